From an optimization exercise on the open Yosys and OpenROAD flow, aimed at small area, a short achievable clock period and few clock cycles per item; shortcuts taken in it are not production practice.
At most, simulation tests tie the RTL to the original design; equivalence was not proved.
Order is by start time. A run may have started before the one above it ended, and the first run may already hold edits.
Some runs may be left out. An edit can pass the tests and still lose a function that they never use.
For runs 1 to 4 and 7 to 12, only the layout was checked, not whether the RTL still works.
Power is estimated from default activity; no workload was simulated.

**flow/design.v**
```verilog
package ftss_pkg;
    localparam logic [2:0] PH_IDLE   = 3'd0;
    localparam logic [2:0] PH_Y_OUT  = 3'd1;
    localparam logic [2:0] PH_X_OUT  = 3'd2;
    localparam logic [2:0] PH_PAUSE1 = 3'd3;
    localparam logic [2:0] PH_Y_BACK = 3'd4;
    localparam logic [2:0] PH_X_BACK = 3'd5;
    localparam logic [2:0] PH_PAUSE2 = 3'd6;
    localparam logic [7:0] FRAME_HEADER  = 8'hA5;
    localparam logic [7:0] FRAME_TRAILER = 8'h5B;
    localparam logic [7:0]  RST_ORIGIN_X      = 8'd15;
    localparam logic [7:0]  RST_ORIGIN_Y      = 8'd60;
    localparam logic [21:0] RST_SCALE_X       = 22'd860052;
    localparam logic [21:0] RST_SCALE_Y       = 22'd1147739;
    localparam logic [11:0] RST_STEP_LIMIT    = 12'd2000;
    localparam logic [15:0] RST_HALF_PERIOD_X = 16'd1000;
    localparam logic [15:0] RST_HALF_PERIOD_Y = 16'd650;
    localparam logic [17:0] RST_PAUSE_TICKS   = 18'd200000;
endpackage
module framed_target_stepper_sequencer #(
    parameter int STEP_WIDTH = 12
) (
    input  logic        aclk,
    input  logic        aresetn,
    input  logic        s_tvalid,
    output logic        s_tready,
    input  logic [7:0]  s_tdata,
    input  logic        s_tuser,
    output logic        m_tvalid,
    input  logic        m_tready,
    output logic [7:0]  m_tdata,
    input  logic        cfg_valid,
    output logic        cfg_ready,
    input  logic [2:0]  cfg_index,
    input  logic [21:0] cfg_wdata
);
    logic rst_q;
    always_ff @(posedge aclk) rst_q <= !aresetn;
    logic [7:0]  ox, oy;
    logic [21:0] sx, sy;
    logic [11:0] lim;
    logic [15:0] hx, hy;
    logic [17:0] pt;
    logic        cfg_rdy;
    logic [2:0]  cfg_idx_q;
    assign cfg_ready = cfg_rdy;
    always_ff @(posedge aclk) begin
        cfg_rdy   <= aresetn && cfg_valid && !cfg_rdy;
        cfg_idx_q <= cfg_index;
    end
    always_ff @(posedge aclk) begin
        if (rst_q) begin
            ox  <= ftss_pkg::RST_ORIGIN_X;
            oy  <= ftss_pkg::RST_ORIGIN_Y;
            sx  <= ftss_pkg::RST_SCALE_X;
            sy  <= ftss_pkg::RST_SCALE_Y;
            lim <= ftss_pkg::RST_STEP_LIMIT;
            hx  <= ftss_pkg::RST_HALF_PERIOD_X;
            hy  <= ftss_pkg::RST_HALF_PERIOD_Y;
            pt  <= ftss_pkg::RST_PAUSE_TICKS;
        end else if (cfg_rdy) begin
            case (cfg_idx_q)
                3'd0: ox  <= cfg_wdata[7:0];
                3'd1: oy  <= cfg_wdata[7:0];
                3'd2: sx  <= cfg_wdata[21:0];
                3'd3: sy  <= cfg_wdata[21:0];
                3'd4: lim <= cfg_wdata[11:0];
                3'd5: hx  <= cfg_wdata[15:0];
                3'd6: hy  <= cfg_wdata[15:0];
                default: pt <= cfg_wdata[17:0];
            endcase
        end
    end
    logic       rdy, in_v, in_u;
    logic [7:0] in_d;
    logic       in_fire, consume;
    assign s_tready = rdy;
    assign in_fire  = s_tvalid && rdy;
    always_ff @(posedge aclk) begin
        if (in_fire) begin
            in_u <= s_tuser;
            in_d <= s_tdata;
        end
    end
    logic [1:0]  cnt;           
    logic        hdr;           
    logic [7:0]  tx, ty;        
    logic [2:0]  ph;
    logic [11:0] ny, nx;        
    logic [11:0] sl;            
    logic [17:0] c1;            
    logic        pulse;
    logic [1:0]  dir;           
    logic        mul_busy;
    logic [3:0]  mcnt;
    logic [21:0] accx, accy;
    logic        seenx, seeny;
    function automatic logic [2:0] next_phase(logic [2:0] p);
        case (p)
            ftss_pkg::PH_Y_OUT:  next_phase = ftss_pkg::PH_X_OUT;
            ftss_pkg::PH_X_OUT:  next_phase = ftss_pkg::PH_PAUSE1;
            ftss_pkg::PH_PAUSE1: next_phase = ftss_pkg::PH_Y_BACK;
            ftss_pkg::PH_Y_BACK: next_phase = ftss_pkg::PH_X_BACK;
            ftss_pkg::PH_X_BACK: next_phase = ftss_pkg::PH_PAUSE2;
            default:             next_phase = ftss_pkg::PH_IDLE;
        endcase
    endfunction
    function automatic logic [4:0] enter(logic [2:0] p_in, logic y_nz, logic x_nz,
                                         logic p_nz, logic [1:0] dir_in);
        logic [2:0] p, r;
        logic [1:0] d;
        logic       done;
        p    = p_in;
        d    = dir_in;
        r    = ftss_pkg::PH_IDLE;
        done = 1'b0;
        for (int i = 0; i < 7; i++) begin
            if (!done) begin
                if (p == ftss_pkg::PH_Y_BACK) d[1] = ~d[1];
                if (p == ftss_pkg::PH_X_BACK) d[0] = ~d[0];
                case (p)
                    ftss_pkg::PH_Y_OUT, ftss_pkg::PH_Y_BACK:
                        if (y_nz) begin r = p; done = 1'b1; end
                    ftss_pkg::PH_X_OUT, ftss_pkg::PH_X_BACK:
                        if (x_nz) begin r = p; done = 1'b1; end
                    ftss_pkg::PH_PAUSE1, ftss_pkg::PH_PAUSE2:
                        if (p_nz) begin r = p; done = 1'b1; end
                    default: done = 1'b1;
                endcase
                p = next_phase(p);
            end
        end
        enter = {r, d};
    endfunction
    logic        is_idle, is_y, is_p;
    logic [17:0] thr;
    logic        hit;
    logic [4:0]  ent;
    logic [2:0]  e_ph;
    logic        e_y, e_step;
    assign is_idle = (ph == ftss_pkg::PH_IDLE);
    assign is_y    = (ph == ftss_pkg::PH_Y_OUT) || (ph == ftss_pkg::PH_Y_BACK);
    assign is_p    = (ph == ftss_pkg::PH_PAUSE1) || (ph == ftss_pkg::PH_PAUSE2);
    assign thr     = is_p ? pt : {2'b00, is_y ? hy : hx};
    assign hit     = (c1 >= thr);
    assign ent     = enter(mul_busy ? ftss_pkg::PH_Y_OUT : next_phase(ph), |ny, |nx, |pt, dir);
    assign e_ph    = ent[4:2];
    assign e_y     = (e_ph == ftss_pkg::PH_Y_OUT) || (e_ph == ftss_pkg::PH_Y_BACK);
    assign e_step  = e_y || (e_ph == ftss_pkg::PH_X_OUT) || (e_ph == ftss_pkg::PH_X_BACK);
    logic [8:0] dx9, dy9;
    assign dx9 = {1'b0, tx} - {1'b0, ox};
    assign dy9 = {1'b0, ty} - {1'b0, oy};
    logic       bitx, bity;
    logic [22:0] sumx, sumy;
    assign bitx = tx[0] ^ (dir[0] & seenx);
    assign bity = ty[0] ^ (!dir[1] & seeny);
    assign sumx = {1'b0, accx} + (bitx ? {1'b0, sx} : 23'd0);
    assign sumy = {1'b0, accy} + (bity ? {1'b0, sy} : 23'd0);
    logic [13:0] px, py;
    assign px = accx[21:8];
    assign py = accy[21:8];
    logic       out_v, skid_v;
    logic [5:0] out_r, skid_r;
    logic       out_fire;
    assign out_fire = out_v && m_tready;
    assign m_tvalid = out_v;
    assign m_tdata  = {2'b00, out_r};
    logic        proc, push, fe, start_mul, do_enter;
    logic [1:0]  cnt_n;
    logic        hdr_n;
    logic [7:0]  tx_n, ty_n;
    logic [2:0]  ph_n;
    logic [11:0] ny_n, nx_n, sl_n;
    logic [17:0] c1_n;
    logic        pulse_n;
    logic [1:0]  dir_n;
    logic        mul_busy_n;
    logic [3:0]  mcnt_n;
    logic [21:0] accx_n, accy_n;
    logic        seenx_n, seeny_n;
    logic [5:0]  res;
    assign proc = in_v && !skid_v && !mul_busy;
    always_comb begin
        cnt_n      = cnt;
        hdr_n      = hdr;
        tx_n       = tx;
        ty_n       = ty;
        ph_n       = ph;
        ny_n       = ny;
        nx_n       = nx;
        sl_n       = sl;
        c1_n       = c1;
        pulse_n    = pulse;
        dir_n      = dir;
        mul_busy_n = mul_busy;
        mcnt_n     = mcnt;
        accx_n     = accx;
        accy_n     = accy;
        seenx_n    = seenx;
        seeny_n    = seeny;
        push       = 1'b0;
        fe         = 1'b0;
        start_mul  = 1'b0;
        do_enter   = 1'b0;
        consume    = 1'b0;
        if (mul_busy) begin
            if (!mcnt[3]) begin
                accx_n  = sumx[22:1];
                accy_n  = sumy[22:1];
                seenx_n = seenx | tx[0];
                seeny_n = seeny | ty[0];
                tx_n    = {1'b0, tx[7:1]};
                ty_n    = {1'b0, ty[7:1]};
                mcnt_n  = mcnt + 4'd1;
            end else if (!mcnt[0]) begin
                nx_n   = (px > {2'b00, lim}) ? lim : px[11:0];
                ny_n   = (py > {2'b00, lim}) ? lim : py[11:0];
                mcnt_n = mcnt + 4'd1;
            end else if (!skid_v) begin
                do_enter   = 1'b1;
                c1_n       = 18'd1;
                push       = 1'b1;
                mul_busy_n = 1'b0;
            end
        end else if (proc) begin
            consume = 1'b1;
            if (in_u) begin
                push = 1'b1;
                if (!is_idle) begin
                    if (!hit) begin
                        c1_n = c1 + 18'd1;
                    end else begin
                        c1_n = 18'd1;
                        if (is_p) begin
                            do_enter = 1'b1;
                        end else if (pulse) begin
                            pulse_n = 1'b0;
                            sl_n    = sl - 12'd1;
                            if (sl == 12'd1) do_enter = 1'b1;
                        end else begin
                            pulse_n = 1'b1;
                        end
                    end
                end
            end else if (!is_idle) begin
                push  = 1'b1;
                cnt_n = 2'd0;
            end else if (cnt != 2'd3) begin
                push  = 1'b1;
                cnt_n = cnt + 2'd1;
                if (cnt == 2'd0) hdr_n = (in_d == ftss_pkg::FRAME_HEADER);
                if (cnt == 2'd1) tx_n  = in_d;
                if (cnt == 2'd2) ty_n  = in_d;
            end else begin
                cnt_n = 2'd0;
                if (hdr && in_d == ftss_pkg::FRAME_TRAILER) begin
                    start_mul  = 1'b1;
                    mul_busy_n = 1'b1;
                    mcnt_n     = 4'd0;
                    dir_n      = {!dy9[8], dx9[8]};
                    tx_n       = dx9[7:0];
                    ty_n       = dy9[7:0];
                    accx_n     = '0;
                    accy_n     = '0;
                    seenx_n    = 1'b0;
                    seeny_n    = 1'b0;
                end else begin
                    push = 1'b1;
                    fe   = 1'b1;
                end
            end
        end
        if (do_enter) begin
            ph_n    = e_ph;
            dir_n   = ent[1:0];
            pulse_n = e_step;
            sl_n    = e_y ? ny : nx;
        end
        res[0] = pulse_n && (ph_n == ftss_pkg::PH_X_OUT || ph_n == ftss_pkg::PH_X_BACK);
        res[1] = dir_n[0];
        res[2] = pulse_n && (ph_n == ftss_pkg::PH_Y_OUT || ph_n == ftss_pkg::PH_Y_BACK);
        res[3] = dir_n[1];
        res[4] = (ph_n != ftss_pkg::PH_IDLE);
        res[5] = fe;
    end
    always_ff @(posedge aclk) begin
        tx    <= tx_n;
        ty    <= ty_n;
        ny    <= ny_n;
        nx    <= nx_n;
        sl    <= sl_n;
        c1    <= c1_n;
        pulse <= pulse_n;
        hdr   <= hdr_n;
        mcnt  <= mcnt_n;
        accx  <= accx_n;
        accy  <= accy_n;
        seenx <= seenx_n;
        seeny <= seeny_n;
        if (rst_q) begin
            cnt      <= 2'd0;
            ph       <= ftss_pkg::PH_IDLE;
            dir      <= 2'b00;
            mul_busy <= 1'b0;
        end else begin
            cnt      <= cnt_n;
            ph       <= ph_n;
            dir      <= dir_n;
            mul_busy <= mul_busy_n;
        end
    end
    logic in_v_n, skid_v_n, out_v_n;
    assign in_v_n = !rst_q && (in_fire || (in_v && !consume));
    always_ff @(posedge aclk) begin
        in_v <= in_v_n;
        rdy  <= aresetn && (!in_v_n || (!skid_v_n && !mul_busy_n) || rst_q);
    end
    always_comb begin
        out_v_n  = out_v;
        skid_v_n = skid_v;
        if (skid_v) begin
            if (out_fire) begin
                out_v_n  = 1'b1;
                skid_v_n = 1'b0;
            end
        end else if (!out_v || out_fire) begin
            out_v_n = push;
        end else if (push) begin
            skid_v_n = 1'b1;
        end
        if (!aresetn || rst_q) begin
            out_v_n  = 1'b0;
            skid_v_n = 1'b0;
        end
    end
    always_ff @(posedge aclk) begin
        out_v  <= out_v_n;
        skid_v <= skid_v_n;
        if (skid_v) begin
            if (out_fire) out_r <= skid_r;
        end else if (!out_v || out_fire) begin
            if (push) out_r <= res;
        end else if (push) begin
            skid_r <= res;
        end
    end
endmodule
```
**flow/run.sh**
```bash
#!/bin/bash
# synth_recipe.tcl (not shown) runs the flow's synth.tcl, then flattens the netlist and writes it again
# the make line also repeats each setting of config.mk as NAME=value (left out here)
make -C /OpenROAD-flow-scripts/flow DESIGN_CONFIG=/design/flow/config.mk WORK_HOME=/design/flow/orfs CLKGATE_MAP_FILE= SYNTH_SCRIPT=/design/flow/synth_recipe.tcl finish
```
**flow/config.mk**
```make
export PLATFORM = sky130hd
export DESIGN_NAME = framed_target_stepper_sequencer
export DESIGN_NICKNAME = framed_target_stepper_sequencer
export VERILOG_FILES = /design/flow/design.v
export SDC_FILE = /design/flow/constraint.sdc
export NUM_CORES = 4
export LEC_CHECK = 0
export CAP_MARGIN = 20
export CORE_MARGIN = 2
export CORE_UTILIZATION = 40
export SLEW_MARGIN = 20
```
**flow/constraint.sdc**
```tcl
create_clock -name core_clock -period 11.0 [get_ports {aclk}]
set_input_delay 2.2000 -clock core_clock [delete_from_list [all_inputs] [get_ports {aclk}]]
set_output_delay 2.2000 -clock core_clock [all_outputs]
set_load 0.01 [all_outputs]
```
==> results.toml, run 1 <==
[outcome]
status = "finished clean"

[worst_setup_path]
r2r_start = "mul_busy"
rr_endpoint = "sl[5]"
reg2reg_setup_slack_ns = 1.89
cp_slowest_cell = "a211oi_4"
reg2reg_depth = 34
start_kind = "flip-flop"
critPathKind = "flip-flop to flip-flop"
path_buf_inv = 9
crit_path_end_kind = "flip-flop"
critPathTopFamily = "compound AO/OA/AOI/OAI gates"
crit_top_cell = "ha_1"
worstPathRequired_ns = 11.27
arrival_ns = 9.38
slowest_delay_ns = 0.73
critPathMaxFanout = 36

[drt]
firstDrtPassIters = 5
drtIter0Drc = 1128
ant_nets = 0
dr_total_vias = 14280
routed_via_density = 5.499
drt_wl_total_um = 47380
wl_per_cell_um = 18.25
drc = 0

[clocking]
ctsHoldBuffers = 0
worstSkewPairLatency_ns = 0.56
tritoncts = "done"
cts-resized-gates = 0
cts_buffers = 34
clock-root-buffer = "clkbuf_16"
h-tree-depth = 2
post_cts_buffers = 0
clkTransAtPathRegs_ns = 0.06
clock_sinks = 282
clock_path_buffers = 3

[synthesis]
ys_warn_count = 1
synthAdderAreaFrac_pct = 8.779
synth_compound_area_share_pct = 16.45
synth_cell_types = 89
ys_ff_latch = 282
syn_inst = 1981
ys.flop_type = "edfxtp_1"
syn_area_um2 = 17270
synthSimpleGateAreaFrac_pct = 22.82
postSynthAreaPerCell_um2 = 8.720
synth_xor_area_share_pct = 3.694
synth.mux.area_fraction_pct = 2.774
synth-edff-count = 142
async_flop_share_pct = 0
synth_comb_area_leader = "simple AND/OR/NAND/NOR gates"
yosysSeqAreaShare_pct = 40.91

[sta]
maxSlewViolCount = 0
min_period_ns = 9.111
hold_viol = 0
finClkSkew_ns = 0.02724
setup_ws_ns = 1.889
finalCritPeriodShare_pct = 82.83
fin_tns_setup_ns = 0
max_freq_mhz = 109.8
setup_viol = 0
slew_headroom_pct = 25.88
rsz0062_at_grt = "no"
tightestPinTransition_ns = 1.107

[global_routing]
grt_max_degree = 95
grt-ovfl-total = 0
grt_pass1_wl_um = 75240
antenna_found_initial = 0
grt_pass1_vias = 13900
grt_usage_pct = 21.45

[worst_hold_path]
min_from = "sx[5]"
hold_path_depth = 2
hold_path.class = "flip-flop to flip-flop"
hold-path-endpoint = "sx[5]"

[placed_design]
post-place-ws_ns = 2.109
dp_hpwl_um = 33800
gp_congestion = 0.8686
port_buffers = 47
placed_cells = 2535

[pwr]
ir_worst_vdd_v = 0.0001101
p_total_mw = 2.351
power_leakage_nw = 7.232
powerDensity_nw_per_um2 = 121.5

[final_layout]
syn_to_final_growth_pct = 12.05
drive_above_1_share_pct = 7.058
antennaDiodeCount = 0
fin_cells = 2597
final_nets = 2143
final_cell_mix = "343 x nand2_1, 187 x a21oi_1, 142 x edfxtp_1"
layout_commonest_cell = "nand2_1"

[floorplanning]
die_w_um = 211.8
die_y_um = 211.8
initial_utilization_pct = 40.28
coreArea_um2 = 42890
die-area_um2 = 44860
rows = 76
pin_count = 50

[run]
timing.max_cap.violations = 0
[power by group]
group | leakage [nW] | total, mW | switching, mW | internal, mW
clock network | 0.559 | 1.14 | 0.469 | 0.669
registers | 2.33 | 1.12 | 0.0113 | 1.11
logic | 4.34 | 0.0954 | 0.0555 | 0.0399
[sequential cells by signal, summed over array words and instances, names as in the netlist, 16 cells and up]
name  flops
c1       18
accx     22
hx       16
sy       22
hy       16
pt       18
sx       22
accy     22
[tightest hold or removal path, cell delays in order (launching register included)]
cell and delay [ns]:
dfxtp_1 0.30, nand2_1 0.05, a21oi_1 0.05
[through the flow]
step           instance area, um2  hold WS, ns  util, %
2_1_floorplan               17280       0.4294        -
3_3_place_gp                18220       0.4397    42.49
3_5_place_dp                18230       0.4432    42.50
4_1_cts                     19340       0.4513    45.11
5_1_grt                     19360       0.4659    45.13
6_report                    19360       0.4494    45.13
[logic make-up after synthesis]
| group | Yosys count |
|---|---|
| flops | 282 |
| simple gates | 823 |
| compound gates | 449 |
| fa+ha+maj | 119 |
| other cells | 1 |
| buf+inv | 190 |
| xor+xnor | 72 |
| mux | 45 |
[how the worst max path moves through the flow]
stage                       end      from  slack [ns]  cells past startpoint
after CTS                 sl[5]  mul_busy        2.02                     34
after detailed placement  sl[1]  mul_busy        2.11                     34
after floorplan           sl[1]     ph[0]        2.93                     39
final                     sl[5]  mul_busy        1.89                     34
after global placement    sl[3]  mul_busy        2.23                     34
after global routing      sl[5]  mul_busy        1.36                     32
[final cells by class]
cell class                      instances  area (um2)
Multi-Input combinational cell       1510        9474
Clock buffer                           39       909.6
Sequential cell                       282        7072
Fill cell                            4155       23530
Timing Repair Buffer                   66       613.1
Inverter                               92       345.3
Tap cell                              585       732.0
Clock inverter                         23       210.2
[cell usage after synthesis (22+ instances only)]
| master | number | area [um2] |
|---|---|---|
| a21o_1 | 36 | 270.3 |
| dfxtp_1 | 140 | 2803 |
| nor2_1 | 135 | 506.7 |
| xor2_1 | 33 | 289.0 |
| o21ai_0 | 78 | 390.4 |
| edfxtp_1 | 142 | 4264 |
| nor4_1 | 24 | 150.1 |
| ha_1 | 114 | 1426 |
| mux2_2 | 23 | 259.0 |
| xnor2_1 | 38 | 332.8 |
| nand2_1 | 343 | 1287 |
| a21oi_1 | 187 | 935.9 |
| clkbuf_1 | 68 | 255.2 |
| inv_1 | 87 | 326.6 |
| nand3b_1 | 41 | 307.8 |
| nand2b_1 | 25 | 156.4 |
| nor3_1 | 59 | 295.3 |
| mux2i_1 | 22 | 220.2 |
| nand3_1 | 41 | 205.2 |
| nor2b_1 | 69 | 431.7 |
[routing by layer]
layer / up-vias / routed length, um / part of all wire, % / track usage [%]
met5: - / 0 / 0 / 0
met4: 0 / 1477 / 3.1 / 7.625
met3: 82 / 2457 / 5.2 / 3.323
met2: 388 / 21350 / 45 / 34.79
met1: 6778 / 22100 / 47 / 29.02
li1: 7034 / - / - / -
==> run 2: changes to the inputs <==
--- a/flow/design.v
+++ b/flow/design.v
@@ -19,2 +19,32 @@
 endpackage
+module ftss_ks_add #(
+    parameter int W = 8
+) (
+    input  logic [W-1:0] a,
+    input  logic [W-1:0] b,
+    input  logic         cin,
+    output logic [W-1:0] sum,
+    output logic         cout
+);
+    localparam int L = $clog2(W + 1);
+    logic [W:0] g [0:L];
+    logic [W:0] p [0:L];
+    logic [W-1:0] hp;
+    assign hp = a ^ b;
+    assign g[0] = {a & b, cin};
+    assign p[0] = {hp, 1'b0};
+    for (genvar k = 0; k < L; k++) begin : g_lvl
+        for (genvar i = 0; i <= W; i++) begin : g_bit
+            if (i >= (1 << k)) begin : g_op
+                assign g[k+1][i] = g[k][i] | (p[k][i] & g[k][i - (1 << k)]);
+                assign p[k+1][i] = p[k][i] & p[k][i - (1 << k)];
+            end else begin : g_pass
+                assign g[k+1][i] = g[k][i];
+                assign p[k+1][i] = p[k][i];
+            end
+        end
+    end
+    assign sum  = hp ^ g[L][W-1:0];
+    assign cout = g[L][W];
+endmodule
 module framed_target_stepper_sequencer #(
@@ -84,2 +114,3 @@
     end
+    localparam int YO = 0, XO = 1, P1 = 2, YB = 3, XB = 4, P2 = 5;
     logic [1:0]  cnt;           
@@ -87,3 +118,3 @@
     logic [7:0]  tx, ty;        
-    logic [2:0]  ph;
+    logic [5:0]  ph;
     logic [11:0] ny, nx;        
@@ -95,68 +126,77 @@
     logic [3:0]  mcnt;
-    logic [21:0] accx, accy;
     logic        seenx, seeny;
-    function automatic logic [2:0] next_phase(logic [2:0] p);
-        case (p)
-            ftss_pkg::PH_Y_OUT:  next_phase = ftss_pkg::PH_X_OUT;
-            ftss_pkg::PH_X_OUT:  next_phase = ftss_pkg::PH_PAUSE1;
-            ftss_pkg::PH_PAUSE1: next_phase = ftss_pkg::PH_Y_BACK;
-            ftss_pkg::PH_Y_BACK: next_phase = ftss_pkg::PH_X_BACK;
-            ftss_pkg::PH_X_BACK: next_phase = ftss_pkg::PH_PAUSE2;
-            default:             next_phase = ftss_pkg::PH_IDLE;
-        endcase
-    endfunction
-    function automatic logic [4:0] enter(logic [2:0] p_in, logic y_nz, logic x_nz,
+    function automatic logic [7:0] enter(logic [5:0] s, logic y_nz, logic x_nz,
                                          logic p_nz, logic [1:0] dir_in);
-        logic [2:0] p, r;
-        logic [1:0] d;
-        logic       done;
-        p    = p_in;
-        d    = dir_in;
-        r    = ftss_pkg::PH_IDLE;
-        done = 1'b0;
-        for (int i = 0; i < 7; i++) begin
-            if (!done) begin
-                if (p == ftss_pkg::PH_Y_BACK) d[1] = ~d[1];
-                if (p == ftss_pkg::PH_X_BACK) d[0] = ~d[0];
-                case (p)
-                    ftss_pkg::PH_Y_OUT, ftss_pkg::PH_Y_BACK:
-                        if (y_nz) begin r = p; done = 1'b1; end
-                    ftss_pkg::PH_X_OUT, ftss_pkg::PH_X_BACK:
-                        if (x_nz) begin r = p; done = 1'b1; end
-                    ftss_pkg::PH_PAUSE1, ftss_pkg::PH_PAUSE2:
-                        if (p_nz) begin r = p; done = 1'b1; end
-                    default: done = 1'b1;
-                endcase
-                p = next_phase(p);
-            end
+        logic [5:0] f, r;
+        logic       act, fy, fx;
+        f   = {p_nz, x_nz, y_nz, p_nz, x_nz, y_nz};
+        act = 1'b0;
+        fy  = 1'b0;
+        fx  = 1'b0;
+        for (int j = 0; j < 6; j++) begin
+            act = act | s[j];
+            if (j == YB) fy = act;
+            if (j == XB) fx = act;
+            r[j] = act & f[j];
+            act  = act & !f[j];
         end
-        enter = {r, d};
+        enter = {r, dir_in[1] ^ fy, dir_in[0] ^ fx};
     endfunction
-    logic        is_idle, is_y, is_p;
+    logic        is_idle, is_y, is_x, is_p;
     logic [17:0] thr;
     logic        hit;
-    logic [4:0]  ent;
-    logic [2:0]  e_ph;
+    logic [7:0]  ent;
+    logic [5:0]  e_ph;
     logic        e_y, e_step;
-    assign is_idle = (ph == ftss_pkg::PH_IDLE);
-    assign is_y    = (ph == ftss_pkg::PH_Y_OUT) || (ph == ftss_pkg::PH_Y_BACK);
-    assign is_p    = (ph == ftss_pkg::PH_PAUSE1) || (ph == ftss_pkg::PH_PAUSE2);
-    assign thr     = is_p ? pt : {2'b00, is_y ? hy : hx};
-    assign hit     = (c1 >= thr);
-    assign ent     = enter(mul_busy ? ftss_pkg::PH_Y_OUT : next_phase(ph), |ny, |nx, |pt, dir);
-    assign e_ph    = ent[4:2];
-    assign e_y     = (e_ph == ftss_pkg::PH_Y_OUT) || (e_ph == ftss_pkg::PH_Y_BACK);
-    assign e_step  = e_y || (e_ph == ftss_pkg::PH_X_OUT) || (e_ph == ftss_pkg::PH_X_BACK);
-    logic [8:0] dx9, dy9;
-    assign dx9 = {1'b0, tx} - {1'b0, ox};
-    assign dy9 = {1'b0, ty} - {1'b0, oy};
-    logic       bitx, bity;
-    logic [22:0] sumx, sumy;
+    assign is_idle = !(|ph);
+    assign is_y    = ph[YO] | ph[YB];
+    assign is_x    = ph[XO] | ph[XB];
+    assign is_p    = ph[P1] | ph[P2];
+    assign thr     = ({18{is_p}} & pt) | ({18{is_y}} & {2'b00, hy}) | ({18{is_x}} & {2'b00, hx});
+    logic cmp_now, eq_inc, hit_q, hit_n;
+    ftss_ks_add #(.W(18)) u_cmp (.a(c1), .b(~thr), .cin(1'b1), .sum(), .cout(cmp_now));
+    logic [17:0] r_in;
+    logic [17:0] eq_bit;
+    assign r_in = c1 ^ thr;
+    assign eq_bit[0] = r_in[0];
+    for (genvar i = 1; i < 18; i++) begin : g_eq
+        if (i == 1) begin : g_one
+            assign eq_bit[i] = (r_in[1] == c1[0]);
+        end else begin : g_rest
+            assign eq_bit[i] = (r_in[i] == (c1[i-1] & r_in[i-1]));
+        end
+    end
+    assign eq_inc = &eq_bit;
+    logic le1_p, le1_y, le1_x;
+    assign le1_p = !(|pt[17:1]);
+    assign le1_y = !(|hy[15:1]);
+    assign le1_x = !(|hx[15:1]);
+    assign hit = hit_q;
+    logic [17:0] c1_inc;
+    ftss_ks_add #(.W(18)) u_inc (.a(c1), .b(18'd0), .cin(1'b1), .sum(c1_inc), .cout());
+    logic [11:0] sl_dec;
+    ftss_ks_add #(.W(12)) u_dec (.a(sl), .b(12'hfff), .cin(1'b0), .sum(sl_dec), .cout());
+    assign ent    = enter(mul_busy ? 6'b000001 : {ph[4:0], 1'b0}, |ny, |nx, |pt, dir);
+    assign e_ph   = ent[7:2];
+    assign e_y    = e_ph[YO] | e_ph[YB];
+    assign e_step = e_y | e_ph[XO] | e_ph[XB];
+    logic [7:0] dx, dy;
+    logic       bx, by;
+    ftss_ks_add #(.W(8)) u_dx (.a(tx), .b(~ox), .cin(1'b1), .sum(dx), .cout(bx));
+    ftss_ks_add #(.W(8)) u_dy (.a(ty), .b(~oy), .cin(1'b1), .sum(dy), .cout(by));
+    logic        bitx, bity;
+    logic [21:0] accx, accy, sumx, sumy;
+    logic        cox, coy;
+    assign accx = {nx, c1[9:0]};
+    assign accy = {ny, sl[9:0]};
     assign bitx = tx[0] ^ (dir[0] & seenx);
     assign bity = ty[0] ^ (!dir[1] & seeny);
-    assign sumx = {1'b0, accx} + (bitx ? {1'b0, sx} : 23'd0);
-    assign sumy = {1'b0, accy} + (bity ? {1'b0, sy} : 23'd0);
+    ftss_ks_add #(.W(22)) u_mx (.a(accx), .b({22{bitx}} & sx), .cin(1'b0), .sum(sumx), .cout(cox));
+    ftss_ks_add #(.W(22)) u_my (.a(accy), .b({22{bity}} & sy), .cin(1'b0), .sum(sumy), .cout(coy));
     logic [13:0] px, py;
+    logic        gx, gy;
     assign px = accx[21:8];
     assign py = accy[21:8];
+    ftss_ks_add #(.W(14)) u_lx (.a({2'b00, lim}), .b(~px), .cin(1'b1), .sum(), .cout(gx));
+    ftss_ks_add #(.W(14)) u_ly (.a({2'b00, lim}), .b(~py), .cin(1'b1), .sum(), .cout(gy));
     logic       out_v, skid_v;
@@ -167,3 +207,4 @@
     assign m_tdata  = {2'b00, out_r};
-    logic        proc, push, fe, start_mul, do_enter;
+    logic        proc, push, fe, do_enter;
+    logic        c1_one, c1_inc_sel;
     logic [1:0]  cnt_n;
@@ -171,3 +212,3 @@
     logic [7:0]  tx_n, ty_n;
-    logic [2:0]  ph_n;
+    logic [5:0]  ph_n;
     logic [11:0] ny_n, nx_n, sl_n;
@@ -178,3 +219,2 @@
     logic [3:0]  mcnt_n;
-    logic [21:0] accx_n, accy_n;
     logic        seenx_n, seeny_n;
@@ -196,4 +236,2 @@
         mcnt_n     = mcnt;
-        accx_n     = accx;
-        accy_n     = accy;
         seenx_n    = seenx;
@@ -202,9 +240,10 @@
         fe         = 1'b0;
-        start_mul  = 1'b0;
         do_enter   = 1'b0;
         consume    = 1'b0;
+        c1_one     = 1'b0;
+        c1_inc_sel = 1'b0;
         if (mul_busy) begin
             if (!mcnt[3]) begin
-                accx_n  = sumx[22:1];
-                accy_n  = sumy[22:1];
+                {nx_n, c1_n[9:0]} = {cox, sumx[21:1]};
+                {ny_n, sl_n[9:0]} = {coy, sumy[21:1]};
                 seenx_n = seenx | tx[0];
@@ -215,4 +254,4 @@
             end else if (!mcnt[0]) begin
-                nx_n   = (px > {2'b00, lim}) ? lim : px[11:0];
-                ny_n   = (py > {2'b00, lim}) ? lim : py[11:0];
+                nx_n   = gx ? px[11:0] : lim;
+                ny_n   = gy ? py[11:0] : lim;
                 mcnt_n = mcnt + 4'd1;
@@ -221,2 +260,3 @@
                 c1_n       = 18'd1;
+                c1_one     = 1'b1;
                 push       = 1'b1;
@@ -230,5 +270,7 @@
                     if (!hit) begin
-                        c1_n = c1 + 18'd1;
+                        c1_n       = c1_inc;
+                        c1_inc_sel = 1'b1;
                     end else begin
-                        c1_n = 18'd1;
+                        c1_n   = 18'd1;
+                        c1_one = 1'b1;
                         if (is_p) begin
@@ -237,3 +279,3 @@
                             pulse_n = 1'b0;
-                            sl_n    = sl - 12'd1;
+                            sl_n    = sl_dec;
                             if (sl == 12'd1) do_enter = 1'b1;
@@ -256,10 +298,11 @@
                 if (hdr && in_d == ftss_pkg::FRAME_TRAILER) begin
-                    start_mul  = 1'b1;
                     mul_busy_n = 1'b1;
                     mcnt_n     = 4'd0;
-                    dir_n      = {!dy9[8], dx9[8]};
-                    tx_n       = dx9[7:0];
-                    ty_n       = dy9[7:0];
-                    accx_n     = '0;
-                    accy_n     = '0;
+                    dir_n      = {by, !bx};
+                    tx_n       = dx;
+                    ty_n       = dy;
+                    nx_n       = '0;
+                    ny_n       = '0;
+                    c1_n[9:0]  = '0;
+                    sl_n[9:0]  = '0;
                     seenx_n    = 1'b0;
@@ -278,7 +321,14 @@
         end
-        res[0] = pulse_n && (ph_n == ftss_pkg::PH_X_OUT || ph_n == ftss_pkg::PH_X_BACK);
+        if (c1_one)
+            hit_n = ((ph_n[P1] | ph_n[P2]) & le1_p) | ((ph_n[YO] | ph_n[YB]) & le1_y) |
+                    ((ph_n[XO] | ph_n[XB]) & le1_x);
+        else if (c1_inc_sel)
+            hit_n = cmp_now | eq_inc;
+        else
+            hit_n = cmp_now;
+        res[0] = pulse_n && (ph_n[XO] || ph_n[XB]);
         res[1] = dir_n[0];
-        res[2] = pulse_n && (ph_n == ftss_pkg::PH_Y_OUT || ph_n == ftss_pkg::PH_Y_BACK);
+        res[2] = pulse_n && (ph_n[YO] || ph_n[YB]);
         res[3] = dir_n[1];
-        res[4] = (ph_n != ftss_pkg::PH_IDLE);
+        res[4] = |ph_n;
         res[5] = fe;
@@ -295,9 +345,8 @@
         mcnt  <= mcnt_n;
-        accx  <= accx_n;
-        accy  <= accy_n;
         seenx <= seenx_n;
         seeny <= seeny_n;
+        hit_q <= hit_n;
         if (rst_q) begin
             cnt      <= 2'd0;
-            ph       <= ftss_pkg::PH_IDLE;
+            ph       <= 6'd0;
             dir      <= 2'b00;
@@ -315,3 +364,3 @@
         in_v <= in_v_n;
-        rdy  <= aresetn && (!in_v_n || (!skid_v_n && !mul_busy_n) || rst_q);
+        rdy  <= aresetn && (!in_v_n || (!skid_v_n && !mul_busy_n));
     end
==> results.toml, run 2 <==
[outcome]
status = "finished clean"

[clocking]
clock_sinks = 242
h-tree-depth = 1
clkTransAtPathRegs_ns = 0.06
tritoncts = "done"
clock_path_buffers = 3
post_cts_buffers = 0
cts_buffers = 28
worstSkewPairLatency_ns = 0.56
cts-resized-gates = 0
ctsHoldBuffers = 0
clock-root-buffer = "clkbuf_16"

[synthesis]
postSynthAreaPerCell_um2 = 8.517
synth_xor_area_share_pct = 4.831
synth_cell_types = 78
synth_top_cell_by_area = "edfxtp_1"
ys_warn_count = 16
synthAdderAreaFrac_pct = 10.93
synth_comb_area_leader = "simple AND/OR/NAND/NOR gates"
synth.mux.area_fraction_pct = 1.374
syn_area_um2 = 15200
ys_top_cells_by_area = "edfxtp_1 19%, dfxtp_1 19%, ha_1 11%"
yosysSeqAreaShare_pct = 38.32
synthTopCellsByCount = "321 x nand2_1, 167 x a21oi_1, 144 x dfxtp_1, 128 x ha_1, 123 x nor2_1"
synth-edff-count = 98
synth_top_area_share_pct = 19.36
synth_compound_area_share_pct = 18.21
async_flop_share_pct = 0
ys.flop_type = "dfxtp_1"
ys_ff_latch = 242
yosysMostFrequentCell = "nand2_1"
synthSimpleGateAreaFrac_pct = 21.92
syn_inst = 1785

[drt]
ant_nets = 0
drc = 0
drt_wl_total_um = 44350
dr_total_vias = 12960
wl_per_cell_um = 19.10
routed_via_density = 5.580
firstDrtPassIters = 6
drtIter0Drc = 935

[pwr]
combPwrFrac_pct = 4.6
power_leakage_nw = 6.721
intPower_mw = 1.499
sw_frac_of_total_pct = 23.24
p_sw_mw = 0.4538
p_clk_share_pct = 46.6
powerDensity_nw_per_um2 = 114.9
ir_worst_vdd_v = 0.0001105
seq_power_share_pct = 48.7

[sta]
setup_ws_ns = 6.694
rsz0062_at_grt = "no"
finalCritPeriodShare_pct = 39.14
tightestPinTransition_ns = 1.117
min_period_ns = 4.306
max_freq_mhz = 232.3
hold_viol = 0
fin_tns_setup_ns = 0
finClkSkew_ns = 0.01102
maxSlewViolCount = 0
slew_headroom_pct = 25.50
setup_viol = 0

[final_layout]
final_nets = 1959
syn_to_final_growth_pct = 11.80
top_regs = "sx: 22 flops, sy: 22 flops"
antennaDiodeCount = 0
drive_above_1_share_pct = 4.638
layout_commonest_cell = "nand2_1"
final_cell_mix = "321 x nand2_1, 167 x a21oi_1, 142 x dfxtp_1"
fillerInstances = 3731
finish.utilization_pct = 45.23
fin_cells = 2322

[run]
timing.max_cap.violations = 0

[floorplanning]
pin_count = 50
die_w_um = 199.0
die-area_um2 = 39580
coreArea_um2 = 37580
initial_utilization_pct = 40.46
die_y_um = 199.0
rows = 71

[worst_hold_path]
hold_path.class = "flip-flop to flip-flop"
min_from = "sx[17]"
hold_path_depth = 2

[worst_setup_path]
critPathMaxFanout = 50
reg2reg_setup_slack_ns = 6.69
start_kind = "flip-flop"
crit_path_end_kind = "flip-flop"
r2r_start = "mul_busy"
reg2reg_depth = 12
cp-startpoint = "mul_busy"
arrival_ns = 4.61
worstPathRequired_ns = 11.31
critPathKind = "flip-flop to flip-flop"

[placed_design]
placed_cells = 2269
port_buffers = 47
dp_hpwl_um = 32440
gp_congestion = 0.8956
post-place-ws_ns = 6.512

[global_routing]
grt_usage_pct = 22.56
grt-ovfl-total = 0
grt_max_degree = 117
antenna_found_initial = 0
grt_pass1_vias = 12530
grt_pass1_wl_um = 69380
==> run 2: changes by cell type after synthesis, moves of 16 or more <==
cell | before | now
nor3_1 | 59 | 28
a222oi_1 | 0 | 16
mux2_2 | 23 | 6
edfxtp_1 | 142 | 98
and3_1 | 21 | 3
nand3_1 | 41 | 25
a21oi_1 | 187 | 167
nand2_1 | 343 | 321
==> run 2: metrics by stage <==
step | hold slack (ns) | power (mW) | cell area (um2)
after floorplan | 0.4294 | 1.016 | 15210
after global placement | 0.4373 | 1.059 | 16070
after detailed placement | 0.4432 | 1.060 | 16080
after CTS | 0.4517 | 1.971 | 16970
after global routing | 0.4740 | 2.012 | 17000
final | 0.4493 | 1.952 | 17000
==> run 2: cell families (layout without fill, tap and decap cells) <==
group,count (synthesis),count (layout)
buffers and inverters,168,193
XOR/XNOR,83,83
flip-flops,242,242
AND/OR/NAND/NOR,707,707
AO/OA/AOI/OAI,433,433
adder cells (fa/ha/maj),131,131
other,1,2
multiplexers,20,20
==> run 2: metal layers <==
| layer | GRT usage, % | vias to the layer above | routed length, um | share of wire [%] |
|---|---|---|---|---|
| met2 | 37.62 | 395 | 20650 | 47 |
| met5 | 0 | - | 0 | 0 |
| met4 | 6.855 | 0 | 1169 | 2.6 |
| met1 | 30.53 | 6165 | 19690 | 44 |
| li1 | - | 6328 | - | - |
| met3 | 2.781 | 68 | 2837 | 6.4 |
==> run 2: critical path, cell delays in order (launching register included) <==
cell      delay [ns]
dfxtp_2         0.59
buf_4           0.55
clkinv_1        0.13
buf_4           0.29
nand2_1         0.27
nor2_1          0.13
a21oi_4         0.21
or2_1           0.53
nor2_1          0.20
o21ai_0         0.37
nand2_1         0.12
or3_4           0.35
mux2_2          0.26
==> run 2: path summary, 6_finish.rpt <==
| kind | endpoint |
|---|---|
| min reg2reg | sx[17] |
| max | out_r[4] |
| min | sx[17] |
| max reg2reg | out_r[4] |
==> run 2: power groups by stage <==
stage / combinational [mW] / clock [mW] / sequential [mW]
2_1_floorplan: 0.0515 / 0 / 0.965
6_report: 0.0908 / 0.911 / 0.951
5_1_grt: 0.0986 / 0.961 / 0.952
3_5_place_dp: 0.0902 / 0 / 0.970
4_1_cts: 0.0906 / 0.930 / 0.951
3_3_place_gp: 0.0892 / 0 / 0.970
==> run 2: area by class of cell <==
type / instances / area, um2 / share of cell area [%]
Multi-Input combinational cell: 1376 / 8741 / 51.43
Sequential cell: 242 / 5831 / 34.31
Clock inverter: 19 / 122.6 / 0.7214
Tap cell: 511 / 639.4 / 3.762
Inverter: 78 / 292.8 / 1.723
Clock buffer: 33 / 772.0 / 4.542
Timing Repair Buffer: 63 / 598.1 / 3.519
==> run 3: changes to the inputs <==
--- a/flow/design.v
+++ b/flow/design.v
@@ -49,2 +49,35 @@
 endmodule
+module ftss_bk_add #(
+    parameter int W = 8
+) (
+    input  logic [W-1:0] a,
+    input  logic [W-1:0] b,
+    input  logic         cin,
+    output logic [W-1:0] sum,
+    output logic         cout
+);
+    localparam int N = W + 1;
+    localparam int L = $clog2(N);
+    logic [W-1:0] hp;
+    logic [N-1:0] g, p;
+    assign hp = a ^ b;
+    always_comb begin
+        g = {a & b, cin};
+        p = {hp, 1'b0};
+        for (int d = 0; d < L; d++) begin
+            for (int i = (2 << d) - 1; i < N; i += (2 << d)) begin
+                g[i] = g[i] | (p[i] & g[i - (1 << d)]);
+                p[i] = p[i] & p[i - (1 << d)];
+            end
+        end
+        for (int d = L - 2; d >= 0; d--) begin
+            for (int i = 3 * (1 << d) - 1; i < N; i += (2 << d)) begin
+                g[i] = g[i] | (p[i] & g[i - (1 << d)]);
+                p[i] = p[i] & p[i - (1 << d)];
+            end
+        end
+    end
+    assign sum  = hp ^ g[W-1:0];
+    assign cout = g[W];
+endmodule
 module framed_target_stepper_sequencer #(
@@ -156,3 +189,3 @@
     logic cmp_now, eq_inc, hit_q, hit_n;
-    ftss_ks_add #(.W(18)) u_cmp (.a(c1), .b(~thr), .cin(1'b1), .sum(), .cout(cmp_now));
+    ftss_bk_add #(.W(18)) u_cmp (.a(c1), .b(~thr), .cin(1'b1), .sum(), .cout(cmp_now));
     logic [17:0] r_in;
@@ -175,5 +208,5 @@
     logic [17:0] c1_inc;
-    ftss_ks_add #(.W(18)) u_inc (.a(c1), .b(18'd0), .cin(1'b1), .sum(c1_inc), .cout());
+    ftss_bk_add #(.W(18)) u_inc (.a(c1), .b(18'd0), .cin(1'b1), .sum(c1_inc), .cout());
     logic [11:0] sl_dec;
-    ftss_ks_add #(.W(12)) u_dec (.a(sl), .b(12'hfff), .cin(1'b0), .sum(sl_dec), .cout());
+    ftss_bk_add #(.W(12)) u_dec (.a(sl), .b(12'hfff), .cin(1'b0), .sum(sl_dec), .cout());
     assign ent    = enter(mul_busy ? 6'b000001 : {ph[4:0], 1'b0}, |ny, |nx, |pt, dir);
@@ -184,4 +217,4 @@
     logic       bx, by;
-    ftss_ks_add #(.W(8)) u_dx (.a(tx), .b(~ox), .cin(1'b1), .sum(dx), .cout(bx));
-    ftss_ks_add #(.W(8)) u_dy (.a(ty), .b(~oy), .cin(1'b1), .sum(dy), .cout(by));
+    ftss_bk_add #(.W(8)) u_dx (.a(tx), .b(~ox), .cin(1'b1), .sum(dx), .cout(bx));
+    ftss_bk_add #(.W(8)) u_dy (.a(ty), .b(~oy), .cin(1'b1), .sum(dy), .cout(by));
     logic        bitx, bity;
@@ -191,4 +224,5 @@
     assign accy = {ny, sl[9:0]};
-    assign bitx = tx[0] ^ (dir[0] & seenx);
-    assign bity = ty[0] ^ (!dir[1] & seeny);
+    logic        bxq, byq, bxq_n, byq_n;
+    assign bitx = bxq;
+    assign bity = byq;
     ftss_ks_add #(.W(22)) u_mx (.a(accx), .b({22{bitx}} & sx), .cin(1'b0), .sum(sumx), .cout(cox));
@@ -199,4 +233,4 @@
     assign py = accy[21:8];
-    ftss_ks_add #(.W(14)) u_lx (.a({2'b00, lim}), .b(~px), .cin(1'b1), .sum(), .cout(gx));
-    ftss_ks_add #(.W(14)) u_ly (.a({2'b00, lim}), .b(~py), .cin(1'b1), .sum(), .cout(gy));
+    ftss_bk_add #(.W(14)) u_lx (.a({2'b00, lim}), .b(~px), .cin(1'b1), .sum(), .cout(gx));
+    ftss_bk_add #(.W(14)) u_ly (.a({2'b00, lim}), .b(~py), .cin(1'b1), .sum(), .cout(gy));
     logic       out_v, skid_v;
@@ -238,2 +272,4 @@
         seeny_n    = seeny;
+        bxq_n      = tx[1] ^ (dir[0] & (seenx | tx[0]));
+        byq_n      = ty[1] ^ (!dir[1] & (seeny | ty[0]));
         push       = 1'b0;
@@ -309,2 +345,4 @@
                     seeny_n    = 1'b0;
+                    bxq_n      = dx[0];
+                    byq_n      = dy[0];
                 end else begin
@@ -348,2 +386,4 @@
         hit_q <= hit_n;
+        bxq   <= bxq_n;
+        byq   <= byq_n;
         if (rst_q) begin
==> results.toml, run 3 <==
[pwr]
power_leakage_nw = 6.772
ir_worst_vdd_v = 0.0001172
powerDensity_nw_per_um2 = 117.2
p_total_mw = 1.987

[synthesis]
ys_ff_latch = 244
ys_top_cells_by_area = "edfxtp_1 19%, dfxtp_1 19%, ha_1 11%"
synth_top_area_share_pct = 19.49
yosysMostFrequentCell = "nand2_1"
ys_warn_count = 8
ys.flop_type = "dfxtp_1"
syn_area_um2 = 15100
synth-edff-count = 98
synth_cell_types = 68
async_flop_share_pct = 0
postSynthAreaPerCell_um2 = 8.709
yosysSeqAreaShare_pct = 38.84
syn_inst = 1734
synthTopCellsByCount = "300 x nand2_1, 179 x a21oi_1, 146 x dfxtp_1, 129 x ha_1, 107 x nor2_1"
synth_top_cell_by_area = "edfxtp_1"

[floorplanning]
die_y_um = 198.3
pin_count = 50
coreArea_um2 = 37400
die_w_um = 198.3
die-area_um2 = 39320
rows = 71
initial_utilization_pct = 40.38

[drt]
drc = 0
dr_total_vias = 12700
ant_nets = 0
wl_per_cell_um = 19.42
routed_via_density = 5.588
drt_wl_total_um = 44130
drtIter0Drc = 1198
firstDrtPassIters = 6

[final_layout]
drive_above_1_share_pct = 4.827
syn_to_final_growth_pct = 12.23
antennaDiodeCount = 0
top_regs = "sx: 22 flops, sy: 22 flops"
finish.utilization_pct = 45.31
layout_commonest_cell = "nand2_1"
multi_input_comb_area_um2 = 8621
fillerInstances = 3671
seq_area_um2 = 5871
fin_area_um2 = 16950
final_nets = 1920
final_cell_mix = "300 x nand2_1, 179 x a21oi_1, 144 x dfxtp_1"

[sta]
tightestPinTransition_ns = 1.044
hold_viol = 0
maxSlewViolCount = 0
setup_viol = 0
slew_headroom_pct = 30.20
finalCritPeriodShare_pct = 35.00
fin_tns_setup_ns = 0
finClkSkew_ns = 0.03467
min_period_ns = 3.850
setup_ws_ns = 7.150
max_freq_mhz = 259.8
rsz0062_at_grt = "no"

[worst_setup_path]
critPathTopFamily = "buffers and inverters"
cp_slowest_cell = "clkdlybuf4s50_1"
arrival_ns = 1.65
path_buf_inv = 1
critPathMaxFanout = 8
slowest_delay_ns = 0.64
cp_cell_sequence = "clkdlybuf4s50_1"
worstPathRequired_ns = 8.80
crit_path_end_kind = "output pin"
start_kind = "flip-flop"
critPathKind = "flip-flop to output pin"

[global_routing]
grt_pass1_wl_um = 69230
grt_max_degree = 71
antenna_found_initial = 0
grt_usage_pct = 22.68
grt_pass1_vias = 12240
grt-ovfl-total = 0

[clocking]
post_cts_buffers = 0
clock_path_buffers = 3
cts_buffers = 28
cts-resized-gates = 0
clock_sinks = 244
clock-root-buffer = "clkbuf_16"
worstSkewPairLatency_ns = 0.56
tritoncts = "done"
clkTransAtPathRegs_ns = 0.06
h-tree-depth = 1
ctsHoldBuffers = 0

[placed_design]
dp_hpwl_um = 32170
place_area_um2 = 16010
port_buffers = 47
gp_congestion = 0.8776
post-place-ws_ns = 7.322

[run]
timing.max_cap.violations = 0

[outcome]
status = "finished clean"

[worst_hold_path]
hold_path.class = "flip-flop to flip-flop"
==> run 3: changes by cell type in the layout (fill, tap and decap cells not counted), sizes merged, moves of 14 or more <==
| cell | previous run | this run |
|---|---|---|
| nand2 | 321 | 300 |
| clkbuf | 33 | 50 |
| o21ai | 78 | 61 |
| clkinv | 16 | 2 |
| and2 | 8 | 46 |
| o21a | 29 | 8 |
| nor2b | 67 | 25 |
| nor2 | 124 | 108 |
==> run 3: per-layer routing <==
layer	up-vias	global-route usage, %	wire, um
li1	6182	-	-
met1	6035	31.12	20110
met2	395	37.04	20140
met3	84	3.100	2438
met4	0	6.906	1436
met5	-	0	0
==> run 3: cells by family (layout without fill, tap and decap cells) <==
logic type,Yosys count,count (layout),share of synthesized area (%)
fa+ha+maj,142,142,12.41
other cells,1,2,0.02483
compound gates,414,414,17.38
xor+xnor,70,70,4.060
simple gates,668,668,21.01
flops,244,244,38.84
mux,29,29,1.972
buf+inv,166,192,4.292
==> run 3: final cells by class <==
class	count	share of cell area (%)
clock buffers	50	5.338
clock inverters	2	0.1255
inverters	75	1.661
multi-input cells	1325	50.87
flip-flops and latches	244	34.64
well taps	511	3.773
repair buffers	65	3.595
==> run 3: metrics by stage <==
step	hold slack (ns)	std cells
6_report	0.4492	2272
5_1_grt	0.4668	2272
3_5_place_dp	0.4420	2219
3_3_place_gp	0.4406	2219
2_1_floorplan	0.4289	1735
4_1_cts	0.4500	2271
==> run 3: power breakdown <==
part | total, mW | internal (mW) | switching (mW)
sequential | 0.962 | 0.948 | 0.0145
clock | 0.930 | 0.552 | 0.378
combinational | 0.0946 | 0.0400 | 0.0547
==> run 3: worst paths after layout <==
kind / startpoint / endpoint / slack, ns / depth (start not counted)
worst min-delay path: sx[13] / sx[13] / 0.45 / 2
worst max-delay path: cfg_rdy / cfg_ready / 7.15 / 1
worst max register to register: byq / ny[11] / 7.26 / 10
worst min register to register: sx[13] / sx[13] / 0.45 / 2
==> run 4: changes to the inputs <==
--- a/flow/design.v
+++ b/flow/design.v
@@ -113,24 +113,30 @@
     end
+    logic [21:0] wd_lo, wd_hi;
+    logic [7:0]  cfg_we;
+    assign wd_lo = cfg_wdata & ~{22{rst_q}};
+    assign wd_hi = cfg_wdata | {22{rst_q}};
+    function automatic logic [21:0] wd_rst(logic [21:0] rv, logic [21:0] lo, logic [21:0] hi);
+        wd_rst = (rv & hi) | (~rv & lo);
+    endfunction
+    logic [21:0] d_ox, d_oy, d_sx, d_sy, d_lim, d_hx, d_hy, d_pt;
+    assign d_ox  = wd_rst(22'(ftss_pkg::RST_ORIGIN_X), wd_lo, wd_hi);
+    assign d_oy  = wd_rst(22'(ftss_pkg::RST_ORIGIN_Y), wd_lo, wd_hi);
+    assign d_sx  = wd_rst(ftss_pkg::RST_SCALE_X, wd_lo, wd_hi);
+    assign d_sy  = wd_rst(ftss_pkg::RST_SCALE_Y, wd_lo, wd_hi);
+    assign d_lim = wd_rst(22'(ftss_pkg::RST_STEP_LIMIT), wd_lo, wd_hi);
+    assign d_hx  = wd_rst(22'(ftss_pkg::RST_HALF_PERIOD_X), wd_lo, wd_hi);
+    assign d_hy  = wd_rst(22'(ftss_pkg::RST_HALF_PERIOD_Y), wd_lo, wd_hi);
+    assign d_pt  = wd_rst(22'(ftss_pkg::RST_PAUSE_TICKS), wd_lo, wd_hi);
+    always_comb begin
+        for (int k = 0; k < 8; k++) cfg_we[k] = rst_q || (cfg_rdy && cfg_idx_q == 3'(k));
+    end
     always_ff @(posedge aclk) begin
-        if (rst_q) begin
-            ox  <= ftss_pkg::RST_ORIGIN_X;
-            oy  <= ftss_pkg::RST_ORIGIN_Y;
-            sx  <= ftss_pkg::RST_SCALE_X;
-            sy  <= ftss_pkg::RST_SCALE_Y;
-            lim <= ftss_pkg::RST_STEP_LIMIT;
-            hx  <= ftss_pkg::RST_HALF_PERIOD_X;
-            hy  <= ftss_pkg::RST_HALF_PERIOD_Y;
-            pt  <= ftss_pkg::RST_PAUSE_TICKS;
-        end else if (cfg_rdy) begin
-            case (cfg_idx_q)
-                3'd0: ox  <= cfg_wdata[7:0];
-                3'd1: oy  <= cfg_wdata[7:0];
-                3'd2: sx  <= cfg_wdata[21:0];
-                3'd3: sy  <= cfg_wdata[21:0];
-                3'd4: lim <= cfg_wdata[11:0];
-                3'd5: hx  <= cfg_wdata[15:0];
-                3'd6: hy  <= cfg_wdata[15:0];
-                default: pt <= cfg_wdata[17:0];
-            endcase
-        end
+        if (cfg_we[0]) ox  <= d_ox[7:0];
+        if (cfg_we[1]) oy  <= d_oy[7:0];
+        if (cfg_we[2]) sx  <= d_sx;
+        if (cfg_we[3]) sy  <= d_sy;
+        if (cfg_we[4]) lim <= d_lim[11:0];
+        if (cfg_we[5]) hx  <= d_hx[15:0];
+        if (cfg_we[6]) hy  <= d_hy[15:0];
+        if (cfg_we[7]) pt  <= d_pt[17:0];
     end
@@ -255,3 +261,4 @@
     logic [5:0]  res;
-    assign proc = in_v && !skid_v && !mul_busy;
+    logic proc_q, mit_q, mmin_q, mend_q;
+    assign proc = proc_q;
     always_comb begin
@@ -280,23 +287,24 @@
         c1_inc_sel = 1'b0;
-        if (mul_busy) begin
-            if (!mcnt[3]) begin
-                {nx_n, c1_n[9:0]} = {cox, sumx[21:1]};
-                {ny_n, sl_n[9:0]} = {coy, sumy[21:1]};
-                seenx_n = seenx | tx[0];
-                seeny_n = seeny | ty[0];
-                tx_n    = {1'b0, tx[7:1]};
-                ty_n    = {1'b0, ty[7:1]};
-                mcnt_n  = mcnt + 4'd1;
-            end else if (!mcnt[0]) begin
-                nx_n   = gx ? px[11:0] : lim;
-                ny_n   = gy ? py[11:0] : lim;
-                mcnt_n = mcnt + 4'd1;
-            end else if (!skid_v) begin
-                do_enter   = 1'b1;
-                c1_n       = 18'd1;
-                c1_one     = 1'b1;
-                push       = 1'b1;
-                mul_busy_n = 1'b0;
-            end
-        end else if (proc) begin
+        if (mit_q) begin
+            {nx_n, c1_n[9:0]} = {cox, sumx[21:1]};
+            {ny_n, sl_n[9:0]} = {coy, sumy[21:1]};
+            seenx_n = seenx | tx[0];
+            seeny_n = seeny | ty[0];
+            tx_n    = {1'b0, tx[7:1]};
+            ty_n    = {1'b0, ty[7:1]};
+            mcnt_n  = mcnt + 4'd1;
+        end
+        if (mmin_q) begin
+            nx_n   = gx ? px[11:0] : lim;
+            ny_n   = gy ? py[11:0] : lim;
+            mcnt_n = mcnt + 4'd1;
+        end
+        if (mend_q) begin
+            do_enter   = 1'b1;
+            c1_n       = 18'd1;
+            c1_one     = 1'b1;
+            push       = 1'b1;
+            mul_busy_n = 1'b0;
+        end
+        if (proc) begin
             consume = 1'b1;
@@ -403,2 +411,15 @@
     always_ff @(posedge aclk) begin
+        if (rst_q) begin
+            proc_q <= 1'b0;
+            mit_q  <= 1'b0;
+            mmin_q <= 1'b0;
+            mend_q <= 1'b0;
+        end else begin
+            proc_q <= in_v_n && !skid_v_n && !mul_busy_n;
+            mit_q  <= mul_busy_n && !mcnt_n[3];
+            mmin_q <= mul_busy_n && (mcnt_n == 4'd8);
+            mend_q <= mul_busy_n && (mcnt_n == 4'd9) && !skid_v_n;
+        end
+    end
+    always_ff @(posedge aclk) begin
         in_v <= in_v_n;
==> flow/flow/run.sh (new file) <==
#!/bin/bash
# Standard ORFS layout, with plain buffers (not delay buffers) on the ports.
set -euo pipefail
cfg=${FLOW_CONFIG:-config.mk}
cat flow/extra.mk >> "$cfg"
bash standard.sh finish > std_flow.log 2>&1
==> flow/flow/extra.mk (new file) <==
export BUFFER_PORTS_ARGS = -buffer_cell sky130_fd_sc_hd__buf_2
==> flow/standard.sh (new file) <==
#!/bin/bash
# synth_recipe.tcl (not shown) runs the flow's synth.tcl, then flattens the netlist and writes it again
# the make line also repeats each setting of config.mk as NAME=value (left out here)
make -C /OpenROAD-flow-scripts/flow DESIGN_CONFIG=/design/flow/config.mk WORK_HOME=/design/flow/orfs CLKGATE_MAP_FILE= SYNTH_SCRIPT=/design/flow/synth_recipe.tcl "${@:-finish}"
--- a/flow/config.mk
+++ b/flow/config.mk
@@ -11 +11,2 @@
 export SLEW_MARGIN = 20
+export BUFFER_PORTS_ARGS = -buffer_cell sky130_fd_sc_hd__buf_2
removed: flow/run.sh
==> results.toml, run 4 <==
[worst_setup_path]
critPathKind = "flip-flop to output pin"
cp-startpoint = "cfg_rdy"
arrival_ns = 1.30
critPathTopFamily = "flip-flops"
start_kind = "flip-flop"
worstPathRequired_ns = 8.80
crit_path_end_kind = "output pin"
slowest_delay_ns = 0.55
cp_cell_sequence = "buf_2"
r2r_start = "ph[2]"
critPathMaxFanout = 7
cp_slowest_cell = "dfxtp_1"
path_buf_inv = 1

[global_routing]
use_met2_pct = 35.50
grt_pass1_wl_um = 64850
grt_pass1_vias = 11200
grt-ovfl-total = 0
grt_usage_pct = 21.41
grt.met1_usage_pct = 29.96
met3_usage_pct = 1.925
grt_max_degree = 62
top_usage_layer = "met2"
antenna_found_initial = 1

[drt]
routed_via_density = 5.739
wl_per_cell_um = 20.56
drtIter0Drc = 838
drc = 0
firstDrtPassIters = 6
drt_wl_total_um = 41590
dr_total_vias = 11610
ant_nets = 0

[clocking]
cts_buffers = 27
worstSkewPairLatency_ns = 0.55
clkTransAtPathRegs_ns = 0.06
clock_sinks = 248
clock_path_buffers = 3
post_cts_buffers = 0
cts-resized-gates = 0
ctsHoldBuffers = 0
tritoncts = "done"
clock-root-buffer = "clkbuf_16"
h-tree-depth = 1

[pwr]
sw_frac_of_total_pct = 25.98
ir_worst_vdd_v = 0.0001181
power_leakage_nw = 6.617
combPwrFrac_pct = 12.1
powerDensity_nw_per_um2 = 133.6
p_clk_share_pct = 38.8
seq_power_share_pct = 49.1
intPower_mw = 1.633
p_sw_mw = 0.5730

[floorplanning]
pin_count = 50
coreArea_um2 = 37310
die-area_um2 = 39170
die_w_um = 197.9
die_y_um = 197.9
initial_utilization_pct = 40.31
rows = 71

[outcome]
status = "finished clean"

[synthesis]
syn_inst = 1509
ys_top_cells_by_area = "edfxtp_1 29%, dfxtp_1 14%, ha_1 11%"
synth_cell_types = 83
ys_warn_count = 8
async_flop_share_pct = 0
postSynthAreaPerCell_um2 = 9.967
yosysSeqAreaShare_pct = 42.73
synthTopCellsByCount = "146 x edfxtp_1, 129 x ha_1, 119 x nor2_1, 109 x a21oi_1, 102 x dfxtp_1"
synth_top_cell_by_area = "edfxtp_1"
ys_ff_latch = 248
syn_area_um2 = 15040
synth_top_area_share_pct = 29.15
yosysMostFrequentCell = "edfxtp_1"
synth-edff-count = 146
ys.flop_type = "edfxtp_1"

[placed_design]
port_buffers = 47
dp_hpwl_um = 31100
gp_congestion = 0.8871
place_area_um2 = 15690

[sta]
setup_viol = 0
finClkSkew_ns = 0.01322
tightestPinTransition_ns = 1.130
fin_tns_setup_ns = 0
hold_viol = 0
fin_hold_ws_ns = 0.4625
max_freq_mhz = 285.5
finalCritPeriodShare_pct = 31.84
slew_headroom_pct = 24.66
maxSlewViolCount = 0
min_period_ns = 3.502
rsz0062_at_grt = "no"

[final_layout]
fillerInstances = 3566
syn_to_final_growth_pct = 9.766
layout_commonest_cell = "edfxtp_1"
final_nets = 1709
top_regs = "sx: 22 flops, sy: 22 flops"
antennaDiodeCount = 0
drive_above_1_share_pct = 9.619
final_cell_mix = "146 x edfxtp_1, 129 x ha_1, 117 x nor2_1"
fin_area_um2 = 16510

[worst_hold_path]
min_from = "ph[5]"
hold_path.class = "flip-flop to flip-flop"

[run]
timing.max_cap.violations = 0
[run 4: changes by cell type in the layout (fill, tap and decap cells not counted), sizes merged, moves of 24 or more]
cell / change
nand2: -224
a21oi: -70
edfxtp: +48
clkdlybuf4s50: -47
dfxtp: -44
nand3b: -44
buf: +37
mux2i: +24
o21ai: +24
[run 4: layout make-up]
type | instances | area, um2 | share of cell area, %
clock buffer | 35 | 715.7 | 4.335
inverter | 82 | 307.8 | 1.864
tap | 474 | 593.1 | 3.592
clock inverter | 15 | 105.1 | 0.6366
timing repair buffer | 55 | 295.3 | 1.789
multi-input combinational | 1114 | 8064 | 48.84
sequential | 248 | 6429 | 38.94
[run 4: kinds of logic after synthesis]
group	synth area share [%]
buffers and inverters	3.935
multiplexers	3.951
AO/OA/AOI/OAI	17.74
XOR/XNOR	3.436
flip-flops	42.73
adder cells (fa/ha/maj)	12.46
other	0.02493
AND/OR/NAND/NOR	15.72
[run 4: per-stage QoR]
| stage | setup slack (ns) | power [mW] | util [%] | std cells |
|---|---|---|---|---|
| 6_report | 7.498 | 2.206 | 44.25 | 2023 |
| 3_3_place_gp | 7.238 | 1.361 | 42.02 | 1973 |
| 5_1_grt | 7.240 | 2.296 | 44.25 | 2023 |
| 3_5_place_dp | 7.552 | 1.367 | 42.04 | 1973 |
| 2_1_floorplan | 7.636 | 1.282 | - | 1510 |
| 4_1_cts | 7.473 | 2.219 | 44.24 | 2023 |
[run 4: power groups by stage]
stage	Clock [mW]	Combinational, mW	Sequential [mW]
CTS	0.869	0.267	1.08
floorplan	0	0.205	1.08
global route	0.904	0.302	1.09
detailed placement	0	0.264	1.10
finish	0.855	0.267	1.08
global placement	0	0.260	1.10
[run 4: worst paths after layout]
check	endpoint	slack [ns]	cells past startpoint
max	cfg_ready	7.50	1
min	ph[5]	0.46	2
max reg2reg	out_r[1]	7.50	9
min reg2reg	ph[5]	0.46	2
[run 4: tightest hold or removal path, delay by kind of cell, from the launching register on]
family	cells	cell delay [ns]
flops	1	0.32
compound gates	1	0.05
simple gates	1	0.05
[run 4: metal layers]
metal  up-vias  part of all wire, %
met5         -                    0
met4         0                  2.2
met3        57                  4.9
met2       306                   47
met1      5612                   46
li1       5634                    -
==> run 5: changes to the inputs <==
--- a/flow/design.v
+++ b/flow/design.v
@@ -28,3 +28,3 @@
 );
-    localparam int L = $clog2(W + 1);
+    localparam int L = (W + 1 > 16) ? 5 : (W + 1 > 8) ? 4 : (W + 1 > 4) ? 3 : 2;
     logic [W:0] g [0:L];
@@ -59,3 +59,3 @@
     localparam int N = W + 1;
-    localparam int L = $clog2(N);
+    localparam int L = (N > 16) ? 5 : (N > 8) ? 4 : (N > 4) ? 3 : 2;
     logic [W-1:0] hp;
==> results.toml, run 5 <==
[worst_hold_path]
hold_path_depth = 2
hold_path.class = "flip-flop to flip-flop"

[pwr]
power_leakage_nw = 6.617
ir_worst_vdd_v = 0.0001181
p_sw_mw = 0.5730
p_total_mw = 2.206
sw_frac_of_total_pct = 25.98
seq_power_share_pct = 49.1
powerDensity_nw_per_um2 = 133.6
p_clk_share_pct = 38.8
intPower_mw = 1.633
combPwrFrac_pct = 12.1

[synthesis]
ys_ff_latch = 248
yosysSeqAreaShare_pct = 42.73
synth_compound_area_share_pct = 17.74
synth_comb_area_leader = "compound AO/OA/AOI/OAI gates"
postSynthAreaPerCell_um2 = 9.967
ys_warn_count = 8
synth_xor_area_share_pct = 3.436
synth.mux.area_fraction_pct = 3.951
synthTopCellsByCount = "146 x edfxtp_1, 129 x ha_1, 119 x nor2_1, 109 x a21oi_1, 102 x dfxtp_1"
synthAdderAreaFrac_pct = 12.46
async_flop_share_pct = 0
synth_top_cell_by_area = "edfxtp_1"
synth-edff-count = 146
yosysMostFrequentCell = "edfxtp_1"
synth_cell_types = 83
ys_top_cells_by_area = "edfxtp_1 29%, dfxtp_1 14%, ha_1 11%"
ys.flop_type = "edfxtp_1"
synthSimpleGateAreaFrac_pct = 15.72
syn_inst = 1509
syn_area_um2 = 15040
synth_top_area_share_pct = 29.15

[clocking]
cts_buffers = 27
clock_path_buffers = 3
clock_sinks = 248
clock-root-buffer = "clkbuf_16"
ctsHoldBuffers = 0
tritoncts = "done"
worstSkewPairLatency_ns = 0.55
cts-resized-gates = 0
post_cts_buffers = 0
clkTransAtPathRegs_ns = 0.06
h-tree-depth = 1

[sta]
fin_hold_ws_ns = 0.4625
setup_viol = 0
finalCritPeriodShare_pct = 31.84
slew_headroom_pct = 24.66
tightestPinTransition_ns = 1.130
min_period_ns = 3.502
rsz0062_at_grt = "no"
maxSlewViolCount = 0
finClkSkew_ns = 0.01322
hold_viol = 0
max_freq_mhz = 285.5
setup_ws_ns = 7.498
fin_tns_setup_ns = 0

[global_routing]
grt_pass1_wl_um = 64850
grt_max_degree = 62
grt_usage_pct = 21.41
grt-ovfl-total = 0
grt_pass1_vias = 11200
antenna_found_initial = 1

[placed_design]
placed_cells = 1973
post-place-ws_ns = 7.552
port_buffers = 47
dp_hpwl_um = 31100
place_area_um2 = 15690
gp_congestion = 0.8871

[run]
timing.max_cap.violations = 0

[floorplanning]
die_y_um = 197.9
rows = 71
coreArea_um2 = 37310
die-area_um2 = 39170
pin_count = 50
die_w_um = 197.9
initial_utilization_pct = 40.31

[worst_setup_path]
start_kind = "flip-flop"
slowest_delay_ns = 0.55
cp_slowest_cell = "dfxtp_1"
critPathKind = "flip-flop to output pin"
critPathMaxFanout = 7
arrival_ns = 1.30
cp_cell_sequence = "buf_2"
crit_path_end_kind = "output pin"
critPathTopFamily = "flip-flops"
path_depth = 1
worstPathRequired_ns = 8.80
path_buf_inv = 1
reg2reg_depth = 9

[final_layout]
layout_commonest_cell = "edfxtp_1"
syn_to_final_growth_pct = 9.766
final_cell_mix = "146 x edfxtp_1, 129 x ha_1, 117 x nor2_1"
drive_above_1_share_pct = 9.619
final_nets = 1709
multi_input_comb_area_um2 = 8064
fillerInstances = 3566
fin_cells = 2023
fin_area_um2 = 16510
seq_area_um2 = 6429
finish.utilization_pct = 44.25
top_regs = "sx: 22 flops, sy: 22 flops"
antennaDiodeCount = 0

[drt]
wl_per_cell_um = 20.56
drc = 0
ant_nets = 0
routed_via_density = 5.739
drtIter0Drc = 838
firstDrtPassIters = 6
drt_wl_total_um = 41590
dr_total_vias = 11610

[outcome]
status = "finished clean"
## run 5: cell counts after synthesis
No cell type changed its count.
## run 5: power groups by stage
stage                     registers (mW)  clock network (mW)  logic [mW]
final                               1.08               0.855       0.267
after global placement              1.10                   0       0.260
after detailed placement            1.10                   0       0.264
after floorplan                     1.08                   0       0.205
after global routing                1.09               0.904       0.302
after CTS                           1.08               0.869       0.267
## run 5: per-layer routing
metal,vias to the layer above,part of all wire (%),GRT usage (%)
met5,-,0,0
met4,0,2.2,5.876
met3,57,4.9,1.925
met2,306,47,35.50
met1,5612,46,29.96
li1,5634,-,-
## run 5: cell families after synthesis
family	Yosys count
simple gates	450
compound gates	403
flops	248
buf+inv	148
fa+ha+maj	142
xor+xnor	59
mux	58
other cells	1
## run 5: cell type report
type,count,area share [%]
clock buffers,35,4.335
flip-flops and latches,248,38.94
clock inverters,15,0.6366
repair buffers,55,1.789
inverters,82,1.864
multi-input cells,1114,48.84
well taps,474,3.592
## run 5: final timing paths
path / end / slack [ns] / startpoint
setup reg to reg: out_r[1] / 7.50 / ph[2]
hold / removal: ph[5] / 0.46 / ph[5]
hold reg to reg: ph[5] / 0.46 / ph[5]
setup / recovery: cfg_ready / 7.50 / cfg_rdy
## run 5: tightest hold or removal path: cells and delay by family (launching register included)
| family | cells | cell delay [ns] |
|---|---|---|
| AND/OR/NAND/NOR | 1 | 0.05 |
| AO/OA/AOI/OAI | 1 | 0.05 |
| flip-flops | 1 | 0.32 |
Testbench counts for the RTL of run 5, summed over its fixed seeds: cycles 160,236, items 160,000.
==> run 6: changes to the inputs <==
==> flow/flow/extra.mk (replaced) <==
export BUFFER_PORTS_ARGS = -buffer_cell sky130_fd_sc_hd__buf_2
export SETUP_SLACK_MARGIN = 7.6
--- a/flow/config.mk
+++ b/flow/config.mk
@@ -12 +12,2 @@
 export BUFFER_PORTS_ARGS = -buffer_cell sky130_fd_sc_hd__buf_2
+export SETUP_SLACK_MARGIN = 7.6
==> results.toml, run 6 <==
[outcome]
status = "finished clean"

[sta]
finalCritPeriodShare_pct = 30.60
hold_viol = 0
max_freq_mhz = 297.1
tightestPinTransition_ns = 1.116
finClkSkew_ns = 0.01179
slew_headroom_pct = 25.57
maxSlewViolCount = 0
setup_viol = 0
fin_hold_ws_ns = 0.4639
min_period_ns = 3.366
rsz0062_at_grt = "yes"
setup_ws_ns = 7.634
fin_tns_setup_ns = 0

[drt]
firstDrtPassIters = 7
routed_via_density = 5.731
drc = 0
drtIter0Drc = 845
drt_wl_total_um = 41680
wl_per_cell_um = 20.57
ant_nets = 0
dr_total_vias = 11610

[global_routing]
grt_pass1_wl_um = 64850
grt-ovfl-total = 0
antenna_found_initial = 1
grt_pass1_vias = 11200
grt_max_degree = 62
grt_usage_pct = 21.41

[clocking]
worstSkewPairLatency_ns = 0.55
h-tree-depth = 1
clock_path_buffers = 3
cts_buffers = 27
clock_sinks = 248
clock-root-buffer = "clkbuf_16"
clkTransAtPathRegs_ns = 0.06
tritoncts = "done"

[worst_setup_path]
cp_slowest_cell = "dfxtp_2"
cp_cell_sequence = "buf_2"
critPathKind = "flip-flop to output pin"
critPathMaxFanout = 7
crit_path_end_kind = "output pin"
start_kind = "flip-flop"
path_buf_inv = 1
slowest_delay_ns = 0.44
critPathTopFamily = "flip-flops"
arrival_ns = 1.17
worstPathRequired_ns = 8.80

[final_layout]
syn_to_final_growth_pct = 9.991
drive_above_1_share_pct = 10.12
layout_commonest_cell = "edfxtp_1"
fillerInstances = 3565
seq_area_um2 = 6432
final_nets = 1711
fin_cells = 2026
final_cell_mix = "146 x edfxtp_1, 129 x ha_1, 117 x nor2_1"
multi_input_comb_area_um2 = 8077
top_regs = "sx: 22 flops, sy: 22 flops"

[floorplanning]
pin_count = 50
coreArea_um2 = 37310
die_w_um = 197.9
rows = 71
die-area_um2 = 39170
die_y_um = 197.9
initial_utilization_pct = 40.31

[placed_design]
gp_congestion = 0.8871
post-place-ws_ns = 7.552
port_buffers = 47
placed_cells = 1973
dp_hpwl_um = 31100

[synthesis]
postSynthAreaPerCell_um2 = 9.967
ys_top_cells_by_area = "edfxtp_1 29%, dfxtp_1 14%, ha_1 11%"
synthTopCellsByCount = "146 x edfxtp_1, 129 x ha_1, 119 x nor2_1, 109 x a21oi_1, 102 x dfxtp_1"
yosysMostFrequentCell = "edfxtp_1"
ys_ff_latch = 248
synthSimpleGateAreaFrac_pct = 15.72
synth_cell_types = 83
synth-edff-count = 146
synth_comb_area_leader = "compound AO/OA/AOI/OAI gates"
syn_inst = 1509
synth_top_cell_by_area = "edfxtp_1"
ys_warn_count = 8
async_flop_share_pct = 0
syn_area_um2 = 15040
ys.flop_type = "edfxtp_1"
synth_xor_area_share_pct = 3.436
synth.mux.area_fraction_pct = 3.951
synth_top_area_share_pct = 29.15
synthAdderAreaFrac_pct = 12.46
yosysSeqAreaShare_pct = 42.73
synth_compound_area_share_pct = 17.74

[pwr]
p_total_mw = 2.208
powerDensity_nw_per_um2 = 133.5
ir_worst_vdd_v = 0.0001176
power_leakage_nw = 6.621

[worst_hold_path]
hold_path.class = "flip-flop to flip-flop"

[run]
timing.max_cap.violations = 0
==> run 6: worst paths after layout <==
kind	cells after the start	slack, ns	startpoint	endpoint
worst max-delay path	1	7.63	cfg_rdy	cfg_ready
worst min-delay path	2	0.46	ph[5]	ph[5]
worst max register to register	11	7.79	ph[2]	hit_q
worst min register to register	2	0.46	ph[5]	ph[5]
==> run 6: kinds of logic (layout without fill, tap and decap cells) <==
kind of cell             Yosys count  count (layout)
AO/OA/AOI/OAI                    403             403
XOR/XNOR                          59              59
adder cells (fa/ha/maj)          142             142
buffers and inverters            148             189
flip-flops                       248             248
multiplexers                      58              58
other                              1               3
AND/OR/NAND/NOR                  450             450
==> run 6: repair_timing <==
item | CTS | global route
pin swaps | 0 | 3
endpoints found under the hold margin | 0 | 0
gates resized for setup | 4 | 3
setup buffers | 0 | 2
hold buffers | 0 | 0
cloned | 0 | 0
endpoints found under the setup margin | 9 | 4
==> run 6: power breakdown <==
part | internal (mW) | switching, mW | leakage (nW)
clock | 0.482 | 0.375 | 0.403
sequential | 1.04 | 0.0486 | 2.24
combinational | 0.116 | 0.151 | 3.98
==> run 6: per-layer routing <==
layer / GRT usage (%) / part of all wire, %
met1: 29.96 / 46
met4: 5.876 / 2.2
met5: 0 / 0
met3: 1.925 / 4.9
met2: 35.50 / 47
==> run 6: final cells by class <==
cell class / count / share of cell area, %
well taps: 474 / 3.585
flip-flops and latches: 248 / 38.88
diodes: 1 / 0.01513
inverters: 82 / 1.861
multi-input cells: 1114 / 48.82
clock inverters: 15 / 0.6353
clock buffers: 35 / 4.326
repair buffers: 57 / 1.876
==> run 6: stage by stage <==
stage                     util [%]  area [um2]
final                        44.34       16540
after global routing         44.33       16540
after CTS                    44.25       16510
after detailed placement     42.04       15690
after global placement       42.02       15680
after floorplan                  -       15040
==> run 7: changes to the inputs <==
--- a/flow/design.v
+++ b/flow/design.v
@@ -157,3 +157,5 @@
     logic [7:0]  tx, ty;        
-    logic [5:0]  ph;
+    logic [2:0]  typ;           
+    logic        bk;            
+    logic [5:0]  ph;            
     logic [11:0] ny, nx;        
@@ -189,6 +191,7 @@
     logic        e_y, e_step;
-    assign is_idle = !(|ph);
-    assign is_y    = ph[YO] | ph[YB];
-    assign is_x    = ph[XO] | ph[XB];
-    assign is_p    = ph[P1] | ph[P2];
+    assign ph      = {typ & {3{bk}}, typ & {3{!bk}}};
+    assign is_idle = !(|typ);
+    assign is_y    = typ[0];
+    assign is_x    = typ[1];
+    assign is_p    = typ[2];
     assign thr     = ({18{is_p}} & pt) | ({18{is_y}} & {2'b00, hy}) | ({18{is_x}} & {2'b00, hx});
@@ -253,2 +256,4 @@
     logic [5:0]  ph_n;
+    logic [2:0]  typ_n;
+    logic        bk_n;
     logic [11:0] ny_n, nx_n, sl_n;
@@ -367,5 +372,6 @@
         end
+        typ_n = {ph_n[P1] | ph_n[P2], ph_n[XO] | ph_n[XB], ph_n[YO] | ph_n[YB]};
+        bk_n  = ph_n[YB] | ph_n[XB] | ph_n[P2];
         if (c1_one)
-            hit_n = ((ph_n[P1] | ph_n[P2]) & le1_p) | ((ph_n[YO] | ph_n[YB]) & le1_y) |
-                    ((ph_n[XO] | ph_n[XB]) & le1_x);
+            hit_n = (typ_n[2] & le1_p) | (typ_n[0] & le1_y) | (typ_n[1] & le1_x);
         else if (c1_inc_sel)
@@ -374,7 +380,7 @@
             hit_n = cmp_now;
-        res[0] = pulse_n && (ph_n[XO] || ph_n[XB]);
+        res[0] = pulse_n && typ_n[1];
         res[1] = dir_n[0];
-        res[2] = pulse_n && (ph_n[YO] || ph_n[YB]);
+        res[2] = pulse_n && typ_n[0];
         res[3] = dir_n[1];
-        res[4] = |ph_n;
+        res[4] = |typ_n;
         res[5] = fe;
@@ -398,3 +404,4 @@
             cnt      <= 2'd0;
-            ph       <= 6'd0;
+            typ      <= 3'd0;
+            bk       <= 1'b0;
             dir      <= 2'b00;
@@ -403,3 +410,4 @@
             cnt      <= cnt_n;
-            ph       <= ph_n;
+            typ      <= typ_n;
+            bk       <= bk_n;
             dir      <= dir_n;
==> flow/flow/extra.mk (replaced) <==
export BUFFER_PORTS_ARGS = -buffer_cell sky130_fd_sc_hd__buf_2
export SETUP_SLACK_MARGIN = 8.0
--- a/flow/config.mk
+++ b/flow/config.mk
@@ -12,2 +12,2 @@
 export BUFFER_PORTS_ARGS = -buffer_cell sky130_fd_sc_hd__buf_2
-export SETUP_SLACK_MARGIN = 7.6
+export SETUP_SLACK_MARGIN = 8.0
==> results.toml, run 7 <==
[synthesis]
yosysMostFrequentCell = "edfxtp_1"
syn_inst = 1486
synth-edff-count = 146
syn_area_um2 = 14960
synth_top_area_share_pct = 29.30
async_flop_share_pct = 0
synthTopCellsByCount = "146 x edfxtp_1, 129 x ha_1, 100 x dfxtp_1, 92 x inv_1, 92 x nand2_1"
ys_top_cells_by_area = "edfxtp_1 29%, dfxtp_1 13%, ha_1 11%"
ys.flop_type = "edfxtp_1"
postSynthAreaPerCell_um2 = 10.07
synth_top_cell_by_area = "edfxtp_1"
ys_ff_latch = 246
ys_warn_count = 8
synth_cell_types = 88
yosysSeqAreaShare_pct = 42.68

[pwr]
p_clk_share_pct = 40.1
powerDensity_nw_per_um2 = 129.2
sw_frac_of_total_pct = 24.86
power_leakage_nw = 6.619
seq_power_share_pct = 49.6
intPower_mw = 1.613
ir_worst_vdd_v = 0.0001254
combPwrFrac_pct = 10.2
p_sw_mw = 0.5336

[final_layout]
drive_above_1_share_pct = 11.65
final_nets = 1698
top_regs = "sx: 22 flops, sy: 22 flops"
antennaDiodeCount = 0
layout_commonest_cell = "edfxtp_1"
finish.utilization_pct = 45.27
syn_to_final_growth_pct = 11.02
final_cell_mix = "146 x edfxtp_1, 129 x ha_1, 92 x inv_1, 92 x nand2_1, 90 x dfxtp_1"

[drt]
ant_nets = 0
wl_per_cell_um = 21.19
drt_wl_total_um = 42490
routed_via_density = 5.833
dr_total_vias = 11700
drtIter0Drc = 1065
firstDrtPassIters = 7
drc = 0

[worst_setup_path]
critPathMaxFanout = 1
reg2reg_depth = 10
critPathKind = "flip-flop to output pin"
r2r_start = "sy[7]"
critPathCapture = "m_tdata[3]"
crit_path_end_kind = "output pin"
start_kind = "flip-flop"
cp-startpoint = "out_r[3]"
path_buf_inv = 1
cp_cell_sequence = "buf_2"
arrival_ns = 1.07
critPathTopFamily = "flip-flops"
reg2reg_setup_slack_ns = 8.10
rr_endpoint = "ny[9]"
worstPathRequired_ns = 8.80
cp_slowest_cell = "edfxtp_1"
slowest_delay_ns = 0.38
path_depth = 1

[worst_hold_path]
hold_path.class = "flip-flop to flip-flop"

[global_routing]
grt_pass1_wl_um = 65360
grt_max_degree = 60
antenna_found_initial = 2
grt_pass1_vias = 11360
grt-ovfl-total = 0
grt_usage_pct = 21.78

[clocking]
clock-root-buffer = "clkbuf_16"
clock_path_buffers = 3
tritoncts = "done"
h-tree-depth = 1
clock_sinks = 246
worstSkewPairLatency_ns = 0.54
cts_buffers = 26
clkTransAtPathRegs_ns = 0.06
ctsHoldBuffers = 0

[floorplanning]
die_y_um = 197.4
coreArea_um2 = 36700
pin_count = 50
die-area_um2 = 38970
initial_utilization_pct = 40.78
die_w_um = 197.4
rows = 70

[sta]
finalCritPeriodShare_pct = 29.77
tightestPinTransition_ns = 0.8846
min_period_ns = 3.274
maxSlewViolCount = 0
rsz0062_at_grt = "yes"
fin_tns_setup_ns = 0
finClkSkew_ns = 0.01210
setup_viol = 0
max_freq_mhz = 305.4
hold_viol = 0
slew_headroom_pct = 40.48

[placed_design]
dp_hpwl_um = 32140
gp_congestion = 0.9371
port_buffers = 47

[outcome]
status = "finished clean"

[run]
timing.max_cap.violations = 0
-- run 7: worst reg2reg max path, delay by kind of cell (launching register included) --
family,cells,cell delay (ns)
fa+ha+maj,1,0.35
flops,1,0.47
compound gates,6,1.02
simple gates,3,0.91
-- run 7: how the worst min path moves through the flow --
stage	start	end	depth (start not counted)
2_1_floorplan	seenx	seenx	2
3_3_place_gp	seenx	seenx	2
3_5_place_dp	seenx	seenx	2
4_1_cts	seenx	seenx	2
5_1_grt	cfg_rdy	cfg_rdy	1
6_report	cfg_rdy	cfg_rdy	1
-- run 7: per-layer routing --
layer,global-route usage [%],vias up,routed length (um)
li1,-,5596,-
met1,30.18,5658,19140
met2,35.11,363,19310
met3,2.766,79,2551
met4,7.658,0,1487
met5,0,-,0
-- run 7: power by group through the flow --
stage               clock network [mW]  registers [mW]  logic, mW
global placement                     0            1.08      0.209
detailed placement                   0            1.08      0.214
floorplan                            0            1.06      0.159
CTS                              0.876            1.07      0.216
global route                     0.912            1.07      0.246
finish                           0.861            1.07      0.220
-- run 7: timing repair --
item	CTS	global route
endpoints found under the setup margin	39	30
gates resized for setup	15	18
pin swaps	1	7
setup buffers	1	5
-- run 7: per-stage QoR --
stage / area [um2] / setup slack, ns / total power [mW] / hold slack (ns) / instances
after CTS: 16500 / 7.686 / 2.158 / 0.4708 / 2000
after global routing: 16610 / 7.685 / 2.229 / 0.4763 / 2005
after detailed placement: 15610 / 7.682 / 1.299 / 0.4551 / 1951
final: 16610 / 7.726 / 2.146 / 0.4557 / 2005
after global placement: 15610 / 7.785 / 1.294 / 0.4428 / 1951
after floorplan: 14980 / 8.037 / 1.220 / 0.4315 / 1487
-- run 7: kinds of logic (layout without fill, tap and decap cells) --
logic type	after synthesis	in the layout	share of synthesized area, %
AND/OR/NAND/NOR	434	434	15.24
AO/OA/AOI/OAI	394	394	18.13
flip-flops	246	246	42.68
buffers and inverters	154	204	4.122
adder cells (fa/ha/maj)	142	142	12.53
multiplexers	61	61	4.122
XOR/XNOR	54	54	3.161
other	1	2	0.02506
-- run 7: final cells by class --
cell class                      instances  area (um2)
Clock buffer                           37       747.0
Clock inverter                         11       90.09
Fill cell                            3441       20080
Inverter                               93       349.1
Multi-Input combinational cell       1087        8059
Sequential cell                       246        6409
Tap cell                              468       585.6
Timing Repair Buffer                   63       374.1
==> run 8: changes to the inputs <==
--- a/flow/config.mk
+++ b/flow/config.mk
@@ -9,3 +9,4 @@
 export CORE_MARGIN = 2
-export CORE_UTILIZATION = 40
+export CORE_UTILIZATION = 65
+export CTS_BUF_LIST = sky130_fd_sc_hd__clkbuf_4 sky130_fd_sc_hd__clkbuf_8
 export SLEW_MARGIN = 20
==> results.toml, run 8 <==
[outcome]
status = "finished clean"

[drt]
firstDrtPassIters = 6
drt_wl_total_um = 41160
dr_total_vias = 12050
wl_per_cell_um = 22.24
routed_via_density = 6.507
drc = 0
drtIter0Drc = 1268
ant_nets = 0

[final_layout]
syn_to_final_growth_pct = 10.21
antennaDiodeCount = 0
final_cell_mix = "146 x edfxtp_1, 128 x ha_1, 92 x nand2_1"
drive_above_1_share_pct = 13.98
final_nets = 1713
layout_commonest_cell = "edfxtp_1"
top_regs = "sx: 22 flops, sy: 22 flops"
fillerInstances = 1689
finish.utilization_pct = 72.84

[synthesis]
synth_top_cell_by_area = "edfxtp_1"
ys_top_cells_by_area = "edfxtp_1 29%, dfxtp_1 13%, ha_1 11%"
async_flop_share_pct = 0
synth_top_area_share_pct = 29.30
synth_cell_types = 88
synthTopCellsByCount = "146 x edfxtp_1, 129 x ha_1, 100 x dfxtp_1, 92 x inv_1, 92 x nand2_1"
yosysSeqAreaShare_pct = 42.68
postSynthAreaPerCell_um2 = 10.07
synth-edff-count = 146
yosysMostFrequentCell = "edfxtp_1"
syn_area_um2 = 14960
syn_inst = 1486
ys.flop_type = "edfxtp_1"
ys_ff_latch = 246
ys_warn_count = 8

[clocking]
clock-root-buffer = "clkbuf_8"
ctsHoldBuffers = 0
clock_path_buffers = 3
clkTransAtPathRegs_ns = 0.07
clock_sinks = 246
h-tree-depth = 2
tritoncts = "done"
worstSkewPairLatency_ns = 0.60
cts_buffers = 42

[worst_setup_path]
arrival_ns = 1.08
slowest_delay_ns = 0.37
crit_path_end_kind = "output pin"
rr_endpoint = "ny[9]"
critPathMaxFanout = 1
worstPathRequired_ns = 8.80
cp_cell_sequence = "buf_2"
cp_slowest_cell = "edfxtp_1"
cp-startpoint = "out_r[4]"
critPathTopFamily = "flip-flops"
start_kind = "flip-flop"
reg2reg_depth = 10
path_buf_inv = 1
critPathKind = "flip-flop to output pin"
r2r_start = "sy[1]"
path_depth = 1
reg2reg_setup_slack_ns = 8.11

[sta]
finClkSkew_ns = 0.05840
fin_tns_setup_ns = 0
max_freq_mhz = 305.3
tightestPinTransition_ns = 1.057
maxSlewViolCount = 0
setup_ws_ns = 7.724
finalCritPeriodShare_pct = 29.78
rsz0062_at_grt = "yes"
min_period_ns = 3.276
slew_headroom_pct = 29.26
hold_viol = 0
setup_viol = 0

[pwr]
ir_worst_vdd_v = 0.0001151
power_leakage_nw = 6.698
powerDensity_nw_per_um2 = 132.3
p_total_mw = 2.182

[floorplanning]
initial_utilization_pct = 66.10
rows = 55
coreArea_um2 = 22640
pin_count = 50
die-area_um2 = 24250
die_y_um = 155.7
die_w_um = 155.7

[placed_design]
port_buffers = 47
post-place-ws_ns = 7.628
gp_congestion = 0.9997
dp_hpwl_um = 30240

[global_routing]
grt_pass1_wl_um = 62540
grt_max_degree = 54
grt_usage_pct = 33.48
antenna_found_initial = 0
grt-ovfl-total = 0
grt_pass1_vias = 11410

[worst_hold_path]
hold-path-endpoint = "seeny"
hold_path.class = "flip-flop to flip-flop"
min_from = "seeny"
hold_path_depth = 2

[run]
timing.max_cap.violations = 0
run 8: routing by layer:
layer	track usage [%]	wire, um	up-vias
met3	6.056	3419	116
met2	53.98	18840	537
li1	-	-	5643
met4	14.33	1803	0
met1	44.72	17100	5749
met5	0	0	-
run 8: how the worst max path moves through the flow:
stage / endpoint / slack, ns
2_1_floorplan: out_r[0] / 8.04
3_3_place_gp: hit_q / 7.71
3_5_place_dp: hit_q / 7.63
4_1_cts: m_tdata[4] / 7.72
5_1_grt: m_tdata[4] / 7.69
6_report: m_tdata[4] / 7.72
run 8: worst min-delay path, delay by kind of cell (launching register included):
| family | cells | cell delay (ns) |
|---|---|---|
| and+or+nand+nor | 1 | 0.07 |
| DFF | 1 | 0.34 |
| AOI/OAI and AO/OA | 1 | 0.05 |
run 8: layout make-up:
type | instances | area (um2) | area share [%]
Clock buffer | 65 | 807.0 | 4.893
Clock inverter | 13 | 112.6 | 0.6828
Inverter | 93 | 352.8 | 2.139
Multi-Input combinational cell | 1088 | 8082 | 49.00
Sequential cell | 246 | 6412 | 38.88
Tap cell | 285 | 356.6 | 2.162
Timing Repair Buffer | 60 | 364.1 | 2.208
Timing Repair inverter | 1 | 5.005 | 0.03035
run 8: cells by family after synthesis:
logic type | after synthesis | synth area share [%]
other cells | 1 | 0.02506
mux | 61 | 4.122
buf+inv | 154 | 4.122
compound gates | 394 | 18.13
flops | 246 | 42.68
xor+xnor | 54 | 3.161
fa+ha+maj | 142 | 12.53
simple gates | 434 | 15.24
run 8: per-stage QoR:
stage	area (um2)	instances	hold slack, ns
5_1_grt	16490	1851	0.4958
3_5_place_dp	15350	1764	0.4633
3_3_place_gp	15350	1764	0.4423
2_1_floorplan	14980	1487	0.4315
6_report	16490	1851	0.4838
4_1_cts	16340	1844	0.4801
run 8: repair_timing:
| action | in CTS | in global routing |
|---|---|---|
| resized for setup | 18 | 22 |
| endpoints found under the hold margin | 0 | 0 |
| pin swaps | 0 | 7 |
| cloned | 0 | 2 |
| endpoints found under the setup margin | 40 | 30 |
| setup buffers | 2 | 5 |
run 8: power breakdown:
part / switching, mW / internal [mW] / leakage [nW]
logic: 0.125 / 0.0945 / 3.99
registers: 0.0398 / 1.02 / 2.21
clock network: 0.401 / 0.498 / 0.493
==> run 9: changes to the inputs <==
--- a/flow/design.v
+++ b/flow/design.v
@@ -236,4 +236,4 @@
     assign bity = byq;
-    ftss_ks_add #(.W(22)) u_mx (.a(accx), .b({22{bitx}} & sx), .cin(1'b0), .sum(sumx), .cout(cox));
-    ftss_ks_add #(.W(22)) u_my (.a(accy), .b({22{bity}} & sy), .cin(1'b0), .sum(sumy), .cout(coy));
+    ftss_bk_add #(.W(22)) u_mx (.a(accx), .b({22{bitx}} & sx), .cin(1'b0), .sum(sumx), .cout(cox));
+    ftss_bk_add #(.W(22)) u_my (.a(accy), .b({22{bity}} & sy), .cin(1'b0), .sum(sumy), .cout(coy));
     logic [13:0] px, py;
--- a/flow/config.mk
+++ b/flow/config.mk
@@ -9,4 +9,3 @@
 export CORE_MARGIN = 2
-export CORE_UTILIZATION = 65
-export CTS_BUF_LIST = sky130_fd_sc_hd__clkbuf_4 sky130_fd_sc_hd__clkbuf_8
+export CORE_UTILIZATION = 40
 export SLEW_MARGIN = 20
==> results.toml, run 9 <==
[outcome]
status = "finished clean"

[final_layout]
syn_to_final_growth_pct = 18.17
antennaDiodeCount = 0
top_regs = "sx: 22 flops, sy: 22 flops"
final_nets = 1676
fin_cells = 1959
finish.utilization_pct = 48.18
final_cell_mix = "146 x edfxtp_1, 122 x ha_1, 90 x dfxtp_1"
drive_above_1_share_pct = 19.29
layout_commonest_cell = "edfxtp_1"

[worst_setup_path]
critPathMaxFanout = 1
critPathKind = "flip-flop to output pin"
slowest_delay_ns = 0.38
arrival_ns = 1.09
cp_cell_sequence = "buf_2"
start_kind = "flip-flop"
path_buf_inv = 1
worstPathRequired_ns = 8.80
critPathTopFamily = "flip-flops"
cp_slowest_cell = "edfxtp_1"
crit_path_end_kind = "output pin"

[sta]
fin_hold_ws_ns = 0.4745
finClkSkew_ns = 0.01356
maxSlewViolCount = 0
fin_tns_setup_ns = 0
finalCritPeriodShare_pct = 29.88
hold_viol = 0
min_period_ns = 3.287
setup_viol = 0
slew_headroom_pct = 37.44
max_freq_mhz = 304.2
tightestPinTransition_ns = 0.9385
rsz0062_at_grt = "yes"
setup_ws_ns = 7.713

[global_routing]
grt_usage_pct = 21.42
grt_max_degree = 79
grt-ovfl-total = 0
grt_pass1_vias = 10900
grt_pass1_wl_um = 63240
antenna_found_initial = 0

[placed_design]
gp_congestion = 0.9009
placed_cells = 1847
dp_hpwl_um = 29310
port_buffers = 47
post-place-ws_ns = 7.508

[synthesis]
synth_cell_types = 72
async_flop_share_pct = 0
yosysMostFrequentCell = "edfxtp_1"
syn_area_um2 = 14540
yosysSeqAreaShare_pct = 43.92
synth_top_cell_by_area = "edfxtp_1"
syn_inst = 1388
ys_ff_latch = 246
ys_top_cells_by_area = "edfxtp_1 30%, dfxtp_1 14%, ha_1 11%"
postSynthAreaPerCell_um2 = 10.47
ys_warn_count = 6
ys.flop_type = "edfxtp_1"
synth_top_area_share_pct = 30.15
synth-edff-count = 146
synthTopCellsByCount = "146 x edfxtp_1, 131 x ha_1, 100 x dfxtp_1, 92 x nand2_1, 90 x inv_1"

[drt]
wl_per_cell_um = 20.93
firstDrtPassIters = 9
drtIter0Drc = 985
drc = 0
routed_via_density = 5.649
drt_wl_total_um = 41010
dr_total_vias = 11070
ant_nets = 0

[floorplanning]
die_w_um = 194.7
rows = 69
coreArea_um2 = 35660
initial_utilization_pct = 40.78
pin_count = 50
die-area_um2 = 37890
die_y_um = 194.7

[clocking]
clock-root-buffer = "clkbuf_16"
worstSkewPairLatency_ns = 0.56
cts_buffers = 29
clock_path_buffers = 3
ctsHoldBuffers = 0
clkTransAtPathRegs_ns = 0.06
h-tree-depth = 1
clock_sinks = 246
tritoncts = "done"

[worst_hold_path]
hold_path.class = "flip-flop to flip-flop"

[pwr]
power_leakage_nw = 7.071
powerDensity_nw_per_um2 = 142.2
ir_worst_vdd_v = 0.0001150

[run]
timing.max_cap.violations = 0
[run 9: final timing paths]
check                     to  startpoint  cells past startpoint  slack [ns]
setup reg to reg      nx[10]         bxq                     14        7.78
setup / recovery  m_tdata[4]    out_r[4]                      1        7.71
hold / removal         seenx       seenx                      2        0.47
hold reg to reg        seenx       seenx                      2        0.47
[run 9: through the flow]
stage | cell area, um2 | total power, mW
global placement | 15250 | 1.380
global route | 17180 | 2.539
floorplan | 14660 | 1.301
detailed placement | 15250 | 1.389
finish | 17180 | 2.444
CTS | 16890 | 2.430
[run 9: where the power goes]
group | switching (mW) | internal [mW] | total (mW)
logic | 0.190 | 0.174 | 0.363
registers | 0.0500 | 1.03 | 1.08
clock network | 0.400 | 0.599 | 0.999
total | 0.639 | 1.80 | 2.44
[run 9: area by class of cell]
class / count / area, um2
Clock buffer: 37 / 785.8
Clock inverter: 17 / 205.2
Fill cell: 3227 / 18480
Inverter: 91 / 359.1
Multi-Input combinational cell: 994 / 8014
Sequential cell: 246 / 6411
Tap cell: 461 / 576.8
Timing Repair Buffer: 113 / 828.3
[run 9: cell families (layout without fill, tap and decap cells)]
kind of cell | after synthesis | after routing | synth area share [%]
DFF | 246 | 246 | 43.92
other | 1 | 2 | 0.02579
buffers and inverters | 149 | 258 | 4.208
muxes | 69 | 69 | 4.793
AOI/OAI and AO/OA | 327 | 327 | 14.57
adders and majority gates | 162 | 162 | 15.54
and+or+nand+nor | 377 | 377 | 13.50
xor gates and xnor gates | 57 | 57 | 3.434
[run 9: repair_timing]
action                                 in CTS  in global routing
setup endpoints to repair                  50                 58
setup buffers                              46                 12
endpoints found under the hold margin       0                  0
cloned                                      0                  0
pin swaps                                  50                 42
resized for setup                          80                 46
[run 9: metal layers]
metal  vias up  GRT usage [%]  part of all wire (%)
met4         0          6.524                   3.3
met3        82          2.759                   5.3
met5         -              0                     0
li1       5240              -                     -
met1      5411          28.41                    44
met2       333          36.49                    48
==> run 10: changes to the inputs <==
--- a/flow/design.v
+++ b/flow/design.v
@@ -236,4 +236,4 @@
     assign bity = byq;
-    ftss_bk_add #(.W(22)) u_mx (.a(accx), .b({22{bitx}} & sx), .cin(1'b0), .sum(sumx), .cout(cox));
-    ftss_bk_add #(.W(22)) u_my (.a(accy), .b({22{bity}} & sy), .cin(1'b0), .sum(sumy), .cout(coy));
+    ftss_ks_add #(.W(22)) u_mx (.a(accx), .b({22{bitx}} & sx), .cin(1'b0), .sum(sumx), .cout(cox));
+    ftss_ks_add #(.W(22)) u_my (.a(accy), .b({22{bity}} & sy), .cin(1'b0), .sum(sumy), .cout(coy));
     logic [13:0] px, py;
--- a/flow/config.mk
+++ b/flow/config.mk
@@ -7,2 +7,3 @@
 export LEC_CHECK = 0
+export ABC_AREA = 1
 export CAP_MARGIN = 20
==> results.toml, run 10 <==
[floorplanning]
die_y_um = 200.8
die_w_um = 200.8
initial_utilization_pct = 40.27
coreArea_um2 = 38470
pin_count = 50
rows = 72
die-area_um2 = 40320

[clocking]
cts_buffers = 28
clock-root-buffer = "clkbuf_16"
ctsHoldBuffers = 0
worstSkewPairLatency_ns = 0.59
clkTransAtPathRegs_ns = 0.07
clock_sinks = 246
h-tree-depth = 1
clock_path_buffers = 3
tritoncts = "done"

[synthesis]
ys_top_cells_by_area = "edfxtp_1 28%, dfxtp_1 13%, ha_1 10%"
synth_top_cell_by_area = "edfxtp_1"
yosysMostFrequentCell = "nand2_1"
ys.flop_type = "edfxtp_1"
async_flop_share_pct = 0
syn_inst = 1887
yosysSeqAreaShare_pct = 41.22
syn_area_um2 = 15490
ys_ff_latch = 246
synthTopCellsByCount = "341 x nand2_1, 246 x inv_1, 155 x a21oi_1, 147 x nor2_1, 146 x edfxtp_1"
synth_top_area_share_pct = 28.30
postSynthAreaPerCell_um2 = 8.209
synth_cell_types = 56
ys_warn_count = 8
synth-edff-count = 146

[drt]
drc = 0
dr_total_vias = 13280
ant_nets = 0
drtIter0Drc = 922
wl_per_cell_um = 18.68
routed_via_density = 5.389
drt_wl_total_um = 46030
firstDrtPassIters = 5

[worst_setup_path]
arrival_ns = 1.12
worstPathRequired_ns = 8.80
path_buf_inv = 1
critPathTopFamily = "flip-flops"
start_kind = "flip-flop"
cp_slowest_cell = "edfxtp_1"
slowest_delay_ns = 0.38
cp_cell_sequence = "buf_2"
critPathMaxFanout = 1
reg2reg_setup_slack_ns = 8.21
critPathKind = "flip-flop to output pin"
crit_path_end_kind = "output pin"

[sta]
rsz0062_at_grt = "yes"
slew_headroom_pct = 28.33
hold_viol = 0
maxSlewViolCount = 0
max_freq_mhz = 301.1
finClkSkew_ns = 0.04317
tightestPinTransition_ns = 1.074
finalCritPeriodShare_pct = 30.20
fin_tns_setup_ns = 0
setup_viol = 0
min_period_ns = 3.322
setup_ws_ns = 7.678

[final_layout]
final_nets = 2104
top_regs = "sx: 22 flops, sy: 22 flops"
layout_commonest_cell = "nand2_1"
drive_above_1_share_pct = 9.717
fin_cells = 2464
syn_to_final_growth_pct = 11.65
final_cell_mix = "341 x nand2_1, 246 x inv_1, 154 x a21oi_1"

[placed_design]
gp_congestion = 0.9134
port_buffers = 47
dp_hpwl_um = 35670
placed_cells = 2409
post-place-ws_ns = 7.781

[pwr]
powerDensity_nw_per_um2 = 132.1
power_leakage_nw = 7.681
ir_worst_vdd_v = 0.0001273
p_total_mw = 2.286

[global_routing]
antenna_found_initial = 0
grt_usage_pct = 22.49
grt_pass1_wl_um = 71220
grt-ovfl-total = 0
grt_pass1_vias = 12880
grt_max_degree = 65

[worst_hold_path]
hold_path.class = "flip-flop to flip-flop"

[run]
timing.max_cap.violations = 0

[outcome]
status = "finished clean"
==> run 10: cell count changes after synthesis, sizes merged, moves of 64 or more <==
cell,before,now
a21oi,89,158
nand3,18,146
inv,90,263
mux2i,64,0
nor2,79,157
nand2,93,356
==> run 10: layer usage <==
| layer | track usage, % | wire, um | up-vias | share of wire, % |
|---|---|---|---|---|
| met1 | 30.18 | 20280 | 6266 | 44 |
| met5 | 0 | 0 | - | 0 |
| met2 | 36.32 | 20690 | 431 | 45 |
| met4 | 9.656 | 1995 | 0 | 4.3 |
| li1 | - | - | 6487 | - |
| met3 | 3.263 | 3070 | 94 | 6.7 |
==> run 10: area by class of cell <==
cell class                      instances  area [um2]
Fill cell                            3819       21170
Multi-Input combinational cell       1323        7930
Sequential cell                       246        6397
Inverter                              264       998.5
Clock buffer                           37       744.5
Tap cell                              518       648.1
Timing Repair Buffer                   60       351.6
Clock inverter                         15       222.7
Antenna cell                            1       2.502
==> run 10: worst paths after layout <==
check / startpoint / end / depth (start not counted)
max: out_r[3] / m_tdata[3] / 1
min: seenx / seenx / 2
max reg2reg: in_d[2] / out_r[1] / 11
min reg2reg: seenx / seenx / 2
==> run 10: cells by family (layout without fill, tap and decap cells) <==
group           after synthesis  after routing  synth area share, %
simple gates                741            741                21.40
flops                       246            246                41.22
buf+inv                     319            376                7.907
other cells                   1              3              0.02421
xor+xnor                     47             47                2.657
compound gates              391            391                14.68
fa+ha+maj                   142            142                12.10
==> run 10: stage by stage <==
step	hold WS, ns	utilization, %	instance area [um2]
6_report	0.4843	44.96	17300
5_1_grt	0.5181	44.96	17290
4_1_cts	0.4852	44.91	17270
3_5_place_dp	0.4437	42.28	16260
3_3_place_gp	0.4405	42.28	16260
2_1_floorplan	0.4462	-	15500
==> run 10: tightest hold or removal path, stage by stage (launching register included) <==
cell	delay, ns
dfxtp_1	0.33
a21oi_1	0.04
nor2_1	0.08
==> run 10: timing repair <==
| action | CTS | global route |
|---|---|---|
| resized for setup | 9 | 6 |
| setup buffers | 2 | 0 |
| endpoints found under the setup margin | 27 | 29 |
==> run 10: report_power, final <==
part           switching (mW)  leakage (nW)  internal, mW
logic                   0.153          4.98        0.0851
clock network           0.402         0.463         0.577
registers              0.0433          2.24          1.02
total                   0.598          7.68          1.69
==> run 11: changes to the inputs <==
--- a/flow/config.mk
+++ b/flow/config.mk
@@ -7,3 +7,2 @@
 export LEC_CHECK = 0
-export ABC_AREA = 1
 export CAP_MARGIN = 20
@@ -11,2 +10,4 @@
 export CORE_UTILIZATION = 40
+export CTS_CLUSTER_DIAMETER = 80
+export CTS_CLUSTER_SIZE = 24
 export SLEW_MARGIN = 20
==> results.toml, run 11 <==
[worst_setup_path]
reg2reg_setup_slack_ns = 8.14
critPathMaxFanout = 1
reg2reg_depth = 11
slowest_delay_ns = 0.40
critPathTopFamily = "flip-flops"
start_kind = "flip-flop"
crit_path_end_kind = "output pin"
worstPathRequired_ns = 8.80
critPathKind = "flip-flop to output pin"
arrival_ns = 1.05
path_depth = 1
rr_endpoint = "ny[6]"
cp_slowest_cell = "edfxtp_1"
cp_cell_sequence = "buf_2"
r2r_start = "byq"
cp-startpoint = "out_r[3]"
path_buf_inv = 1
critPathCapture = "m_tdata[3]"

[drt]
routed_via_density = 5.859
firstDrtPassIters = 6
dr_total_vias = 11610
ant_nets = 0
drtIter0Drc = 1004
drc = 0
drt_wl_total_um = 42120
wl_per_cell_um = 21.25

[final_layout]
final_nets = 1687
seq_area_um2 = 6409
top_regs = "sx: 22 flops, sy: 22 flops"
layout_commonest_cell = "edfxtp_1"
fillerInstances = 3470
multi_input_comb_area_um2 = 8066
drive_above_1_share_pct = 10.50
finish.utilization_pct = 44.30
fin_cells = 1982
syn_to_final_growth_pct = 8.637
antennaDiodeCount = 0
final_cell_mix = "146 x edfxtp_1, 127 x ha_1, 92 x inv_1, 92 x nand2_1, 90 x dfxtp_1"

[clocking]
tritoncts = "done"
cts_buffers = 15
h-tree-depth = 1
worstSkewPairLatency_ns = 0.50
ctsHoldBuffers = 0
clock-root-buffer = "clkbuf_16"
clkTransAtPathRegs_ns = 0.10
clock_path_buffers = 3
clock_sinks = 246

[synthesis]
yosysSeqAreaShare_pct = 42.68
synthTopCellsByCount = "146 x edfxtp_1, 129 x ha_1, 100 x dfxtp_1, 92 x inv_1, 92 x nand2_1"
async_flop_share_pct = 0
synth_top_area_share_pct = 29.30
synth_top_cell_by_area = "edfxtp_1"
syn_area_um2 = 14960
synth-edff-count = 146
ys_warn_count = 8
yosysMostFrequentCell = "edfxtp_1"
syn_inst = 1486
synth_cell_types = 88
ys_ff_latch = 246
ys_top_cells_by_area = "edfxtp_1 29%, dfxtp_1 13%, ha_1 11%"
ys.flop_type = "edfxtp_1"
postSynthAreaPerCell_um2 = 10.07

[global_routing]
grt_usage_pct = 21.61
grt_pass1_wl_um = 64780
antenna_found_initial = 2
grt-ovfl-total = 0
grt_pass1_vias = 11240
grt_max_degree = 60

[sta]
slew_headroom_pct = 39.90
min_period_ns = 3.251
hold_viol = 0
maxSlewViolCount = 0
fin_tns_setup_ns = 0
max_freq_mhz = 307.6
finClkSkew_ns = 0.01927
setup_viol = 0
finalCritPeriodShare_pct = 29.55
tightestPinTransition_ns = 0.9016
rsz0062_at_grt = "yes"

[floorplanning]
initial_utilization_pct = 40.78
rows = 70
die_y_um = 197.4
coreArea_um2 = 36700
die_w_um = 197.4
die-area_um2 = 38970
pin_count = 50

[pwr]
seq_power_share_pct = 56.1
p_total_mw = 1.897
p_sw_mw = 0.4937
power_leakage_nw = 6.436
combPwrFrac_pct = 11.6
p_clk_share_pct = 32.3
powerDensity_nw_per_um2 = 116.7
ir_worst_vdd_v = 0.0001113
sw_frac_of_total_pct = 26.03
intPower_mw = 1.403

[run]
timing.max_cap.violations = 0

[placed_design]
placed_cells = 1951
port_buffers = 47
gp_congestion = 0.9371
dp_hpwl_um = 32140

[outcome]
status = "finished clean"

[worst_hold_path]
hold_path.class = "flip-flop to flip-flop"
-- run 11: cell count changes in the layout (fill, tap and decap cells not counted), sizes merged, moves of 40 or more --
cell / previous run / this run
a21oi: 158 / 81
o21ai: 126 / 86
nand3: 146 / 34
and2: 1 / 45
inv: 266 / 94
nor2: 157 / 90
mux2i: 0 / 56
nand2: 356 / 92
-- run 11: worst min path at each step --
stage               endpoint  depth (start not counted)     from  slack [ns]
floorplan              seenx                          2    seenx        0.43
global placement       seenx                          2    seenx        0.44
detailed placement     seenx                          2    seenx        0.46
CTS                    seenx                          2    seenx        0.48
global route         cfg_rdy                          1  cfg_rdy        0.48
finish               cfg_rdy                          1  cfg_rdy        0.46
-- run 11: logic make-up after synthesis --
family | count (synthesis) | share of synthesized area (%)
buf+inv | 154 | 4.122
fa+ha+maj | 142 | 12.53
flops | 246 | 42.68
xor+xnor | 54 | 3.161
simple gates | 434 | 15.24
mux | 61 | 4.122
compound gates | 394 | 18.13
other cells | 1 | 0.02506
-- run 11: repair_timing --
action,CTS,global route
endpoints found under the setup margin,41,28
hold endpoints to repair,0,0
resized for setup,15,20
pin swaps,1,7
setup buffers,1,5
-- run 11: metrics by stage --
step           area [um2]  hold WS (ns)  worst slack, ns
2_1_floorplan       14980        0.4315            8.037
3_3_place_gp        15610        0.4428            7.785
3_5_place_dp        15610        0.4551            7.682
4_1_cts             16130        0.4789            7.725
5_1_grt             16260        0.4836            7.718
6_report            16260        0.4632            7.749
-- run 11: final cells by class --
class | instances | area share (%)
Tap cell | 468 | 3.602
Sequential cell | 246 | 39.42
Timing Repair Buffer | 63 | 2.301
Multi-Input combinational cell | 1087 | 49.62
Inverter | 93 | 2.147
Clock buffer | 21 | 2.447
Clock inverter | 4 | 0.4618
-- run 11: power by group through the flow --
stage | Sequential, mW | Combinational (mW) | Clock [mW]
after floorplan | 1.06 | 0.159 | 0
after global placement | 1.08 | 0.209 | 0
after detailed placement | 1.08 | 0.214 | 0
after CTS | 1.06 | 0.216 | 0.626
after global routing | 1.07 | 0.246 | 0.655
final | 1.06 | 0.220 | 0.613
-- run 11: layer usage --
layer / routed length (um) / vias up / track usage, %
li1: - / 5562 / -
met1: 19030 / 5628 / 30.03
met2: 19460 / 353 / 35.20
met3: 2420 / 70 / 2.783
met4: 1214 / 0 / 6.544
met5: 0 / - / 0
==> run 12: changes to the inputs <==
--- a/flow/config.mk
+++ b/flow/config.mk
@@ -10,4 +10,4 @@
 export CORE_UTILIZATION = 40
-export CTS_CLUSTER_DIAMETER = 80
-export CTS_CLUSTER_SIZE = 24
+export CTS_CLUSTER_DIAMETER = 60
+export CTS_CLUSTER_SIZE = 28
 export SLEW_MARGIN = 20
==> results.toml, run 12 <==
[drt]
firstDrtPassIters = 10
drt_wl_total_um = 42340
wl_per_cell_um = 21.19
routed_via_density = 5.870
ant_nets = 0
drtIter0Drc = 1011
drc = 0
dr_total_vias = 11730

[worst_setup_path]
critPathKind = "flip-flop to output pin"
path_buf_inv = 1
critPathTopFamily = "flip-flops"
cp_cell_sequence = "buf_2"
worstPathRequired_ns = 8.80
arrival_ns = 1.08
rr_endpoint = "hit_q"
r2r_start = "typ[0]"
critPathMaxFanout = 1
slowest_delay_ns = 0.39
crit_path_end_kind = "output pin"
reg2reg_depth = 10
cp_slowest_cell = "edfxtp_1"
reg2reg_setup_slack_ns = 8.13
start_kind = "flip-flop"

[pwr]
ir_worst_vdd_v = 0.0001362
power_leakage_nw = 6.600
powerDensity_nw_per_um2 = 127.2

[synthesis]
synth_top_cell_by_area = "edfxtp_1"
syn_inst = 1486
synth_top_area_share_pct = 29.30
ys_warn_count = 8
synthTopCellsByCount = "146 x edfxtp_1, 129 x ha_1, 100 x dfxtp_1, 92 x inv_1, 92 x nand2_1"
syn_area_um2 = 14960
yosysMostFrequentCell = "edfxtp_1"
postSynthAreaPerCell_um2 = 10.07
ys_ff_latch = 246
async_flop_share_pct = 0
synth-edff-count = 146
synth_cell_types = 88
yosysSeqAreaShare_pct = 42.68
ys.flop_type = "edfxtp_1"
ys_top_cells_by_area = "edfxtp_1 29%, dfxtp_1 13%, ha_1 11%"

[placed_design]
port_buffers = 47
gp_congestion = 0.9371
dp_hpwl_um = 32140
placed_cells = 1951

[outcome]
status = "finished clean"

[worst_hold_path]
hold-path-endpoint = "cfg_rdy"
min_from = "cfg_rdy"
hold_path.class = "flip-flop to flip-flop"
hold_path_depth = 1

[sta]
max_freq_mhz = 305.0
rsz0062_at_grt = "yes"
hold_viol = 0
min_period_ns = 3.278
fin_tns_setup_ns = 0
maxSlewViolCount = 0
tightestPinTransition_ns = 0.8934
finalCritPeriodShare_pct = 29.80
setup_viol = 0
slew_headroom_pct = 40.44
finClkSkew_ns = 0.02108

[final_layout]
drive_above_1_share_pct = 11.70
fin_cells = 1998
top_regs = "sx: 22 flops, sy: 22 flops"
layout_commonest_cell = "edfxtp_1"
antennaDiodeCount = 0
final_cell_mix = "146 x edfxtp_1, 128 x ha_1, 92 x inv_1, 92 x nand2_1, 90 x dfxtp_1"
syn_to_final_growth_pct = 10.81
final_nets = 1696

[global_routing]
antenna_found_initial = 2
grt-ovfl-total = 0
grt_pass1_wl_um = 65120
grt_pass1_vias = 11280
grt_max_degree = 60
grt_usage_pct = 21.75

[clocking]
clock_path_buffers = 3
clock-root-buffer = "clkbuf_16"
cts_buffers = 21
h-tree-depth = 1
ctsHoldBuffers = 0
clock_sinks = 246
clkTransAtPathRegs_ns = 0.10
tritoncts = "done"
worstSkewPairLatency_ns = 0.54

[floorplanning]
die-area_um2 = 38970
pin_count = 50
coreArea_um2 = 36700
die_y_um = 197.4
die_w_um = 197.4
rows = 70
initial_utilization_pct = 40.78

[run]
timing.max_cap.violations = 0
==> run 12: logic make-up after synthesis <==
group / share of synthesized area (%)
flip-flops: 42.68
adder cells (fa/ha/maj): 12.53
AND/OR/NAND/NOR: 15.24
multiplexers: 4.122
XOR/XNOR: 3.161
AO/OA/AOI/OAI: 18.13
other: 0.02506
buffers and inverters: 4.122
==> run 12: cell type report <==
| cell class | count | area (um2) |
|---|---|---|
| well taps | 468 | 585.6 |
| inverters | 93 | 349.1 |
| clock buffers | 21 | 525.5 |
| clock inverters | 17 | 261.5 |
| fillers | 3447 | 20120 |
| multi-input cells | 1087 | 8055 |
| repair buffers | 66 | 396.6 |
| flip-flops and latches | 246 | 6409 |
==> run 12: worst max path at each step <==
stage / start / to / cells after the start / slack [ns]
6_report: out_r[3] / m_tdata[3] / 1 / 7.72
5_1_grt: out_r[3] / m_tdata[3] / 1 / 7.68
4_1_cts: out_r[3] / m_tdata[3] / 1 / 7.69
3_5_place_dp: bxq / nx[9] / 10 / 7.68
3_3_place_gp: bxq / nx[9] / 10 / 7.79
2_1_floorplan: m_tready / out_r[0] / 2 / 8.04
==> run 12: routing by layer <==
| metal | track usage [%] | share of wire [%] | wire (um) | up-vias |
|---|---|---|---|---|
| li1 | - | - | - | 5593 |
| met1 | 29.66 | 45 | 18890 | 5675 |
| met4 | 7.352 | 3.4 | 1448 | 0 |
| met3 | 3.363 | 6.4 | 2705 | 83 |
| met5 | 0 | 0 | 0 | - |
| met2 | 35.32 | 46 | 19300 | 378 |
==> run 12: stage by stage <==
| step | hold WS, ns | cell area (um2) | total power, mW | utilization [%] | worst slack, ns |
|---|---|---|---|---|---|
| after floorplan | 0.4315 | 14980 | 1.220 | - | 8.037 |
| after global placement | 0.4428 | 15610 | 1.294 | 42.54 | 7.785 |
| after detailed placement | 0.4551 | 15610 | 1.299 | 42.54 | 7.682 |
| after CTS | 0.4765 | 16450 | 2.121 | 44.83 | 7.686 |
| after global routing | 0.4830 | 16580 | 2.191 | 45.19 | 7.681 |
| final | 0.4613 | 16580 | 2.110 | 45.19 | 7.722 |
==> run 12: power breakdown <==
group / leakage (nW) / total [mW] / switching, mW / internal [mW]
clock: 0.377 / 0.826 / 0.431 / 0.395
combinational: 4.01 / 0.220 / 0.127 / 0.0929
sequential: 2.21 / 1.06 / 0.0419 / 1.02
total: 6.60 / 2.11 / 0.600 / 1.51
==> run 12: timing repair <==
action	in CTS	in global routing
setup buffers	1	8
gates resized for setup	16	17
endpoints found under the setup margin	41	29
pin swaps	1	7

afterwards: timing with drivers on the ports:
Ports are ideal in the flow. The routed layouts listed here were re-timed in OpenROAD.
Step 1 sets driving cells, clkbuf_16 on the clock port and buf_2 on the other inputs (assumed; they add their load-dependent delay and slew).
Step 2 also shifts input and output timing later by t, the mid clock arrival at the registers, as if the neighbouring blocks saw the same clock.
Slacks: ideal / step 1 / step 2; pairs: ideal / step 1.
| run | shift t [ns] | slack for setup (ns) | worst slew at a driven data input, ns |
|---|---|---|---|
| run 1 | 0.598 | 1.889 / 1.889 / 1.889 | 0.04 |
| run 2 | 0.599 | 6.694 / 6.694 / 6.694 | 0.05 |
| run 3 | 0.597 | 7.150 / 7.099 / 7.263 | 0.05 |
| run 4 | 0.597 | 7.498 / 7.447 / 7.501 | 0.04 |
| run 5 | 0.597 | 7.498 / 7.447 / 7.501 | 0.04 |
| run 6 | 0.597 | 7.634 / 7.582 / 7.642 | 0.04 |
| run 7 | 0.582 | 7.726 / 7.676 / 7.798 | 0.07 |
| run 8 | 0.609 | 7.724 / 7.681 / 7.765 | 0.03 |
| run 9 | 0.603 | 7.713 / 7.662 / 7.761 | 0.03 |
| run 10 | 0.618 | 7.678 / 7.630 / 7.829 | 0.03 |
| run 11 | 0.544 | 7.749 / 7.698 / 7.810 | 0.07 |
| run 12 | 0.584 | 7.722 / 7.667 / 7.807 | 0.07 |
After both steps every run listed still meets setup and hold.
